Context: an optimization exercise on an open-source flow, tuned for small area, a short achievable clock period and few clock cycles per item. The choices shown serve that exercise and are no tape-out recipe. Only simulation tests tie the RTL to the original design; equivalence was not proved. Order is by start time. A run may have started before the one above it ended, and the first run may already hold edits. Some runs may be left out. An edit can pass the tests and still lose a function that they never use. No driver is modelled on the clock port, so clocking that relies on it looks cheaper here than on a real chip.

<file path="run.sh">
#!/bin/bash
# synth_recipe.tcl (not shown) runs the flow's synth.tcl, then flattens the netlist and writes it again
# the make line also repeats each setting of config.mk as NAME=value (left out here)
make -C /OpenROAD-flow-scripts/flow DESIGN_CONFIG=/design/flow/config.mk WORK_HOME=/design/flow/orfs CLKGATE_MAP_FILE= SYNTH_SCRIPT=/design/flow/synth_recipe.tcl finish
</file>
<file path="constraint.sdc">
create_clock -name core_clock -period 50.0 [get_ports {clk_i}]
set_input_delay 10.0000 -clock core_clock [delete_from_list [all_inputs] [get_ports {clk_i}]]
set_output_delay 10.0000 -clock core_clock [all_outputs]
set_load 0.01 [all_outputs]
</file>
<file path="config.mk">
export PLATFORM = sky130hd
export DESIGN_NAME = binconv_array_top
export DESIGN_NICKNAME = binconv_array_top
export VERILOG_FILES = /design/flow/design.v
export SDC_FILE = /design/flow/constraint.sdc
export NUM_CORES = 4
export LEC_CHECK = 0
export CAP_MARGIN = 20
export CORE_MARGIN = 2
export CORE_UTILIZATION = 40
export PLACE_DENSITY = 0.6
export SLEW_MARGIN = 20
</file>
<file path="design.v">
`timescale 1ns/1ps
module binconv_hold_reg #(
  parameter int unsigned W = 1
) (
  input  logic         clk_i,
  input  logic         rst_ni,
  input  logic [W-1:0] data_i,
  input  logic         valid_i,
  output logic         ready_o,
  output logic [W-1:0] data_o,
  output logic         valid_o,
  input  logic         release_i
);
  logic         valid_q;
  logic [W-1:0] data_q;
  logic         load;
  assign ready_o = ~valid_q | release_i;
  assign load    = valid_i & ready_o;
  always_ff @(posedge clk_i or negedge rst_ni) begin
    if (!rst_ni) begin
      valid_q <= 1'b0;
    end else if (load) begin
      valid_q <= 1'b1;
    end else if (release_i) begin
      valid_q <= 1'b0;
    end
  end
  always_ff @(posedge clk_i) begin
    if (load) begin
      data_q <= data_i;
    end
  end
  assign data_o  = data_q;
  assign valid_o = valid_q;
endmodule
`timescale 1ns/1ps
module binconv_window_map (
  input  logic [255:0]     tile_i,
  input  logic             filter_mode_i,
  output logic [4*36*4-1:0] pe_act_o
);
  localparam int unsigned NUM_PE = 4;
  localparam int unsigned PE_W   = 2;
  localparam int unsigned BUF_W  = 4;
  localparam int unsigned TP_IN  = 4;
  localparam int unsigned ROWS   = 9;
  localparam int unsigned ACT_W  = 4;
  for (genvar p = 0; p < NUM_PE; p++) begin : g_pe
    localparam int unsigned PY = p / PE_W;
    localparam int unsigned PX = p % PE_W;
    localparam int unsigned PIX_1X1 = (PY + 1) * BUF_W + (PX + 1);
    for (genvar r = 0; r < ROWS; r++) begin : g_row
      localparam int unsigned PIX_3X3 = (PY + r / 3) * BUF_W + (PX + r % 3);
      for (genvar c = 0; c < TP_IN; c++) begin : g_ch
        logic [ACT_W-1:0] act_3x3;
        logic [ACT_W-1:0] act_1x1;
        assign act_3x3 = tile_i[(PIX_3X3 * TP_IN + c) * ACT_W +: ACT_W];
        if (r == 0) begin : g_centre
          assign act_1x1 = tile_i[(PIX_1X1 * TP_IN + c) * ACT_W +: ACT_W];
        end else begin : g_unused
          assign act_1x1 = '0;
        end
        assign pe_act_o[((p * ROWS + r) * TP_IN + c) * ACT_W +: ACT_W] =
          filter_mode_i ? act_1x1 : act_3x3;
      end
    end
  end
endmodule
`timescale 1ns/1ps
module binconv_sequencer (
  input  logic        clk_i,
  input  logic        rst_ni,
  input  logic [2:0]  qw_i,
  input  logic        tile_valid_i,
  input  logic        out_empty_i,
  input  logic        weight_valid_i,
  output logic        weight_ready_o,
  output logic        tile_release_o,
  output logic        out_push_o,
  output logic        acc_en_o,
  output logic        acc_clear_o,
  output logic [1:0]  bit_idx_o,
  output logic        last_o
);
  logic [1:0] cnt_q;
  logic       push_q;
  logic       beat;
  logic       final_plane;
  assign weight_ready_o = tile_valid_i & out_empty_i & ~push_q;
  assign beat           = weight_valid_i & weight_ready_o;
  assign final_plane = ({1'b0, cnt_q} + 3'd1) == qw_i;
  assign acc_en_o    = beat;
  assign acc_clear_o = beat & (cnt_q == 2'd0);
  assign bit_idx_o   = cnt_q;
  assign last_o      = beat & final_plane;
  always_ff @(posedge clk_i or negedge rst_ni) begin
    if (!rst_ni) begin
      cnt_q <= '0;
    end else if (beat) begin
      cnt_q <= last_o ? 2'd0 : cnt_q + 2'd1;
    end
  end
  always_ff @(posedge clk_i or negedge rst_ni) begin
    if (!rst_ni) begin
      push_q <= 1'b0;
    end else begin
      push_q <= last_o;
    end
  end
  assign tile_release_o = push_q;
  assign out_push_o     = push_q;
endmodule
`timescale 1ns/1ps
module binconv_pe (
  input  logic          clk_i,
  input  logic          rst_ni,
  input  logic [143:0]  act_i,
  input  logic [35:0]   wplane_i,
  input  logic          acc_en_i,
  input  logic          acc_clear_i,
  input  logic [1:0]    bit_idx_i,
  output logic [15:0]   pres_o
);
  localparam int unsigned ROWS  = 9;
  localparam int unsigned TP_IN = 4;
  localparam int unsigned ACT_W = 4;
  logic [15:0] dot_sum;
  logic [15:0] dot_shifted;
  logic [15:0] acc_q;
  always_comb begin
    dot_sum = '0;
    for (int i = 0; i < ROWS * TP_IN; i++) begin
      if (wplane_i[i]) begin
        dot_sum = dot_sum + 16'(act_i[i*ACT_W +: ACT_W]);
      end
    end
  end
  assign dot_shifted = dot_sum << bit_idx_i;
  always_ff @(posedge clk_i or negedge rst_ni) begin
    if (!rst_ni) begin
      acc_q <= '0;
    end else if (acc_en_i) begin
      if (acc_clear_i) begin
        acc_q <= dot_shifted;
      end else begin
        acc_q <= acc_q + dot_shifted;
      end
    end
  end
  assign pres_o = acc_q;
endmodule
`timescale 1ns/1ps
module binconv_array_top (
  input  logic          clk_i,
  input  logic          rst_ni,
  input  logic          filter_mode_i,
  input  logic [2:0]    qw_i,
  input  logic [255:0]  act_data_i,
  input  logic          act_valid_i,
  output logic          act_ready_o,
  input  logic [35:0]   weight_data_i,
  input  logic          weight_valid_i,
  output logic          weight_ready_o,
  output logic [63:0]   pres_data_o,
  output logic          pres_valid_o,
  input  logic          pres_ready_i
);
  localparam int unsigned NUM_PE = 4;
  logic [255:0]          tile_q;
  logic                  tile_valid;
  logic                  tile_release;
  logic [NUM_PE*144-1:0] pe_act;
  logic [63:0]           pres_vec;
  logic                  out_push;
  logic                  acc_en;
  logic                  acc_clear;
  logic [1:0]            bit_idx;
  binconv_hold_reg #(
    .W ( 256 )
  ) u_act_reg (
    .clk_i     ( clk_i        ),
    .rst_ni    ( rst_ni       ),
    .data_i    ( act_data_i   ),
    .valid_i   ( act_valid_i  ),
    .ready_o   ( act_ready_o  ),
    .data_o    ( tile_q       ),
    .valid_o   ( tile_valid   ),
    .release_i ( tile_release )
  );
  binconv_window_map u_window_map (
    .tile_i        ( tile_q        ),
    .filter_mode_i ( filter_mode_i ),
    .pe_act_o      ( pe_act        )
  );
  binconv_sequencer u_sequencer (
    .clk_i          ( clk_i          ),
    .rst_ni         ( rst_ni         ),
    .qw_i           ( qw_i           ),
    .tile_valid_i   ( tile_valid     ),
    .out_empty_i    ( ~pres_valid_o  ),
    .weight_valid_i ( weight_valid_i ),
    .weight_ready_o ( weight_ready_o ),
    .tile_release_o ( tile_release   ),
    .out_push_o     ( out_push       ),
    .acc_en_o       ( acc_en         ),
    .acc_clear_o    ( acc_clear      ),
    .bit_idx_o      ( bit_idx        ),
    .last_o         (                )
  );
  for (genvar p = 0; p < NUM_PE; p++) begin : g_pe
    binconv_pe u_pe (
      .clk_i       ( clk_i                   ),
      .rst_ni      ( rst_ni                  ),
      .act_i       ( pe_act[p*144 +: 144]    ),
      .wplane_i    ( weight_data_i           ),
      .acc_en_i    ( acc_en                  ),
      .acc_clear_i ( acc_clear               ),
      .bit_idx_i   ( bit_idx                 ),
      .pres_o      ( pres_vec[p*16 +: 16]    )
    );
  end
  binconv_hold_reg #(
    .W ( 64 )
  ) u_out_reg (
    .clk_i     ( clk_i        ),
    .rst_ni    ( rst_ni       ),
    .data_i    ( pres_vec     ),
    .valid_i   ( out_push     ),
    .ready_o   (              ),
    .data_o    ( pres_data_o  ),
    .valid_o   ( pres_valid_o ),
    .release_i ( pres_ready_i )
  );
endmodule
</file>
==> out/metrics.csv, run 1 <==
stage;metric;value;unit
timing;fin_tns_setup;0;ps
synth;synthTopCellsByCount;644 x ha_1, 558 x inv_1, 556 x o21ai_0;
synth;ys.flop_type;edfxtp_1;
timing;slew_headroom;20.1;%
worst_setup_path;crit_type;input pin to register;
worst_setup_path;cp-end-kind;register;
worst_setup_path;start_kind;input pin;
synth;ys_seq_elements;389;
synth;synthesis.area;65000;um2
place;hpwl;177000;um
worst_setup_path;worstPathArrival;44080;ps
outcome;status;complete, no violations;
worst_setup_path;crit_required;50520;ps
synth;ys_types;127;
cells_and_area;seqCellArea;11300;um2
clock_network;cts_buffers;45;
detailed_routing;first_pass_iters;6;
synth;yosysMostFrequentCell;ha_1;
detailed_routing;wl_met3;14800;um
place;place_area;71300;um2
clock_network;clkSlewWorstSetupHoldPaths;60;ps
synth;ys_seq_area_share;17.4;%
global_routing;grt_max_degree;95;
floorplan;start_util;40.4;%
synth;synth_cells;7702;
floorplan;fp.dieH;407;um
global_routing;grt_pass1_vias;53700;
floorplan;die-width;407;um
timing;final.min_clock_period;43560;ps
detailed_routing;routed.top_layer;met5;
detailed_routing;final_antenna_net_count;0;
worst_hold_path;min_path_type;register to register;
timing;finClkSkew;57.8;ps
detailed_routing;wl_met1;104000;um
clock_network;post_cts_resize_count;0;
detailed_routing;viasPerCell;5.62;
cells_and_area;multiInputGateArea;50600;um2
timing;drv_slew;0;
floorplan;rows;147;
clock_network;clk_path_buf_depth;3;
detailed_routing;vias;57300;
cells_and_area;n_fill_cell;15800;
clock_network;cts_setup_buffers;0;
clock_network;cts_hold_buf;0;
detailed_routing;wl_per_cell;21.3;um
detailed_routing;routed_wl;217000;um
clock_network;numClockSinks;389;
worst_setup_path;cpPeakStageDelay;620;ps
clock_network;worstSkewPairLatency;670;ps
cells_and_area;fin_nets;9083;
place;dp.cells;10100;
timing;fin_crit_sh;87.1;%
clock_network;cts_tree;built;
clock_network;htreeDepth;2;
worst_setup_path;cpMostUsedCell;fa_1;
timing;fmax;23.0;MHz
synth;synth_edf_count;320;
detailed_routing;drt-initial-drc-count;5073;
worst_setup_path;slowest_stage;inv_1;
global_routing;antenna_found_initial;8;
cells_and_area;final_util;45.2;%
cells_and_area;syn2layout_area_growth;12.0;%
synth;yosysTopAreaCell;edfxtp_1;
synth;syn_area_per_cell;8.44;um2
floorplan;core;161000;um2
timing;rsz0062_at_grt;no;
synth;synthTopCellsByArea;edfxtp_1 15%, ha_1 12%, xnor2_1 7.0%, nor2b_1 4.7%, fa_1 4.4%;
place;gp_congestion;0.951;
global_routing;grt_pass1_wl;325000;um
clock_network;root_buffer;clkbuf_16;
cells_and_area;stdcell_count;10200;
timing;worst_slew_pin_slew;1200;ps
synth;synthArstFlopShare;17.7;%
worst_setup_path;worstPathMaxFanout;22;
place;port-buffer-count;367;
detailed_routing;dr_wl_met2;91800;um
cells_and_area;final_layout_size_suffix_gt1_share;8.35;%
synth;synth_top_cell_area_share;14.8;%
floorplan;die-area;166000;um2
detailed_routing;drc;0;
global_routing;grt_overflow_total;0;
timing;setup_violations;0;
timing;final_hold_viol_count;0;
floorplan;ios;368;
synth;ys_warn_count;4;
cells_and_area;fin_area;72800;um2
run;max_cap_viol_count;0;
global_routing;grt_usage;25.6;%
==> placed cells by master, fill, tap and decap left out, types with 320 or more instances in the layout <==
master | synthesis | routed
nand2_1 | 549 | 548
edfxtp_1 | 320 | 320
nor2_1 | 485 | 485
ha_1 | 644 | 643
inv_1 | 558 | 558
a21oi_1 | 496 | 496
clkdlybuf4s50_1 | 0 | 358
nor2b_1 | 491 | 490
o21ai_0 | 556 | 555
xnor2_1 | 520 | 520
==> flip-flops by register name, indices dropped and copies added, names as in the netlist <==
signal              cells
g_pe.u_pe.acc_q        64
u_act_reg.data_q      256
u_act_reg.valid_q       1
u_out_reg.data_q       64
u_out_reg.valid_q       1
u_sequencer.cnt_q       2
u_sequencer.push_q      1
==> path summary, 6_finish.rpt <==
check | startpoint | to | slack (ps) | cells after the start
min reg2reg | g_pe[0].u_pe.acc_q[6] | u_out_reg.data_q[6] | 480 | 0
max reg2reg | u_act_reg.data_q[84] | g_pe[3].u_pe.acc_q[15] | 16080 | 136
min in group asynchronous | rst_ni | g_pe[1].u_pe.acc_q[14] | 9490 | 1
max | weight_data_i[0] | g_pe[2].u_pe.acc_q[15] | 6440 | 138
min | g_pe[0].u_pe.acc_q[6] | u_out_reg.data_q[6] | 480 | 0
max in group asynchronous | rst_ni | u_sequencer.cnt_q[1] | 39800 | 1
==> layer usage <==
metal | up-vias | GRT usage, %
met4 | 8 | 6.27
li1 | 27900 | -
met1 | 27400 | 37.5
met5 | - | 0
met2 | 1689 | 39.3
met3 | 226 | 3.56
==> through the flow <==
stage | hold WS (ps) | setup slack, ps
6_report | 482 | 6440
5_1_grt | 502 | 3880
3_5_place_dp | 473 | 5910
3_3_place_gp | 466 | 6630
4_1_cts | 487 | 6550
2_1_floorplan | 440 | 8820
==> worst max-delay path: cells and delay by family <==
family                   cells  cell delay (ps)
adder cells (fa/ha/maj)     37            17110
AO/OA/AOI/OAI               37             7080
multiplexers                15             3770
buffers and inverters       20             2870
AND/OR/NAND/NOR             26             2420
XOR/XNOR                     3              710
==> cell type report <==
cell class	count	area share, %
Antenna cell	1	0.00344
Clock buffer	53	1.66
Clock inverter	28	0.352
Inverter	566	2.92
Multi-Input combinational cell	6504	69.5
Sequential cell	389	15.6
Tap cell	2160	3.71
Timing Repair Buffer	488	6.25
==> logic make-up after synthesis <==
| logic type | share of synthesized area [%] |
|---|---|
| adder cells (fa/ha/maj) | 17.1 |
| buffers and inverters | 4.72 |
| XOR/XNOR | 15.1 |
| AO/OA/AOI/OAI | 20.5 |
| multiplexers | 7.01 |
| AND/OR/NAND/NOR | 18.2 |
| flip-flops | 17.4 |
Testbench counts, summed over its fixed seeds: cycles 7,373, items 1,592.
Power of run 1 is not shown: default switching activity piles up to over one toggle a cycle in this logic, so the estimate is an artifact.
==> run 2, diff against run 1 <==
==> design.v (replaced) <==
`timescale 1ns/1ps
module binconv_hold_reg #(
  parameter int unsigned W = 1
) (
  input  logic         clk_i,
  input  logic         en_i,
  input  logic [W-1:0] data_i,
  output logic [W-1:0] data_o
);
  always_ff @(posedge clk_i) begin
    if (en_i) begin
      data_o <= data_i;
    end
  end
endmodule
`timescale 1ns/1ps
module binconv_window_map (
  input  logic [35:0] wplane_i,
  input  logic        filter_mode_i,
  input  logic        en_i,
  output logic [35:0] wtap_o
);
  for (genvar r = 0; r < 9; r++) begin : g_row
    for (genvar c = 0; c < 4; c++) begin : g_ch
      if (r == 4) begin : g_centre
        assign wtap_o[r*4+c] = en_i & (filter_mode_i ? wplane_i[c] : wplane_i[r*4+c]);
      end else begin : g_other
        assign wtap_o[r*4+c] = en_i & ~filter_mode_i & wplane_i[r*4+c];
      end
    end
  end
endmodule
`timescale 1ns/1ps
module binconv_sequencer (
  input  logic        clk_i,
  input  logic        rst_ni,
  input  logic [2:0]  qw_i,
  input  logic        act_valid_i,
  output logic        act_ready_o,
  input  logic        weight_valid_i,
  output logic        weight_ready_o,
  output logic        pres_valid_o,
  input  logic        pres_ready_i,
  output logic        compute_o,
  output logic        clear_o,
  output logic [1:0]  bit_idx_o,
  output logic        out_load_o,
  output logic        out_from_acc_o
);
  logic       tv_q;     
  logic       wv_q;     
  logic       af_q;     
  logic       ov_q;     
  logic [1:0] cnt_q;    
  logic compute, last, islast, out_free;
  assign islast   = (cnt_q == 2'(qw_i - 3'd1));
  assign compute  = wv_q & tv_q & ~af_q;
  assign last     = compute & islast;
  assign out_free = ~ov_q | pres_ready_i;
  assign act_ready_o    = ~tv_q | last;
  assign weight_ready_o = ~wv_q | compute;
  assign pres_valid_o   = ov_q;
  assign compute_o      = compute;
  assign clear_o        = compute & (cnt_q == 2'd0);
  assign bit_idx_o      = cnt_q;
  assign out_load_o     = (last | af_q) & out_free;
  assign out_from_acc_o = af_q;
  always_ff @(posedge clk_i or negedge rst_ni) begin
    if (!rst_ni) begin
      tv_q  <= 1'b0;
      wv_q  <= 1'b0;
      af_q  <= 1'b0;
      ov_q  <= 1'b0;
      cnt_q <= 2'd0;
    end else begin
      tv_q  <= (act_valid_i & act_ready_o) | (tv_q & ~last);
      wv_q  <= (weight_valid_i & weight_ready_o) | (wv_q & ~compute);
      af_q  <= (last | af_q) & ~out_free;
      ov_q  <= last | af_q | (ov_q & ~pres_ready_i);
      if (compute) begin
        cnt_q <= islast ? 2'd0 : cnt_q + 2'd1;
      end
    end
  end
endmodule
`timescale 1ns/1ps
module binconv_pe (
  input  logic          clk_i,
  input  logic [143:0]  act_i,
  input  logic [35:0]   wtap_i,
  input  logic          clear_i,
  input  logic [1:0]    bit_idx_i,
  output logic [15:0]   res_o,
  output logic [15:0]   acc_o
);
  logic [9:0]  dot_sum;
  logic [15:0] acc_q;
  always_comb begin
    dot_sum = '0;
    for (int i = 0; i < 36; i++) begin
      dot_sum = dot_sum + (act_i[i*4 +: 4] & {4{wtap_i[i]}});
    end
  end
  assign res_o = (clear_i ? 16'd0 : acc_q) + (16'(dot_sum) << bit_idx_i);
  always_ff @(posedge clk_i) begin
    acc_q <= res_o;
  end
  assign acc_o = acc_q;
endmodule
`timescale 1ns/1ps
module binconv_array_top (
  input  logic          clk_i,
  input  logic          rst_ni,
  input  logic          filter_mode_i,
  input  logic [2:0]    qw_i,
  input  logic [255:0]  act_data_i,
  input  logic          act_valid_i,
  output logic          act_ready_o,
  input  logic [35:0]   weight_data_i,
  input  logic          weight_valid_i,
  output logic          weight_ready_o,
  output logic [63:0]   pres_data_o,
  output logic          pres_valid_o,
  input  logic          pres_ready_i
);
  logic       mode_q;
  logic [2:0] qw_q;
  always_ff @(posedge clk_i) begin
    mode_q <= filter_mode_i;
    qw_q   <= qw_i;
  end
  logic [255:0] tile_q;
  logic [35:0]  plane_q;
  logic [35:0]  wtap;
  logic         compute, clear, out_load, out_from_acc;
  logic [1:0]   bit_idx;
  logic [63:0]  res, acc;
  binconv_sequencer u_sequencer (
    .clk_i          ( clk_i          ),
    .rst_ni         ( rst_ni         ),
    .qw_i           ( qw_q           ),
    .act_valid_i    ( act_valid_i    ),
    .act_ready_o    ( act_ready_o    ),
    .weight_valid_i ( weight_valid_i ),
    .weight_ready_o ( weight_ready_o ),
    .pres_valid_o   ( pres_valid_o   ),
    .pres_ready_i   ( pres_ready_i   ),
    .compute_o      ( compute        ),
    .clear_o        ( clear          ),
    .bit_idx_o      ( bit_idx        ),
    .out_load_o     ( out_load       ),
    .out_from_acc_o ( out_from_acc   )
  );
  binconv_hold_reg #( .W ( 256 ) ) u_tile_reg (
    .clk_i  ( clk_i       ),
    .en_i   ( act_ready_o ),
    .data_i ( act_data_i  ),
    .data_o ( tile_q      )
  );
  binconv_hold_reg #( .W ( 36 ) ) u_plane_reg (
    .clk_i  ( clk_i          ),
    .en_i   ( weight_ready_o ),
    .data_i ( weight_data_i  ),
    .data_o ( plane_q        )
  );
  binconv_window_map u_window_map (
    .wplane_i      ( plane_q ),
    .filter_mode_i ( mode_q  ),
    .en_i          ( compute ),
    .wtap_o        ( wtap    )
  );
  for (genvar p = 0; p < 4; p++) begin : g_pe
    localparam int PY = p / 2;
    localparam int PX = p % 2;
    logic [143:0] win;
    for (genvar r = 0; r < 9; r++) begin : g_row
      assign win[r*16 +: 16] = tile_q[((PY + r/3) * 4 + (PX + r%3)) * 16 +: 16];
    end
    binconv_pe u_pe (
      .clk_i     ( clk_i            ),
      .act_i     ( win              ),
      .wtap_i    ( wtap             ),
      .clear_i   ( clear            ),
      .bit_idx_i ( bit_idx          ),
      .res_o     ( res[p*16 +: 16]  ),
      .acc_o     ( acc[p*16 +: 16]  )
    );
  end
  binconv_hold_reg #( .W ( 64 ) ) u_out_reg (
    .clk_i  ( clk_i                     ),
    .en_i   ( out_load                  ),
    .data_i ( out_from_acc ? acc : res  ),
    .data_o ( pres_data_o               )
  );
endmodule
==> run 2 against run 1 <==
Effect of this change: area after synthesis decreased by 45%; via count shrank 58%; synthesized cell count is 59% lower; sequential share of layout area grew 13 points; wire length shrank 48%; cell count is 54% lower; core utilization up 2.6 points; still clean on timing, DRC and antenna; clock skew fell by 26 ps; critical path depth down 133; non-clock buffer count shrank 94; clock-buffer cell count increased by 4; global-route usage fell by 1.0 points.
==> out/metrics.csv, run 2 <==
stage;metric;value;unit;change
outcome;status;complete, no violations;;
global_routing;grt_usage;24.6;%;-1.0 points
timing;drv_slew;0;;unchanged
floorplan;die-area;92100;um2;-44%
worst_setup_path;start_kind;register;;
synth;ys_seq_area_share;34.0;%;+17 points
synth;yosysMostFrequentCell;fa_1;;
floorplan;rows;109;;-26%
cells_and_area;n_fill_cell;8138;;-49%
clock_network;numClockSinks;429;;+10%
global_routing;antenna_found_initial;6;;-2
timing;fmax;74.4;MHz;+220%
worst_setup_path;slowest_stage;clkdlybuf4s50_1;;
clock_network;root_buffer;clkbuf_16;;
synth;ys_seq_elements;429;;+10%
timing;setup_violations;0;;unchanged
synth;synthArstFlopShare;1.40;%;-16 points
floorplan;core;88600;um2;-45%
global_routing;grt_max_degree;220;;+130%
synth;yosysTopAreaCell;fa_1;;
clock_network;cts_setup_buffers;0;;unchanged
worst_setup_path;path_delay_family;buffers and inverters;;
timing;worst_slew_pin_slew;1190;ps;-0.412 ps
detailed_routing;drc;0;;unchanged
clock_network;cts_hold_buf;0;;unchanged
cells_and_area;regMostFlops;u_tile_reg.data_o;;
timing;final_hold_viol_count;0;;unchanged
cells_and_area;syn2layout_area_growth;18.1;%;
clock_network;cts_tree;built;;
detailed_routing;drt-initial-drc-count;1973;;-61%
worst_setup_path;worstPathArrival;3440;ps;-40640 ps
synth;synth_top_cell_area_share;32.2;%;+17 points
synth;syn_area_per_cell;11.3;um2;+34%
floorplan;fp.dieH;303;um;-25%
detailed_routing;vias;24200;;-58%
worst_setup_path;critPathBufInv;3;;-85%
clock_network;worstSkewPairLatency;620;ps;-50 ps
synth;synthTopCellsByArea;fa_1 32%, edfxtp_1 30%, inv_1 6.0%, and3_1 4.5%, ha_1 4.5%;;
cells_and_area;final_common_cell;fa_1;;
clock_network;clk_path_buf_depth;3;;unchanged
detailed_routing;viasPerCell;5.16;;-8.2%
worst_setup_path;worstPathMaxFanout;76;;+250%
synth;ys_types;70;;-45%
place;hpwl;89900;um;-49%
worst_setup_path;crit_chain;buf_4, nand3b_1, o21ai_4, buf_4, clkdlybuf4s50_1;;
timing;final.min_clock_period;13440;ps;-30120 ps
detailed_routing;routed_wl;112000;um;-48%
place;port-buffer-count;366;;-0.27%
timing;slew_headroom;20.3;%;+0.19 points
detailed_routing;first_pass_iters;6;;unchanged
synth;synth_edf_count;356;;+11%
worst_setup_path;cpPeakStageDelay;640;ps;+20 ps
global_routing;grt_pass1_wl;163000;um;-50%
clock_network;post_cts_resize_count;0;;unchanged
cells_and_area;fin_nets;4496;;-51%
synth;synth_cells;3161;;-59%
run;max_cap_viol_count;0;;unchanged
floorplan;start_util;40.5;%;+0.083 points
worst_setup_path;rrSetupSlack;37610;ps;+21530 ps
synth;synthTopCellsByCount;576 x fa_1, 571 x inv_1, 356 x edfxtp_1;;
worst_setup_path;cp-end-kind;primary output;;
synth;synthesis.area;35900;um2;-45%
worst_setup_path;cpMostUsedCell;buf_4;;
worst_setup_path;crit_required;40000;ps;-10520 ps
worst_hold_path;min_path_type;register to register;;
synth;ys_warn_count;6;;+2
clock_network;htreeDepth;2;;unchanged
cells_and_area;largest_reg_flops;256;;unchanged
clock_network;clkSlewWorstSetupHoldPaths;60;ps;about the same
floorplan;die-width;303;um;-25%
cells_and_area;final_layout_size_suffix_gt1_share;4.99;%;-3.4 points
global_routing;grt_overflow_total;0;;unchanged
cells_and_area;final_cell_mix;576 x fa_1, 571 x inv_1, 366 x clkdlybuf4s50_1;;
timing;rsz0062_at_grt;no;;
timing;fin_crit_sh;26.9;%;-60 points
global_routing;grt_pass1_vias;25400;;-53%
place;gp_congestion;0.961;;+0.98%
floorplan;ios;368;;unchanged
detailed_routing;wl_per_cell;23.8;um;+12%
worst_setup_path;crit_type;register to primary output;;
detailed_routing;final_antenna_net_count;0;;unchanged
synth;ys.flop_type;edfxtp_1;;
cells_and_area;reg.largest.list;u_tile_reg.data_o x256, g_pe.u_pe.acc_q x64, u_out_reg.data_o x64;;
timing;fin_tns_setup;0;ps;unchanged
timing;finClkSkew;32.2;ps;-25.6 ps
clock_network;cts_buffers;48;;+6.7%
==> run 2: cell types whose count changed in the layout (fill, tap and decap cells not counted), sizes merged, moves of 208 or more <==
| cell | change |
|---|---|
| o21ai | -543 |
| ha | -515 |
| xnor2 | -513 |
| nor2b | -475 |
| fa | +432 |
| a21oi | -422 |
| nor2 | -409 |
| xor2 | -210 |
| a21o | -208 |
==> run 2: cells by family after synthesis <==
family	share of synthesized area (%)
adder cells (fa/ha/maj)	36.7
multiplexers	2.70
AND/OR/NAND/NOR	12.7
flip-flops	34.0
AO/OA/AOI/OAI	4.45
buffers and inverters	7.23
XOR/XNOR	2.22
==> run 2: path summary, 6_finish.rpt <==
kind	startpoint	to	depth (start not counted)
max	u_sequencer.af_q	act_ready_o	5
min	g_pe[0].u_pe.acc_q[14]	g_pe[0].u_pe.acc_q[14]	2
max reg2reg	u_sequencer.af_q	u_out_reg.data_o[13]	36
min reg2reg	g_pe[0].u_pe.acc_q[14]	g_pe[0].u_pe.acc_q[14]	2
max in group asynchronous	rst_ni	u_sequencer.af_q	1
min in group asynchronous	rst_ni	u_sequencer.ov_q	1
==> run 2: area by class of cell <==
type | instances | area, um2 | area share [%]
tap | 1165 | 1460 | 3.44
clock buffer | 57 | 1230 | 2.92
sequential | 429 | 12200 | 28.8
antenna | 1 | 2.50 | 0.00591
inverter | 571 | 2140 | 5.06
clock inverter | 30 | 319 | 0.753
multi-input combinational | 2046 | 21100 | 49.9
timing repair buffer | 394 | 3890 | 9.17
==> run 2: through the flow <==
step           utilization [%]  instance area, um2  cells  hold WS [ps]  setup WS [ps]
2_1_floorplan                -               35900   3161           477          20980
3_3_place_gp              46.0               40800   4605           492          37170
3_5_place_dp              46.0               40800   4605           503          37150
4_1_cts                   47.8               42400   4692           518          36480
5_1_grt                   47.8               42400   4692           560          36400
6_report                  47.8               42400   4693           518          36560
==> run 2: tightest hold or removal path: stages (launching register included) <==
cell,delay [ps]
dfxtp_1,340
nand3_1,90
nand2_1,50
==> run 2: layer usage <==
metal	vias up	track usage (%)	routed length [um]
met2	1104	38.4	50500
li1	10800	-	-
met1	12100	33.6	46000
met3	246	5.35	10300
met4	2	9.51	5080
met5	-	0	12
Testbench counts for the RTL of run 2, summed over its fixed seeds: cycles 4,285, items 1,592.
Power of run 2 is left out for the same reason.
==> run 3, diff against run 2 <==
--- a/design.v
+++ b/design.v
@@ -43,7 +43,7 @@
   input  logic        pres_ready_i,
+  output logic        tile_load_o,
+  output logic        plane_load_o,
   output logic        compute_o,
   output logic        clear_o,
-  output logic [1:0]  bit_idx_o,
-  output logic        out_load_o,
-  output logic        out_from_acc_o
+  output logic        out_load_o
 );
@@ -54,15 +54,26 @@
   logic [1:0] cnt_q;    
-  logic compute, last, islast, out_free;
-  assign islast   = (cnt_q == 2'(qw_i - 3'd1));
-  assign compute  = wv_q & tv_q & ~af_q;
-  assign last     = compute & islast;
-  assign out_free = ~ov_q | pres_ready_i;
-  assign act_ready_o    = ~tv_q | last;
-  assign weight_ready_o = ~wv_q | compute;
+  logic       ar_q;     
+  logic       wr_q;
+  logic compute, last, islast;
+  logic tv_d, wv_d, af_d, ov_d;
+  logic [1:0] cnt_d;
+  logic compute_d, last_d;
+  assign islast  = (cnt_q == 2'(qw_i - 3'd1));
+  assign compute = wv_q & tv_q & ~af_q;
+  assign last    = compute & islast;
+  assign tile_load_o  = ~tv_q | last;
+  assign plane_load_o = ~wv_q | compute;
+  assign act_ready_o    = ar_q;
+  assign weight_ready_o = wr_q;
   assign pres_valid_o   = ov_q;
-  assign compute_o      = compute;
-  assign clear_o        = compute & (cnt_q == 2'd0);
-  assign bit_idx_o      = cnt_q;
-  assign out_load_o     = (last | af_q) & out_free;
-  assign out_from_acc_o = af_q;
+  assign compute_o  = compute;
+  assign clear_o    = compute & (cnt_q == 2'd0);
+  assign out_load_o = ~ov_q | pres_ready_i;
+  assign tv_d  = (act_valid_i & ar_q) | (tv_q & ~last);
+  assign wv_d  = (weight_valid_i & wr_q) | (wv_q & ~compute);
+  assign af_d  = (last | af_q) & ov_q & ~pres_ready_i;
+  assign ov_d  = last | af_q | (ov_q & ~pres_ready_i);
+  assign cnt_d = compute ? (islast ? 2'd0 : cnt_q + 2'd1) : cnt_q;
+  assign compute_d = wv_d & tv_d & ~af_d;
+  assign last_d    = compute_d & (cnt_d == 2'(qw_i - 3'd1));
   always_ff @(posedge clk_i or negedge rst_ni) begin
@@ -74,10 +85,12 @@
       cnt_q <= 2'd0;
+      ar_q  <= 1'b1;
+      wr_q  <= 1'b1;
     end else begin
-      tv_q  <= (act_valid_i & act_ready_o) | (tv_q & ~last);
-      wv_q  <= (weight_valid_i & weight_ready_o) | (wv_q & ~compute);
-      af_q  <= (last | af_q) & ~out_free;
-      ov_q  <= last | af_q | (ov_q & ~pres_ready_i);
-      if (compute) begin
-        cnt_q <= islast ? 2'd0 : cnt_q + 2'd1;
-      end
+      tv_q  <= tv_d;
+      wv_q  <= wv_d;
+      af_q  <= af_d;
+      ov_q  <= ov_d;
+      cnt_q <= cnt_d;
+      ar_q  <= ~tv_d | last_d;
+      wr_q  <= ~wv_d | compute_d;
     end
@@ -90,20 +103,337 @@
   input  logic [35:0]   wtap_i,
+  input  logic          shift_i,
   input  logic          clear_i,
-  input  logic [1:0]    bit_idx_i,
-  output logic [15:0]   res_o,
-  output logic [15:0]   acc_o
+  input  logic [1:0]    align_i,
+  output logic [15:0]   res_o
 );
-  logic [9:0]  dot_sum;
-  logic [15:0] acc_q;
-  always_comb begin
-    dot_sum = '0;
-    for (int i = 0; i < 36; i++) begin
-      dot_sum = dot_sum + (act_i[i*4 +: 4] & {4{wtap_i[i]}});
-    end
+  wire [143:0] pn;
+  for (genvar i = 0; i < 36; i++) begin : g_prod
+    assign pn[i*4 +: 4] = ~(act_i[i*4 +: 4] & {4{wtap_i[i]}});
+  end
+  logic [12:0] r_n_q;
+  wire  [12:0] r_n_d;
+  wire  [12:0] fb_n;
+  wire  [13:0]   r_n_ext;
+  assign r_n_ext = {1'b1, r_n_q};
+  for (genvar k = 0; k < 13; k++) begin : g_fb
+    assign fb_n[k] = shift_i ? (clear_i | r_n_ext[k+1]) : r_n_q[k];
   end
-  assign res_o = (clear_i ? 16'd0 : acc_q) + (16'(dot_sum) << bit_idx_i);
+  wire fs0, fc0;
+  binconv_fa u_fa0 (.a_i(pn[0]), .b_i(pn[100]), .c_i(pn[104]), .s_o(fs0), .c_o(fc0));
+  wire fs1, fc1;
+  binconv_fa u_fa1 (.a_i(pn[108]), .b_i(pn[112]), .c_i(pn[116]), .s_o(fs1), .c_o(fc1));
+  wire fs2, fc2;
+  binconv_fa u_fa2 (.a_i(pn[120]), .b_i(pn[124]), .c_i(pn[128]), .s_o(fs2), .c_o(fc2));
+  wire fs3, fc3;
+  binconv_fa u_fa3 (.a_i(pn[12]), .b_i(pn[132]), .c_i(pn[136]), .s_o(fs3), .c_o(fc3));
+  wire fs4, fc4;
+  binconv_fa u_fa4 (.a_i(pn[140]), .b_i(pn[16]), .c_i(pn[20]), .s_o(fs4), .c_o(fc4));
+  wire fs5, fc5;
+  binconv_fa u_fa5 (.a_i(pn[24]), .b_i(pn[28]), .c_i(pn[32]), .s_o(fs5), .c_o(fc5));
+  wire fs6, fc6;
+  binconv_fa u_fa6 (.a_i(pn[36]), .b_i(pn[40]), .c_i(pn[44]), .s_o(fs6), .c_o(fc6));
+  wire fs7, fc7;
+  binconv_fa u_fa7 (.a_i(pn[48]), .b_i(pn[4]), .c_i(pn[52]), .s_o(fs7), .c_o(fc7));
+  wire fs8, fc8;
+  binconv_fa u_fa8 (.a_i(pn[56]), .b_i(pn[60]), .c_i(pn[64]), .s_o(fs8), .c_o(fc8));
+  wire fs9, fc9;
+  binconv_fa u_fa9 (.a_i(pn[68]), .b_i(pn[72]), .c_i(pn[76]), .s_o(fs9), .c_o(fc9));
+  wire fs10, fc10;
+  binconv_fa u_fa10 (.a_i(pn[80]), .b_i(pn[84]), .c_i(pn[88]), .s_o(fs10), .c_o(fc10));
+  wire fs11, fc11;
+  binconv_fa u_fa11 (.a_i(pn[8]), .b_i(pn[92]), .c_i(pn[96]), .s_o(fs11), .c_o(fc11));
+  wire fs12, fc12;
+  binconv_fa u_fa12 (.a_i(fb_n[3]), .b_i(fs0), .c_i(fs1), .s_o(fs12), .c_o(fc12));
+  wire fs13, fc13;
+  binconv_fa u_fa13 (.a_i(fs10), .b_i(fs11), .c_i(fs2), .s_o(fs13), .c_o(fc13));
+  wire fs14, fc14;
+  binconv_fa u_fa14 (.a_i(fs3), .b_i(fs4), .c_i(fs5), .s_o(fs14), .c_o(fc14));
+  wire fs15, fc15;
+  binconv_fa u_fa15 (.a_i(fs6), .b_i(fs7), .c_i(fs8), .s_o(fs15), .c_o(fc15));
+  wire fs16, fc16;
+  binconv_fa u_fa16 (.a_i(fs9), .b_i(fs12), .c_i(fs13), .s_o(fs16), .c_o(fc16));
+  wire fs17, fc17;
+  binconv_fa u_fa17 (.a_i(fs14), .b_i(fs15), .c_i(fs16), .s_o(fs17), .c_o(fc17));
+  wire fs18, fc18;
+  binconv_fa u_fa18 (.a_i(pn[101]), .b_i(pn[105]), .c_i(pn[109]), .s_o(fs18), .c_o(fc18));
+  wire fs19, fc19;
+  binconv_fa u_fa19 (.a_i(pn[113]), .b_i(pn[117]), .c_i(pn[121]), .s_o(fs19), .c_o(fc19));
+  wire fs20, fc20;
+  binconv_fa u_fa20 (.a_i(pn[125]), .b_i(pn[129]), .c_i(pn[133]), .s_o(fs20), .c_o(fc20));
+  wire fs21, fc21;
+  binconv_fa u_fa21 (.a_i(pn[137]), .b_i(pn[13]), .c_i(pn[141]), .s_o(fs21), .c_o(fc21));
+  wire fs22, fc22;
+  binconv_fa u_fa22 (.a_i(pn[17]), .b_i(pn[1]), .c_i(pn[21]), .s_o(fs22), .c_o(fc22));
+  wire fs23, fc23;
+  binconv_fa u_fa23 (.a_i(pn[25]), .b_i(pn[29]), .c_i(pn[33]), .s_o(fs23), .c_o(fc23));
+  wire fs24, fc24;
+  binconv_fa u_fa24 (.a_i(pn[37]), .b_i(pn[41]), .c_i(pn[45]), .s_o(fs24), .c_o(fc24));
+  wire fs25, fc25;
+  binconv_fa u_fa25 (.a_i(pn[49]), .b_i(pn[53]), .c_i(pn[57]), .s_o(fs25), .c_o(fc25));
+  wire fs26, fc26;
+  binconv_fa u_fa26 (.a_i(pn[5]), .b_i(pn[61]), .c_i(pn[65]), .s_o(fs26), .c_o(fc26));
+  wire fs27, fc27;
+  binconv_fa u_fa27 (.a_i(pn[69]), .b_i(pn[73]), .c_i(pn[77]), .s_o(fs27), .c_o(fc27));
+  wire fs28, fc28;
+  binconv_fa u_fa28 (.a_i(pn[81]), .b_i(pn[85]), .c_i(pn[89]), .s_o(fs28), .c_o(fc28));
+  wire fs29, fc29;
+  binconv_fa u_fa29 (.a_i(pn[93]), .b_i(pn[97]), .c_i(pn[9]), .s_o(fs29), .c_o(fc29));
+  wire fs30, fc30;
+  binconv_fa u_fa30 (.a_i(fb_n[4]), .b_i(fc0), .c_i(fc1), .s_o(fs30), .c_o(fc30));
+  wire fs31, fc31;
+  binconv_fa u_fa31 (.a_i(fc10), .b_i(fc11), .c_i(fc2), .s_o(fs31), .c_o(fc31));
+  wire fs32, fc32;
+  binconv_fa u_fa32 (.a_i(fc3), .b_i(fc4), .c_i(fc5), .s_o(fs32), .c_o(fc32));
+  wire fs33, fc33;
+  binconv_fa u_fa33 (.a_i(fc6), .b_i(fc7), .c_i(fc8), .s_o(fs33), .c_o(fc33));
+  wire fs34, fc34;
+  binconv_fa u_fa34 (.a_i(fc9), .b_i(fs18), .c_i(fs19), .s_o(fs34), .c_o(fc34));
+  wire fs35, fc35;
+  binconv_fa u_fa35 (.a_i(fs20), .b_i(fs21), .c_i(fs22), .s_o(fs35), .c_o(fc35));
+  wire fs36, fc36;
+  binconv_fa u_fa36 (.a_i(fs23), .b_i(fs24), .c_i(fs25), .s_o(fs36), .c_o(fc36));
+  wire fs37, fc37;
+  binconv_fa u_fa37 (.a_i(fs26), .b_i(fs27), .c_i(fs28), .s_o(fs37), .c_o(fc37));
+  wire fs38, fc38;
+  binconv_fa u_fa38 (.a_i(fs29), .b_i(fc12), .c_i(fc13), .s_o(fs38), .c_o(fc38));
+  wire fs39, fc39;
+  binconv_fa u_fa39 (.a_i(fc14), .b_i(fc15), .c_i(fs30), .s_o(fs39), .c_o(fc39));
+  wire fs40, fc40;
+  binconv_fa u_fa40 (.a_i(fs31), .b_i(fs32), .c_i(fs33), .s_o(fs40), .c_o(fc40));
+  wire fs41, fc41;
+  binconv_fa u_fa41 (.a_i(fs34), .b_i(fs35), .c_i(fs36), .s_o(fs41), .c_o(fc41));
+  wire fs42, fc42;
+  binconv_fa u_fa42 (.a_i(fs37), .b_i(fs38), .c_i(fs39), .s_o(fs42), .c_o(fc42));
+  wire fs43, fc43;
+  binconv_fa u_fa43 (.a_i(fs40), .b_i(fc16), .c_i(fs41), .s_o(fs43), .c_o(fc43));
+  wire fs44, fc44;
+  binconv_fa u_fa44 (.a_i(fc17), .b_i(fs42), .c_i(fs43), .s_o(fs44), .c_o(fc44));
+  wire fs45, fc45;
+  binconv_fa u_fa45 (.a_i(pn[102]), .b_i(pn[106]), .c_i(pn[10]), .s_o(fs45), .c_o(fc45));
+  wire fs46, fc46;
+  binconv_fa u_fa46 (.a_i(pn[110]), .b_i(pn[114]), .c_i(pn[118]), .s_o(fs46), .c_o(fc46));
+  wire fs47, fc47;
+  binconv_fa u_fa47 (.a_i(pn[122]), .b_i(pn[126]), .c_i(pn[130]), .s_o(fs47), .c_o(fc47));
+  wire fs48, fc48;
+  binconv_fa u_fa48 (.a_i(pn[134]), .b_i(pn[138]), .c_i(pn[142]), .s_o(fs48), .c_o(fc48));
+  wire fs49, fc49;
+  binconv_fa u_fa49 (.a_i(pn[14]), .b_i(pn[18]), .c_i(pn[22]), .s_o(fs49), .c_o(fc49));
+  wire fs50, fc50;
+  binconv_fa u_fa50 (.a_i(pn[26]), .b_i(pn[2]), .c_i(pn[30]), .s_o(fs50), .c_o(fc50));
+  wire fs51, fc51;
+  binconv_fa u_fa51 (.a_i(pn[34]), .b_i(pn[38]), .c_i(pn[42]), .s_o(fs51), .c_o(fc51));
+  wire fs52, fc52;
+  binconv_fa u_fa52 (.a_i(pn[46]), .b_i(pn[50]), .c_i(pn[54]), .s_o(fs52), .c_o(fc52));
+  wire fs53, fc53;
+  binconv_fa u_fa53 (.a_i(pn[58]), .b_i(pn[62]), .c_i(pn[66]), .s_o(fs53), .c_o(fc53));
+  wire fs54, fc54;
+  binconv_fa u_fa54 (.a_i(pn[6]), .b_i(pn[70]), .c_i(pn[74]), .s_o(fs54), .c_o(fc54));
+  wire fs55, fc55;
+  binconv_fa u_fa55 (.a_i(pn[78]), .b_i(pn[82]), .c_i(pn[86]), .s_o(fs55), .c_o(fc55));
+  wire fs56, fc56;
+  binconv_fa u_fa56 (.a_i(pn[90]), .b_i(pn[94]), .c_i(pn[98]), .s_o(fs56), .c_o(fc56));
+  wire fs57, fc57;
+  binconv_fa u_fa57 (.a_i(fb_n[5]), .b_i(fc18), .c_i(fc19), .s_o(fs57), .c_o(fc57));
+  wire fs58, fc58;
+  binconv_fa u_fa58 (.a_i(fc20), .b_i(fc21), .c_i(fc22), .s_o(fs58), .c_o(fc58));
+  wire fs59, fc59;
+  binconv_fa u_fa59 (.a_i(fc23), .b_i(fc24), .c_i(fc25), .s_o(fs59), .c_o(fc59));
+  wire fs60, fc60;
+  binconv_fa u_fa60 (.a_i(fc26), .b_i(fc27), .c_i(fc28), .s_o(fs60), .c_o(fc60));
+  wire fs61, fc61;
+  binconv_fa u_fa61 (.a_i(fc29), .b_i(fs45), .c_i(fs46), .s_o(fs61), .c_o(fc61));
+  wire fs62, fc62;
+  binconv_fa u_fa62 (.a_i(fs47), .b_i(fs48), .c_i(fs49), .s_o(fs62), .c_o(fc62));
+  wire fs63, fc63;
+  binconv_fa u_fa63 (.a_i(fs50), .b_i(fs51), .c_i(fs52), .s_o(fs63), .c_o(fc63));
+  wire fs64, fc64;
+  binconv_fa u_fa64 (.a_i(fs53), .b_i(fs54), .c_i(fs55), .s_o(fs64), .c_o(fc64));
+  wire fs65, fc65;
+  binconv_fa u_fa65 (.a_i(fs56), .b_i(fc30), .c_i(fc31), .s_o(fs65), .c_o(fc65));
+  wire fs66, fc66;
+  binconv_fa u_fa66 (.a_i(fc32), .b_i(fc33), .c_i(fc34), .s_o(fs66), .c_o(fc66));
+  wire fs67, fc67;
+  binconv_fa u_fa67 (.a_i(fc35), .b_i(fc36), .c_i(fc37), .s_o(fs67), .c_o(fc67));
+  wire fs68, fc68;
+  binconv_fa u_fa68 (.a_i(fs57), .b_i(fs58), .c_i(fs59), .s_o(fs68), .c_o(fc68));
+  wire fs69, fc69;
+  binconv_fa u_fa69 (.a_i(fs60), .b_i(fs61), .c_i(fs62), .s_o(fs69), .c_o(fc69));
+  wire fs70, fc70;
+  binconv_fa u_fa70 (.a_i(fs63), .b_i(fs64), .c_i(fc38), .s_o(fs70), .c_o(fc70));
+  wire fs71, fc71;
+  binconv_fa u_fa71 (.a_i(fc39), .b_i(fc40), .c_i(fs65), .s_o(fs71), .c_o(fc71));
+  wire fs72, fc72;
+  binconv_fa u_fa72 (.a_i(fs66), .b_i(fs67), .c_i(fs68), .s_o(fs72), .c_o(fc72));
+  wire fs73, fc73;
+  binconv_fa u_fa73 (.a_i(fc41), .b_i(fs69), .c_i(fs70), .s_o(fs73), .c_o(fc73));
+  wire fs74, fc74;
+  binconv_fa u_fa74 (.a_i(fc42), .b_i(fs71), .c_i(fc43), .s_o(fs74), .c_o(fc74));
+  wire fs75, fc75;
+  binconv_fa u_fa75 (.a_i(fs72), .b_i(fs73), .c_i(fc44), .s_o(fs75), .c_o(fc75));
+  wire hs0, hc0;
+  assign hs0 = ~(fs74 ^ fs75);
+  assign hc0 = fs74 | fs75;
+  wire fs76, fc76;
+  binconv_fa u_fa76 (.a_i(pn[103]), .b_i(pn[107]), .c_i(pn[111]), .s_o(fs76), .c_o(fc76));
+  wire fs77, fc77;
+  binconv_fa u_fa77 (.a_i(pn[115]), .b_i(pn[119]), .c_i(pn[11]), .s_o(fs77), .c_o(fc77));
+  wire fs78, fc78;
+  binconv_fa u_fa78 (.a_i(pn[123]), .b_i(pn[127]), .c_i(pn[131]), .s_o(fs78), .c_o(fc78));
+  wire fs79, fc79;
+  binconv_fa u_fa79 (.a_i(pn[135]), .b_i(pn[139]), .c_i(pn[143]), .s_o(fs79), .c_o(fc79));
+  wire fs80, fc80;
+  binconv_fa u_fa80 (.a_i(pn[15]), .b_i(pn[19]), .c_i(pn[23]), .s_o(fs80), .c_o(fc80));
+  wire fs81, fc81;
+  binconv_fa u_fa81 (.a_i(pn[27]), .b_i(pn[31]), .c_i(pn[35]), .s_o(fs81), .c_o(fc81));
+  wire fs82, fc82;
+  binconv_fa u_fa82 (.a_i(pn[39]), .b_i(pn[3]), .c_i(pn[43]), .s_o(fs82), .c_o(fc82));
+  wire fs83, fc83;
+  binconv_fa u_fa83 (.a_i(pn[47]), .b_i(pn[51]), .c_i(pn[55]), .s_o(fs83), .c_o(fc83));
+  wire fs84, fc84;
+  binconv_fa u_fa84 (.a_i(pn[59]), .b_i(pn[63]), .c_i(pn[67]), .s_o(fs84), .c_o(fc84));
+  wire fs85, fc85;
+  binconv_fa u_fa85 (.a_i(pn[71]), .b_i(pn[75]), .c_i(pn[79]), .s_o(fs85), .c_o(fc85));
+  wire fs86, fc86;
+  binconv_fa u_fa86 (.a_i(pn[7]), .b_i(pn[83]), .c_i(pn[87]), .s_o(fs86), .c_o(fc86));
+  wire fs87, fc87;
+  binconv_fa u_fa87 (.a_i(pn[91]), .b_i(pn[95]), .c_i(pn[99]), .s_o(fs87), .c_o(fc87));
+  wire fs88, fc88;
+  binconv_fa u_fa88 (.a_i(fb_n[6]), .b_i(fc45), .c_i(fc46), .s_o(fs88), .c_o(fc88));
+  wire fs89, fc89;
+  binconv_fa u_fa89 (.a_i(fc47), .b_i(fc48), .c_i(fc49), .s_o(fs89), .c_o(fc89));
+  wire fs90, fc90;
+  binconv_fa u_fa90 (.a_i(fc50), .b_i(fc51), .c_i(fc52), .s_o(fs90), .c_o(fc90));
+  wire fs91, fc91;
+  binconv_fa u_fa91 (.a_i(fc53), .b_i(fc54), .c_i(fc55), .s_o(fs91), .c_o(fc91));
+  wire fs92, fc92;
+  binconv_fa u_fa92 (.a_i(fc56), .b_i(fs76), .c_i(fs77), .s_o(fs92), .c_o(fc92));
+  wire fs93, fc93;
+  binconv_fa u_fa93 (.a_i(fs78), .b_i(fs79), .c_i(fs80), .s_o(fs93), .c_o(fc93));
+  wire fs94, fc94;
+  binconv_fa u_fa94 (.a_i(fs81), .b_i(fs82), .c_i(fs83), .s_o(fs94), .c_o(fc94));
+  wire fs95, fc95;
+  binconv_fa u_fa95 (.a_i(fs84), .b_i(fs85), .c_i(fs86), .s_o(fs95), .c_o(fc95));
+  wire fs96, fc96;
+  binconv_fa u_fa96 (.a_i(fs87), .b_i(fc57), .c_i(fc58), .s_o(fs96), .c_o(fc96));
+  wire fs97, fc97;
+  binconv_fa u_fa97 (.a_i(fc59), .b_i(fc60), .c_i(fc61), .s_o(fs97), .c_o(fc97));
+  wire fs98, fc98;
+  binconv_fa u_fa98 (.a_i(fc62), .b_i(fc63), .c_i(fc64), .s_o(fs98), .c_o(fc98));
+  wire fs99, fc99;
+  binconv_fa u_fa99 (.a_i(fs88), .b_i(fs89), .c_i(fs90), .s_o(fs99), .c_o(fc99));
+  wire fs100, fc100;
+  binconv_fa u_fa100 (.a_i(fs91), .b_i(fs92), .c_i(fs93), .s_o(fs100), .c_o(fc100));
+  wire fs101, fc101;
+  binconv_fa u_fa101 (.a_i(fs94), .b_i(fs95), .c_i(fc65), .s_o(fs101), .c_o(fc101));
+  wire fs102, fc102;
+  binconv_fa u_fa102 (.a_i(fc66), .b_i(fc67), .c_i(fc68), .s_o(fs102), .c_o(fc102));
+  wire fs103, fc103;
+  binconv_fa u_fa103 (.a_i(fs96), .b_i(fs97), .c_i(fs98), .s_o(fs103), .c_o(fc103));
+  wire fs104, fc104;
+  binconv_fa u_fa104 (.a_i(fs99), .b_i(fc69), .c_i(fs100), .s_o(fs104), .c_o(fc104));
+  wire fs105, fc105;
+  binconv_fa u_fa105 (.a_i(fc70), .b_i(fs101), .c_i(fc71), .s_o(fs105), .c_o(fc105));
+  wire fs106, fc106;
+  binconv_fa u_fa106 (.a_i(fs102), .b_i(fc72), .c_i(fs103), .s_o(fs106), .c_o(fc106));
+  wire fs107, fc107;
+  binconv_fa u_fa107 (.a_i(fs104), .b_i(fc73), .c_i(fs105), .s_o(fs107), .c_o(fc107));
+  wire fs108, fc108;
+  binconv_fa u_fa108 (.a_i(fc74), .b_i(fs106), .c_i(fs107), .s_o(fs108), .c_o(fc108));
+  wire fs109, fc109;
+  binconv_fa u_fa109 (.a_i(fc75), .b_i(hc0), .c_i(fs108), .s_o(fs109), .c_o(fc109));
+  wire fs110, fc110;
+  binconv_fa u_fa110 (.a_i(fb_n[7]), .b_i(fc76), .c_i(fc77), .s_o(fs110), .c_o(fc110));
+  wire fs111, fc111;
+  binconv_fa u_fa111 (.a_i(fc78), .b_i(fc79), .c_i(fc80), .s_o(fs111), .c_o(fc111));
+  wire fs112, fc112;
+  binconv_fa u_fa112 (.a_i(fc81), .b_i(fc82), .c_i(fc83), .s_o(fs112), .c_o(fc112));
+  wire fs113, fc113;
+  binconv_fa u_fa113 (.a_i(fc84), .b_i(fc85), .c_i(fc86), .s_o(fs113), .c_o(fc113));
+  wire fs114, fc114;
+  binconv_fa u_fa114 (.a_i(fc87), .b_i(fc88), .c_i(fc89), .s_o(fs114), .c_o(fc114));
+  wire fs115, fc115;
+  binconv_fa u_fa115 (.a_i(fc90), .b_i(fc91), .c_i(fc92), .s_o(fs115), .c_o(fc115));
+  wire fs116, fc116;
+  binconv_fa u_fa116 (.a_i(fc93), .b_i(fc94), .c_i(fc95), .s_o(fs116), .c_o(fc116));
+  wire fs117, fc117;
+  binconv_fa u_fa117 (.a_i(fs110), .b_i(fs111), .c_i(fs112), .s_o(fs117), .c_o(fc117));
+  wire fs118, fc118;
+  binconv_fa u_fa118 (.a_i(fs113), .b_i(fc96), .c_i(fc97), .s_o(fs118), .c_o(fc118));
+  wire fs119, fc119;
+  binconv_fa u_fa119 (.a_i(fc98), .b_i(fc99), .c_i(fs114), .s_o(fs119), .c_o(fc119));
+  wire fs120, fc120;
+  binconv_fa u_fa120 (.a_i(fs115), .b_i(fs116), .c_i(fs117), .s_o(fs120), .c_o(fc120));
+  wire fs121, fc121;
+  binconv_fa u_fa121 (.a_i(fc100), .b_i(fc101), .c_i(fc102), .s_o(fs121), .c_o(fc121));
+  wire fs122, fc122;
+  binconv_fa u_fa122 (.a_i(fs118), .b_i(fc103), .c_i(fs119), .s_o(fs122), .c_o(fc122));
+  wire fs123, fc123;
+  binconv_fa u_fa123 (.a_i(fc104), .b_i(fs120), .c_i(fc105), .s_o(fs123), .c_o(fc123));
+  wire fs124, fc124;
+  binconv_fa u_fa124 (.a_i(fs121), .b_i(fc106), .c_i(fs122), .s_o(fs124), .c_o(fc124));
+  wire fs125, fc125;
+  binconv_fa u_fa125 (.a_i(fc107), .b_i(fs123), .c_i(fs124), .s_o(fs125), .c_o(fc125));
+  wire fs126, fc126;
+  binconv_fa u_fa126 (.a_i(fc108), .b_i(fs125), .c_i(fc109), .s_o(fs126), .c_o(fc126));
+  wire fs127, fc127;
+  binconv_fa u_fa127 (.a_i(fb_n[8]), .b_i(fc110), .c_i(fc111), .s_o(fs127), .c_o(fc127));
+  wire fs128, fc128;
+  binconv_fa u_fa128 (.a_i(fc112), .b_i(fc113), .c_i(fc114), .s_o(fs128), .c_o(fc128));
+  wire fs129, fc129;
+  binconv_fa u_fa129 (.a_i(fc115), .b_i(fc116), .c_i(fc117), .s_o(fs129), .c_o(fc129));
+  wire fs130, fc130;
+  binconv_fa u_fa130 (.a_i(fs127), .b_i(fc118), .c_i(fs128), .s_o(fs130), .c_o(fc130));
+  wire fs131, fc131;
+  binconv_fa u_fa131 (.a_i(fc119), .b_i(fs129), .c_i(fc120), .s_o(fs131), .c_o(fc131));
+  wire fs132, fc132;
+  binconv_fa u_fa132 (.a_i(fc121), .b_i(fc122), .c_i(fs130), .s_o(fs132), .c_o(fc132));
+  wire fs133, fc133;
+  binconv_fa u_fa133 (.a_i(fs131), .b_i(fc123), .c_i(fc124), .s_o(fs133), .c_o(fc133));
+  wire fs134, fc134;
+  binconv_fa u_fa134 (.a_i(fs132), .b_i(fc125), .c_i(fs133), .s_o(fs134), .c_o(fc134));
+  wire hs1, hc1;
+  assign hs1 = ~(fs134 ^ fc126);
+  assign hc1 = fs134 | fc126;
+  wire fs135, fc135;
+  binconv_fa u_fa135 (.a_i(fb_n[9]), .b_i(fc127), .c_i(fc128), .s_o(fs135), .c_o(fc135));
+  wire fs136, fc136;
+  binconv_fa u_fa136 (.a_i(fc129), .b_i(fc130), .c_i(fs135), .s_o(fs136), .c_o(fc136));
+  wire fs137, fc137;
+  binconv_fa u_fa137 (.a_i(fc131), .b_i(fc132), .c_i(fs136), .s_o(fs137), .c_o(fc137));
+  wire fs138, fc138;
+  binconv_fa u_fa138 (.a_i(fc133), .b_i(fs137), .c_i(fc134), .s_o(fs138), .c_o(fc138));
+  wire hs2, hc2;
+  assign hs2 = ~(fs138 ^ hc1);
+  assign hc2 = fs138 | hc1;
+  wire fs139, fc139;
+  binconv_fa u_fa139 (.a_i(fb_n[10]), .b_i(fc135), .c_i(fc136), .s_o(fs139), .c_o(fc139));
+  wire fs140, fc140;
+  binconv_fa u_fa140 (.a_i(fc137), .b_i(fs139), .c_i(fc138), .s_o(fs140), .c_o(fc140));
+  wire hs3, hc3;
+  assign hs3 = ~(fs140 ^ hc2);
+  assign hc3 = fs140 | hc2;
+  wire fs141, fc141;
+  binconv_fa u_fa141 (.a_i(fb_n[11]), .b_i(fc139), .c_i(fc140), .s_o(fs141), .c_o(fc141));
+  wire hs4, hc4;
+  assign hs4 = ~(hc3 ^ fs141);
+  assign hc4 = hc3 | fs141;
+  wire fs142, fc142;
+  binconv_fa u_fa142 (.a_i(fb_n[12]), .b_i(fc141), .c_i(hc4), .s_o(fs142), .c_o(fc142));
+  assign r_n_d = {fs142, hs4, hs3, hs2, hs1, fs126, fs109, hs0, fs44, fs17, fb_n[2], fb_n[1], fb_n[0]};
   always_ff @(posedge clk_i) begin
-    acc_q <= res_o;
+    r_n_q <= r_n_d;
   end
-  assign acc_o = acc_q;
+  wire [12:0] r_d;
+  assign r_d   = ~r_n_d;
+  assign res_o = 16'(r_d >> align_i);
+endmodule
+module binconv_fa (
+  input  logic a_i,
+  input  logic b_i,
+  input  logic c_i,
+  output logic s_o,
+  output logic c_o
+);
+  assign s_o = a_i ^ b_i ^ c_i;
+  assign c_o = (a_i & b_i) | (a_i & c_i) | (b_i & c_i);
 endmodule
@@ -134,5 +464,6 @@
   logic [35:0]  wtap;
-  logic         compute, clear, out_load, out_from_acc;
-  logic [1:0]   bit_idx;
-  logic [63:0]  res, acc;
+  logic         compute, clear, out_load, tile_load, plane_load;
+  logic [1:0]   align;
+  assign align = 2'(3'd4 - qw_q);
+  logic [63:0]  res;
   binconv_sequencer u_sequencer (
@@ -147,7 +478,7 @@
     .pres_ready_i   ( pres_ready_i   ),
+    .tile_load_o    ( tile_load      ),
+    .plane_load_o   ( plane_load     ),
     .compute_o      ( compute        ),
     .clear_o        ( clear          ),
-    .bit_idx_o      ( bit_idx        ),
-    .out_load_o     ( out_load       ),
-    .out_from_acc_o ( out_from_acc   )
+    .out_load_o     ( out_load       )
   );
@@ -155,3 +486,3 @@
     .clk_i  ( clk_i       ),
-    .en_i   ( act_ready_o ),
+    .en_i   ( tile_load   ),
     .data_i ( act_data_i  ),
@@ -161,3 +492,3 @@
     .clk_i  ( clk_i          ),
-    .en_i   ( weight_ready_o ),
+    .en_i   ( plane_load     ),
     .data_i ( weight_data_i  ),
@@ -182,13 +513,18 @@
       .wtap_i    ( wtap             ),
+      .shift_i   ( compute          ),
       .clear_i   ( clear            ),
-      .bit_idx_i ( bit_idx          ),
-      .res_o     ( res[p*16 +: 16]  ),
-      .acc_o     ( acc[p*16 +: 16]  )
+      .align_i   ( align            ),
+      .res_o     ( res[p*16 +: 16]  )
     );
   end
-  binconv_hold_reg #( .W ( 64 ) ) u_out_reg (
-    .clk_i  ( clk_i                     ),
-    .en_i   ( out_load                  ),
-    .data_i ( out_from_acc ? acc : res  ),
-    .data_o ( pres_data_o               )
+  logic [51:0] res13, out_q;
+  for (genvar p = 0; p < 4; p++) begin : g_res
+    assign res13[p*13 +: 13]       = res[p*16 +: 13];
+    assign pres_data_o[p*16 +: 16] = {3'b000, out_q[p*13 +: 13]};
+  end
+  binconv_hold_reg #( .W ( 52 ) ) u_out_reg (
+    .clk_i  ( clk_i    ),
+    .en_i   ( out_load ),
+    .data_i ( res13    ),
+    .data_o ( out_q    )
   );
--- a/config.mk
+++ b/config.mk
@@ -12 +12,2 @@
 export SLEW_MARGIN = 20
+export SYNTH_HIERARCHICAL = 1
==> run 3 against run 2 <==
Effect of this change: still clean on timing, DRC and antenna; clock skew is 0.56 ps higher; wire length down 10%; global-route usage rose by 3.5 points; largest cell class unchanged; critical path depth fell by 4; highest routed layer is now met4.
==> out/metrics.csv, run 3 <==
stage;metric;value;unit;change
global_routing;met2_usage;43.6;%;+5.2 points
clock_network;clk_path_buf_depth;3;;unchanged
clock_network;cts_hold_buf;0;;unchanged
worst_setup_path;crit_chain;clkdlybuf4s50_1;;
floorplan;rows;97;;-11%
cells_and_area;final_layout_size_suffix_gt1_share;6.92;%;+1.9 points
timing;drv_slew;0;;unchanged
clock_network;clkSlewWorstSetupHoldPaths;60;ps;about the same
cells_and_area;fin_nets;3272;;-27%
global_routing;grt_overflow_total;0;;unchanged
global_routing;grt_pass1_wl;144000;um;-12%
worst_setup_path;slowest_stage;dfstp_2;;
cells_and_area;final_common_cell;nand2_1;;
timing;final_hold_viol_count;0;;unchanged
detailed_routing;routed_wl;100000;um;-10%
worst_setup_path;cp-end-kind;primary output;;
worst_hold_path;min_path_type;register to register;;
place;hpwl;78200;um;-13%
worst_setup_path;critPathBufInv;1;;-2
timing;final.min_clock_period;11660;ps;-1780 ps
timing;worst_slew_pin_slew;1210;ps;+10.2 ps
worst_setup_path;worstPathArrival;1660;ps;-1780 ps
cells_and_area;largest_reg_flops;256;;unchanged
synth;ys_warn_count;12;;+6
worst_setup_path;path_delay_family;flip-flops;;
cells_and_area;final_cell_mix;600 x nand2_1, 572 x fa_1, 354 x clkdlybuf4s50_1;;
worst_setup_path;cpPeakStageDelay;550;ps;-90 ps
floorplan;core;70100;um2;-21%
detailed_routing;vias;17900;;-26%
clock_network;root_buffer;clkbuf_16;;
outcome;status;complete, no violations;;
place;port-buffer-count;354;;-3.3%
timing;fmax;85.7;MHz;+15%
clock_network;post_cts_resize_count;0;;unchanged
global_routing;use_met3;5.11;%;-0.24 points
global_routing;use_met1;39.6;%;+6.0 points
global_routing;grt_pass1_vias;20300;;-20%
detailed_routing;viasPerCell;5.35;;+3.6%
global_routing;grt_busiest_layer;met2;;
worst_setup_path;start_kind;register;;
global_routing;grt_usage;28.1;%;+3.5 points
cells_and_area;reg.largest.list;u_tile_reg.data_o x256, g_pe.u_pe.r_n_q x52, u_out_reg.data_o x52;;
cells_and_area;seqCellArea;11600;um2;-4.5%
timing;finClkSkew;32.8;ps;+0.564 ps
floorplan;ios;368;;unchanged
timing;fin_crit_sh;23.3;%;-3.6 points
detailed_routing;final_antenna_net_count;0;;unchanged
floorplan;die-area;73100;um2;-21%
clock_network;numClockSinks;407;;-5.1%
worst_setup_path;crit_type;register to primary output;;
cells_and_area;multiInputGateArea;16200;um2;-23%
timing;fin_tns_setup;0;ps;unchanged
floorplan;fp.dieH;270;um;-11%
global_routing;antenna_found_initial;0;;-6
clock_network;worstSkewPairLatency;600;ps;-20 ps
floorplan;die-width;270;um;-11%
timing;setup_violations;0;;unchanged
synth;synth_cells;1978;;-37%
synth;syn_area_per_cell;14.4;um2;+27%
place;gp_congestion;0.927;;-3.6%
clock_network;cts_setup_buffers;0;;unchanged
detailed_routing;wl_per_cell;29.9;um;+25%
cells_and_area;diodes;0;;-1
clock_network;htreeDepth;2;;unchanged
worst_setup_path;worstPathMaxFanout;2;;-97%
floorplan;start_util;40.5;%;about the same
detailed_routing;first_pass_iters;6;;unchanged
synth;synthesis.area;28400;um2;-21%
global_routing;grt_max_degree;81;;-63%
timing;rsz0062_at_grt;no;;
cells_and_area;syn2layout_area_growth;21.6;%;
detailed_routing;drc;0;;unchanged
detailed_routing;drt-initial-drc-count;1587;;-20%
cells_and_area;n_fill_cell;6194;;-24%
run;max_cap_viol_count;0;;unchanged
clock_network;cts_tree;built;;
worst_setup_path;crit_required;40000;ps;about the same
clock_network;cts_buffers;46;;-4.2%
cells_and_area;regMostFlops;u_tile_reg.data_o;;
timing;slew_headroom;19.7;%;-0.68 points
[run 3: layout make-up]
| class | instances | area share, % |
|---|---|---|
| repair buffers | 385 | 10.9 |
| multi-input cells | 1473 | 47.1 |
| inverters | 65 | 0.707 |
| clock inverters | 23 | 0.576 |
| clock buffers | 62 | 3.60 |
| flip-flops and latches | 407 | 33.7 |
| well taps | 940 | 3.41 |
[run 3: final timing paths]
kind	from	endpoint	slack [ps]	cells past startpoint
worst max-delay path	u_sequencer.ar_q	act_ready_o	38340	1
worst min-delay path	g_pe[3].u_pe.r_n_q[0]	g_pe[3].u_pe.r_n_q[0]	520	2
worst max register to register	u_sequencer.af_q	u_out_reg.data_o[49]	40300	23
worst min register to register	g_pe[3].u_pe.r_n_q[0]	g_pe[3].u_pe.r_n_q[0]	520	2
max in group asynchronous	rst_ni	u_sequencer.ar_q	39960	1
min in group asynchronous	rst_ni	u_sequencer.tv_q	9720	1
[run 3: per-stage QoR]
stage	instances	cell area [um2]	util [%]	worst slack [ps]	hold WS (ps)
after detailed placement	3270	33100	47.2	38190	504
after CTS	3355	34500	49.2	38290	522
after global placement	3270	33100	47.2	38240	491
final	3355	34500	49.2	38340	521
after global routing	3355	34500	49.2	38290	553
after floorplan	1989	28400	-	38130	474
[run 3: per-layer routing]
metal,share of wire (%),vias up
li1,-,7285
met1,43,9608
met5,0,-
met4,4.2,0
met2,46,851
met3,7.4,199
Testbench counts for the RTL of run 3, summed over its fixed seeds: cycles 4,285, items 1,592.
Power of run 3 is left out for the same reason.
==> run 4, diff against run 3 <==
==> flow/run.sh (new file) <==
#!/bin/bash
# Own layout flow: the standard synthesis unchanged, then the standard ORFS
# layout with small port buffers (buffer_ports -buffer_cell) and a setup
# margin so that repair_timing works on the paths that set the period.
set -euo pipefail
bash standard.sh synth > synth.log 2>&1
bash standard.sh \
  'BUFFER_PORTS_ARGS=-buffer_cell sky130_fd_sc_hd__buf_2' \
  SETUP_SLACK_MARGIN=38.8 \
  finish > layout.log 2>&1
==> standard.sh (new file) <==
#!/bin/bash
# synth_recipe.tcl (not shown) runs the flow's synth.tcl, then flattens the netlist and writes it again
# the make line also repeats each setting of config.mk as NAME=value (left out here)
make -C /OpenROAD-flow-scripts/flow DESIGN_CONFIG=/design/flow/config.mk WORK_HOME=/design/flow/orfs CLKGATE_MAP_FILE= SYNTH_SCRIPT=/design/flow/synth_recipe.tcl "${@:-finish}"
removed: run.sh
==> run 4 against run 3 <==
Effect of this change: still clean on timing, DRC and antenna; die area stayed put; core utilization shrank 2.4 points; first-iteration DRC count grew 9.3%; clock skew is 16 ps lower; flip-flop and latch count did not move; global-route usage fell by 0.47 points; register-to-register slack better by 570 ps; synthesized cell count stayed put; cell area fell by 4.9%; critical path depth unchanged.
==> out/metrics.csv, run 4 <==
stage;metric;value;unit;change
synth;syn_area_per_cell;14.4;um2;unchanged
worst_setup_path;worstPathMaxFanout;2;;unchanged
floorplan;core;70100;um2;unchanged
global_routing;grt_max_degree;81;;unchanged
worst_setup_path;critPathBufInv;1;;unchanged
floorplan;rows;97;;unchanged
cells_and_area;regMostFlops;u_tile_reg.data_o;;
global_routing;antenna_found_initial;0;;unchanged
synth;synthesis.area;28400;um2;unchanged
outcome;status;complete, no violations;;
worst_hold_path;holdPathStages;2;;unchanged
synth;synth_cells;1978;;unchanged
timing;final_hold_viol_count;0;;unchanged
run;max_cap_viol_count;0;;unchanged
worst_setup_path;slowest_stage;dfstp_2;;
timing;rsz0062_at_grt;yes;;
place;hpwl;77100;um;-1.3%
worst_setup_path;r2r_start;u_sequencer.af_q;;
worst_hold_path;min_path_type;register to register;;
detailed_routing;drc;0;;unchanged
cells_and_area;fin_nets;3273;;+0.031%
worst_setup_path;crit_type;register to primary output;;
timing;slew_headroom;20.6;%;+0.92 points
detailed_routing;wl_per_cell;29.4;um;-1.7%
clock_network;numClockSinks;407;;unchanged
clock_network;cts_buffers;45;;-2.2%
worst_setup_path;crit_chain;buf_6;;
global_routing;grt_pass1_wl;142000;um;-1.3%
detailed_routing;drt-initial-drc-count;1735;;+9.3%
clock_network;root_buffer;clkbuf_16;;
worst_setup_path;r2r_cells;23;;unchanged
cells_and_area;final_common_cell;nand2_1;;
cells_and_area;stdcell_count;3356;;+0.030%
place;dp.cells;3271;;+0.031%
worst_hold_path;holdPathEnd;g_pe[3].u_pe.r_n_q[2];;
clock_network;htreeDepth;2;;unchanged
timing;setup_violations;0;;unchanged
global_routing;grt_pass1_vias;20100;;-1.1%
timing;worst_slew_pin_slew;1190;ps;-19.2 ps
timing;fmax;89.1;MHz;+3.9%
cells_and_area;largest_reg_flops;256;;unchanged
worst_setup_path;cpPeakStageDelay;540;ps;about the same
worst_setup_path;worstPathArrival;1220;ps;-440 ps
timing;fin_tns_setup;0;ps;unchanged
worst_setup_path;crit_cells;1;;unchanged
worst_setup_path;crit_required;40000;ps;about the same
timing;drv_slew;0;;unchanged
worst_setup_path;cp-end-kind;primary output;;
synth;ys_warn_count;12;;unchanged
cells_and_area;final_layout_size_suffix_gt1_share;21.7;%;+15 points
floorplan;start_util;40.5;%;unchanged
clock_network;cts_hold_buf;0;;unchanged
detailed_routing;routed_wl;98500;um;-1.7%
clock_network;clkSlewWorstSetupHoldPaths;60;ps;about the same
worst_setup_path;rrSetupSlack;40870;ps;+570 ps
worst_setup_path;rr_endpoint;u_out_reg.data_o[36];;
floorplan;die-area;73100;um2;unchanged
floorplan;fp.dieH;270;um;unchanged
cells_and_area;final_cell_mix;600 x nand2_1, 572 x fa_1, 352 x buf_2;;
worst_hold_path;hold_start;g_pe[3].u_pe.r_n_q[3];;
global_routing;grt_overflow_total;0;;unchanged
detailed_routing;final_antenna_net_count;0;;unchanged
place;port-buffer-count;354;;unchanged
floorplan;ios;368;;unchanged
clock_network;clk_path_buf_depth;3;;unchanged
place;gp_congestion;0.934;;+0.82%
detailed_routing;viasPerCell;5.34;;-0.12%
cells_and_area;reg.largest.list;u_tile_reg.data_o x256, g_pe.u_pe.r_n_q x52, u_out_reg.data_o x52;;
timing;finClkSkew;16.3;ps;-16.5 ps
detailed_routing;first_pass_iters;6;;unchanged
timing;final.min_clock_period;11220;ps;-442 ps
detailed_routing;vias;17900;;-0.095%
floorplan;die-width;270;um;unchanged
global_routing;grt_usage;27.6;%;-0.47 points
timing;fin_crit_sh;22.4;%;-0.88 points
cells_and_area;syn2layout_area_growth;15.6;%;
worst_setup_path;start_kind;register;;
worst_setup_path;path_delay_family;flip-flops;;
clock_network;cts_tree;built;;
clock_network;worstSkewPairLatency;580;ps;-20 ps
run 4: changes by cell type in the layout (fill, tap and decap cells not counted), sizes merged, moves of 2 or more:
cell / before / now
bufinv: 2 / 4
clkinvlp: 2 / 4
clkbuf: 62 / 56
buf: 31 / 387
clkdlybuf4s50: 354 / 0
run 4: area by class of cell:
cell class	count	area, um2
fillers	6431	37300
clock inverters	27	260
inverters	65	244
repair buffers	387	2030
clock buffers	56	1220
flip-flops and latches	407	11600
diodes	1	2.50
multi-input cells	1473	16300
well taps	940	1180
run 4: per-layer routing:
metal,share of wire [%],track usage [%]
met5,0,0
met4,3.8,9.42
met2,46,43.1
met1,42,39.7
met3,7.8,4.17
run 4: worst max-delay path by stage:
stage	from	endpoint	slack, ps
detailed placement	pres_ready_i	u_sequencer.ar_q	38580
global placement	pres_ready_i	u_sequencer.ar_q	38690
CTS	u_sequencer.ar_q	act_ready_o	38750
floorplan	pres_ready_i	u_sequencer.ar_q	39070
global route	u_sequencer.ar_q	act_ready_o	38740
finish	u_sequencer.wr_q	weight_ready_o	38780
run 4: metrics by stage:
stage               utilization (%)  hold WS, ps  area (um2)  setup WS, ps
floorplan                         -          474       28400         39070
global placement               44.7          490       31300         38690
detailed placement             44.7          498       31300         38580
CTS                            46.8          510       32800         38750
global route                   46.8          532       32800         38740
finish                         46.8          503       32800         38780
run 4: repair_timing:
item                       in CTS  in global routing
setup endpoints to repair       2                  2
pin swaps                       0                  0
gates resized for setup         2                  0
setup buffers                   1                  0
Power of run 4 is left out for the same reason.
==> run 5, diff against run 4 <==
--- a/design.v
+++ b/design.v
@@ -85,4 +85,2 @@
       cnt_q <= 2'd0;
-      ar_q  <= 1'b1;
-      wr_q  <= 1'b1;
     end else begin
@@ -93,6 +91,8 @@
       cnt_q <= cnt_d;
-      ar_q  <= ~tv_d | last_d;
-      wr_q  <= ~wv_d | compute_d;
     end
   end
+  always_ff @(posedge clk_i) begin
+    ar_q <= ~tv_d | last_d;
+    wr_q <= ~wv_d | compute_d;
+  end
 endmodule
==> flow/run.sh (replaced) <==
#!/bin/bash
# Own layout flow: the standard synthesis unchanged, then the standard ORFS
# layout with
#  - small port buffers (buffer_ports -buffer_cell buf_2),
#  - a setup margin, so that repair_timing works on the paths that set the
#    achieved period (the port paths),
#  - smaller, shallower clock-tree clusters,
set -euo pipefail
here=$(pwd)
bash standard.sh synth > synth.log 2>&1
bash standard.sh \
  'BUFFER_PORTS_ARGS=-buffer_cell sky130_fd_sc_hd__buf_2' \
  SETUP_SLACK_MARGIN=38.8 \
  'CTS_ARGS=-sink_clustering_enable -repair_clock_nets -sink_clustering_size 24 -sink_clustering_max_diameter 100 -balance_levels -buf_list {sky130_fd_sc_hd__clkbuf_8 sky130_fd_sc_hd__clkbuf_16}' \
  "POST_CTS_TCL=$here/flow/post_cts.tcl" \
  finish > layout.log 2>&1
==> flow/post_cts.tcl (new file) <==
set block [ord::get_db_block]
set clknet [$block findNet clk_i]
set iterms [$clknet getITerms]
if {[llength $iterms] == 1} {
  set root [[lindex $iterms 0] getInst]
  set master [[$root getMaster] getName]
  if {[string match "sky130_fd_sc_hd__clkbuf*" $master]} {
    set outnet ""
    foreach it [$root getITerms] {
      if {[$it isOutputSignal]} { set outnet [$it getNet] }
    }
    set loads {}
    foreach it [$outnet getITerms] {
      if {[$it getInst] != $root} { lappend loads $it }
    }
    set ok [expr {[llength $loads] <= 4 && [llength [$outnet getBTerms]] == 0}]
    foreach it $loads {
      if {![string match "sky130_fd_sc_hd__clkbuf*" [[[$it getInst] getMaster] getName]]} { set ok 0 }
    }
    if {$ok} {
      foreach it $loads { $it disconnect; $it connect $clknet }
      foreach it [$root getITerms] { $it disconnect }
      odb::dbInst_destroy $root
      odb::dbNet_destroy $outnet
      puts "post_cts: bypassed root clock buffer $master, port now drives [llength $loads] buffers"
    } else {
      puts "post_cts: root clock buffer kept ([llength $loads] loads)"
    }
  }
} else {
  puts "post_cts: clock port drives [llength $iterms] cells, left as is"
}
--- a/config.mk
+++ b/config.mk
@@ -9,4 +9,4 @@
 export CORE_MARGIN = 2
-export CORE_UTILIZATION = 40
-export PLACE_DENSITY = 0.6
+export CORE_UTILIZATION = 65
+export PLACE_DENSITY = 0.75
 export SLEW_MARGIN = 20
==> run 5 against run 4 <==
Effect of this change: largest cell class unchanged; first-iteration DRC count grew 31%; synthesized cell count stayed put; non-clock buffer count is 9 lower; cell count down 12%; hold slack better by 18 ps; maximum frequency grew 1.9%; still clean on timing, DRC and antenna.
==> out/metrics.csv, run 5 <==
stage;metric;value;unit;change
outcome;status;complete, no violations;;
detailed_routing;vias;18100;;+0.82%
detailed_routing;dr_wl_met2;38800;um;-15%
cells_and_area;syn2layout_area_growth;10.6;%;
timing;slew_headroom;16.7;%;-3.8 points
clock_network;numClockSinks;407;;unchanged
timing;worst_slew_pin_slew;1250;ps;+63.0 ps
worst_setup_path;rrSetupSlack;40790;ps;-80 ps
floorplan;die-width;213;um;-21%
timing;fmax;90.8;MHz;+1.9%
cells_and_area;final_layout_size_suffix_gt1_share;19.8;%;-1.9 points
cells_and_area;fin_nets;3238;;-1.1%
global_routing;grt_overflow_total;0;;unchanged
detailed_routing;viasPerCell;6.14;;+15%
floorplan;start_util;65.9;%;+25 points
clock_network;worstSkewPairLatency;420;ps;-160 ps
worst_setup_path;cpPeakStageDelay;440;ps;-100 ps
synth;synth_cells;1978;;unchanged
cells_and_area;final_common_cell;nand2_1;;
timing;fin_crit_sh;22.0;%;-0.42 points
cells_and_area;largest_reg_flops;256;;unchanged
clock_network;cts_tree;built;;
timing;drv_slew;0;;unchanged
synth;syn_area_per_cell;14.3;um2;about the same
worst_setup_path;path_delay_family;flip-flops;;
worst_setup_path;crit_required;40000;ps;about the same
place;port-buffer-count;354;;unchanged
timing;final.min_clock_period;11010;ps;-208 ps
detailed_routing;wl_met1;31800;um;-24%
timing;final_hold_viol_count;0;;unchanged
timing;fin_tns_setup;0;ps;unchanged
detailed_routing;drc;0;;unchanged
run;max_cap_viol_count;0;;unchanged
timing;setup_violations;0;;unchanged
worst_setup_path;crit_type;register to primary output;;
global_routing;antenna_found_initial;0;;unchanged
global_routing;grt_max_degree;81;;unchanged
worst_setup_path;crit_chain;buf_2;;
worst_setup_path;start_kind;register;;
floorplan;fp.dieH;213;um;-21%
detailed_routing;drt-initial-drc-count;2267;;+31%
place;gp_congestion;1.01;;+7.8%
floorplan;die-area;45400;um2;-38%
worst_setup_path;worstPathArrival;1010;ps;-210 ps
cells_and_area;regMostFlops;u_tile_reg.data_o;;
cells_and_area;reg.largest.list;u_tile_reg.data_o x256, g_pe.u_pe.r_n_q x52, u_out_reg.data_o x52;;
cells_and_area;final_cell_mix;600 x nand2_1, 572 x fa_1, 354 x buf_2;;
synth;ys_warn_count;12;;unchanged
worst_setup_path;slowest_stage;edfxtp_1;;
timing;finClkSkew;19.8;ps;+3.45 ps
detailed_routing;routed.top_layer;met4;;
clock_network;clkSlewWorstSetupHoldPaths;100;ps;+40 ps
detailed_routing;first_pass_iters;6;;unchanged
floorplan;core;43100;um2;-39%
detailed_routing;routed_wl;87100;um;-12%
floorplan;rows;76;;-22%
detailed_routing;wl_met3;12000;um;+55%
global_routing;grt_pass1_vias;19700;;-1.7%
worst_hold_path;min_path_type;register to register;;
synth;synthesis.area;28400;um2;about the same
floorplan;ios;368;;unchanged
worst_setup_path;cp-end-kind;primary output;;
place;hpwl;67600;um;-12%
detailed_routing;final_antenna_net_count;0;;unchanged
timing;rsz0062_at_grt;no;;
global_routing;grt_pass1_wl;126000;um;-11%
worst_setup_path;worstPathMaxFanout;1;;-1
worst_setup_path;critPathBufInv;1;;unchanged
global_routing;grt_usage;40.2;%;+13 points
detailed_routing;wl_per_cell;29.6;um;+0.76%
run 5: cell count changes in the layout (fill, tap and decap cells not counted), sizes merged:
| cell | delta |
|---|---|
| clkinv | -15 |
| bufinv | -4 |
| dfxtp | +2 |
| inv | +11 |
| buf | -9 |
| clkbuf | -36 |
| diode | +1 |
| dfstp | -2 |
| clkinvlp | -4 |
run 5: routing by layer:
metal,vias to the layer above,track usage (%)
li1,7182,-
met1,9203,57.6
met2,1403,59.9
met3,285,10.4
met4,0,16.5
met5,-,0
run 5: through the flow:
step           instances  instance area (um2)  setup WS (ps)  hold WS [ps]  util, %
2_1_floorplan       1989                28400          39040           474        -
3_3_place_gp        2907                30800          38670           494     71.5
3_5_place_dp        2907                30800          38590           506     71.5
5_1_grt             2943                31400          38960           554     72.8
6_report            2945                31400          38990           521     72.8
run 5: final cells by class:
class	instances	area, um2
Multi-Input combinational cell	1473	16300
Fill cell	2886	11700
Sequential cell	407	11600
Timing Repair Buffer	378	1960
Tap cell	585	732
Clock buffer	20	500
Inverter	65	244
Clock inverter	15	56.3
Antenna cell	2	5.00
run 5: worst min-delay path: cells and delay by family (launching register included):
kind | cells | cell delay, ps
DFF | 1 | 320
and+or+nand+nor | 2 | 150
run 5: path summary, 6_finish.rpt:
kind | cells after the start | start | to
setup reg to reg | 23 | u_sequencer.af_q | u_out_reg.data_o[36]
hold reg to reg | 2 | u_sequencer.wr_q | u_sequencer.wv_q
hold / removal | 2 | u_sequencer.wr_q | u_sequencer.wv_q
max in group asynchronous | 1 | rst_ni | u_sequencer.cnt_q[0]
min in group asynchronous | 1 | rst_ni | u_sequencer.tv_q
setup / recovery | 1 | u_out_reg.data_o[35] | pres_data_o[41]
Testbench counts for the RTL of run 5, summed over its fixed seeds: cycles 4,285, items 1,592.
Power of run 5 is left out for the same reason.
==> run 6, diff against run 5 <==
--- a/design.v
+++ b/design.v
@@ -59,3 +59,2 @@
   logic [1:0] cnt_d;
-  logic compute_d, last_d;
   assign islast  = (cnt_q == 2'(qw_i - 3'd1));
@@ -76,4 +75,13 @@
   assign cnt_d = compute ? (islast ? 2'd0 : cnt_q + 2'd1) : cnt_q;
-  assign compute_d = wv_d & tv_d & ~af_d;
-  assign last_d    = compute_d & (cnt_d == 2'(qw_i - 3'd1));
+  logic       islast_d;
+  logic [1:0] ready_pr0, ready_pr1;    
+  assign islast_d = (cnt_d == 2'(qw_i - 3'd1));
+  always_comb begin
+    logic af_n0, comp_n0, comp_n1;
+    af_n0   = (last | af_q) & ov_q;
+    comp_n0 = wv_d & tv_d & ~af_n0;
+    comp_n1 = wv_d & tv_d;
+    ready_pr0 = {~tv_d | (comp_n0 & islast_d), ~wv_d | comp_n0};
+    ready_pr1 = {~tv_d | (comp_n1 & islast_d), ~wv_d | comp_n1};
+  end
   always_ff @(posedge clk_i or negedge rst_ni) begin
@@ -94,4 +102,3 @@
   always_ff @(posedge clk_i) begin
-    ar_q <= ~tv_d | last_d;
-    wr_q <= ~wv_d | compute_d;
+    {ar_q, wr_q} <= pres_ready_i ? ready_pr1 : ready_pr0;
   end
--- a/flow/run.sh
+++ b/flow/run.sh
@@ -3,3 +3,5 @@
 # layout with
-#  - small port buffers (buffer_ports -buffer_cell buf_2),
+#  - small port buffers: buf_1 on the inputs (the standard buffer_ports call,
+#    inputs only) and buf_2 on the outputs (flow/post_gpl.tcl, right after
+#    global placement),
 #  - a setup margin, so that repair_timing works on the paths that set the
@@ -11,3 +13,4 @@
 bash standard.sh \
-  'BUFFER_PORTS_ARGS=-buffer_cell sky130_fd_sc_hd__buf_2' \
+  'BUFFER_PORTS_ARGS=-inputs -buffer_cell sky130_fd_sc_hd__buf_1' \
+  "POST_GLOBAL_PLACE_TCL=$here/flow/post_gpl.tcl" \
   SETUP_SLACK_MARGIN=38.8 \
==> flow/post_gpl.tcl (new file) <==
# Output ports get their own buffers here; the standard step buffered only
# the inputs (BUFFER_PORTS_ARGS=-inputs ...).
buffer_ports -outputs -buffer_cell sky130_fd_sc_hd__buf_2
==> run 6 against run 5 <==
Effect of this change: still clean; global-route usage up 0.67 points; via count up 0.85%; clock skew is essentially flat.
==> out/metrics.csv, run 6 <==
stage;metric;value;unit;change
timing;fmax;90.5;MHz;-0.34%
clock_network;numClockSinks;407;;unchanged
cells_and_area;diodes;0;;-2
floorplan;rows;76;;unchanged
worst_setup_path;crit_required;50370;ps;+10370 ps
synth;synthesis.area;28300;um2;-0.15%
worst_setup_path;crit_path_end;u_sequencer.ar_q;;
clock_network;clkSlewWorstSetupHoldPaths;100;ps;about the same
timing;fin_crit_sh;22.1;%;+0.075 points
outcome;status;complete, no violations;;
place;hpwl;68600;um;+1.5%
clock_network;worstSkewPairLatency;440;ps;+20 ps
global_routing;grt_usage;40.9;%;+0.67 points
timing;final_hold_viol_count;0;;unchanged
timing;worst_slew_pin_slew;1100;ps;-153 ps
detailed_routing;final_antenna_net_count;0;;unchanged
cells_and_area;fin_nets;3240;;+0.062%
worst_setup_path;worstPathMaxFanout;41;;+40
clock_network;cts_tree;built;;
worst_setup_path;r2r_start;u_sequencer.tv_q;;
worst_setup_path;rr_endpoint;u_out_reg.data_o[10];;
worst_hold_path;hold_start;u_sequencer.wr_q;;
detailed_routing;routed_wl;87900;um;+0.90%
floorplan;die-width;213;um;about the same
global_routing;grt_overflow_total;0;;unchanged
worst_hold_path;min_path_type;register to register;;
timing;setup_violations;0;;unchanged
cells_and_area;reg.largest.list;u_tile_reg.data_o x256, g_pe.u_pe.r_n_q x52, u_out_reg.data_o x52;;
cells_and_area;final_util;71.9;%;-0.90 points
detailed_routing;drt-initial-drc-count;2063;;-9.0%
worst_setup_path;startpoint;pres_ready_i;;
cells_and_area;syn2layout_area_growth;9.35;%;
detailed_routing;wl_per_cell;29.9;um;+0.97%
floorplan;die-area;45300;um2;-0.14%
global_routing;grt_pass1_wl;127000;um;+0.89%
worst_setup_path;cp-end-kind;register;;
timing;final.min_clock_period;11050;ps;+37.4 ps
timing;slew_headroom;26.9;%;+10 points
global_routing;grt_pass1_vias;19600;;-0.75%
synth;syn_area_per_cell;14.3;um2;about the same
cells_and_area;final_layout_size_suffix_gt1_share;7.21;%;-13 points
cells_and_area;largest_reg_flops;256;;unchanged
place;port-buffer-count;354;;unchanged
detailed_routing;vias;18200;;+0.85%
floorplan;start_util;65.8;%;-0.096 points
worst_setup_path;start_kind;input pin;;
timing;rsz0062_at_grt;no;;
timing;finClkSkew;19.7;ps;-0.124 ps
worst_setup_path;worstPathArrival;11420;ps;+10410 ps
worst_setup_path;r2r_cells;24;;+4.3%
synth;synth_cells;1976;;-0.10%
floorplan;core;43100;um2;unchanged
worst_setup_path;rrSetupSlack;40510;ps;-280 ps
timing;drv_slew;0;;unchanged
synth;ys_warn_count;12;;unchanged
floorplan;fp.dieH;213;um;about the same
cells_and_area;final_common_cell;nand2_1;;
cells_and_area;final_cell_mix;605 x nand2_1, 572 x fa_1, 344 x edfxtp_1;;
timing;fin_tns_setup;0;ps;unchanged
detailed_routing;first_pass_iters;7;;+1
run;max_cap_viol_count;0;;unchanged
detailed_routing;viasPerCell;6.19;;+0.92%
global_routing;antenna_found_initial;2;;+2
floorplan;ios;368;;unchanged
detailed_routing;drc;0;;unchanged
cells_and_area;n_fill_cell;2933;;+1.6%
global_routing;grt_max_degree;81;;unchanged
worst_setup_path;crit_type;input pin to register;;
cells_and_area;regMostFlops;u_tile_reg.data_o;;
==> run 6: how the worst min path moves through the flow <==
stage / end / slack (ps) / cells after the start
global placement: g_pe[0].u_pe.r_n_q[1] / 490 / 2
floorplan: g_pe[0].u_pe.r_n_q[2] / 470 / 2
detailed placement: u_sequencer.wv_q / 480 / 2
finish: u_sequencer.wv_q / 480 / 2
global route: u_sequencer.wv_q / 550 / 2
==> run 6: area by class of cell <==
cell class                      count  area [um2]  share of cell area, %
Clock inverter                     14        71.3                  0.230
Inverter                           65         244                  0.787
Sequential cell                   407       11600                   37.5
Timing Repair Buffer              381        1610                   5.19
Clock buffer                       20         500                   1.61
Tap cell                          585         732                   2.36
Multi-Input combinational cell   1471       16200                   52.3
==> run 6: routing by layer <==
| metal | global-route usage, % | wire length [um] |
|---|---|---|
| met1 | 58.6 | 32100 |
| met2 | 60.6 | 39200 |
| met3 | 9.31 | 11300 |
| met4 | 19.5 | 5350 |
| met5 | 0 | 0 |
==> run 6: metrics by stage <==
step / hold slack [ps] / cells / area (um2) / setup slack [ps]
finish: 480 / 2943 / 31000 / 38950
global route: 545 / 2943 / 31000 / 38820
detailed placement: 482 / 2908 / 30400 / 38480
global placement: 493 / 2853 / 30100 / 38570
floorplan: 474 / 1987 / 28400 / 38810
==> run 6: worst max-delay path, stage by stage <==
cell and delay [ps]:
buf_1 60, nand2b_2 350, buf_4 580, nor2_2 130, o31ai_2 250
Testbench counts for the RTL of run 6, summed over its fixed seeds: cycles 4,285, items 1,592.
Power of run 6 is left out for the same reason.
==> run 7, diff against run 6 <==
--- a/design.v
+++ b/design.v
@@ -46,4 +46,3 @@
   output logic        compute_o,
-  output logic        clear_o,
-  output logic        out_load_o
+  output logic        clear_o
 );
@@ -69,3 +68,2 @@
   assign clear_o    = compute & (cnt_q == 2'd0);
-  assign out_load_o = ~ov_q | pres_ready_i;
   assign tv_d  = (act_valid_i & ar_q) | (tv_q & ~last);
@@ -488,4 +486,3 @@
     .compute_o      ( compute        ),
-    .clear_o        ( clear          ),
-    .out_load_o     ( out_load       )
+    .clear_o        ( clear          )
   );
@@ -526,2 +523,3 @@
   end
+  assign out_load = ~pres_valid_o | pres_ready_i;
   logic [51:0] res13, out_q;
--- a/flow/run.sh
+++ b/flow/run.sh
@@ -15,3 +15,3 @@
   "POST_GLOBAL_PLACE_TCL=$here/flow/post_gpl.tcl" \
-  SETUP_SLACK_MARGIN=38.8 \
+  SETUP_SLACK_MARGIN=39.0 \
   'CTS_ARGS=-sink_clustering_enable -repair_clock_nets -sink_clustering_size 24 -sink_clustering_max_diameter 100 -balance_levels -buf_list {sky130_fd_sc_hd__clkbuf_8 sky130_fd_sc_hd__clkbuf_16}' \
--- a/config.mk
+++ b/config.mk
@@ -9,4 +9,4 @@
 export CORE_MARGIN = 2
-export CORE_UTILIZATION = 65
-export PLACE_DENSITY = 0.75
+export CORE_UTILIZATION = 70
+export PLACE_DENSITY = 0.8
 export SLEW_MARGIN = 20
==> run 7 against run 6 <==
Effect of this change: maximum frequency up 0.23%; wire length up 1.6%; highest routed layer unchanged; synthesized cell count down 0.20%; flip-flop and latch count unchanged; largest cell class unchanged; hold slack better by 45 ps; first-iteration DRC count up 16%; cell count down 2.2%.
==> out/metrics.csv, run 7 <==
stage;metric;value;unit;change
global_routing;met2_usage;67.0;%;+6.3 points
cells_and_area;stdcell_count;2879;;-2.2%
cells_and_area;fin_nets;3234;;-0.19%
global_routing;grt_pass1_vias;20200;;+3.3%
detailed_routing;routed_wl;89300;um;+1.6%
synth;ys_warn_count;12;;unchanged
detailed_routing;drc;0;;unchanged
worst_hold_path;hold_start;g_pe[3].u_pe.r_n_q[1];;
worst_setup_path;worstPathArrival;1030;ps;-10390 ps
floorplan;die-width;205;um;-3.6%
timing;setup_violations;0;;unchanged
global_routing;use_met3;13.0;%;+3.7 points
global_routing;grt_overflow_total;0;;unchanged
floorplan;rows;73;;-3.9%
clock_network;worstSkewPairLatency;440;ps;about the same
floorplan;die-area;42100;um2;-7.1%
synth;synthesis.area;28300;um2;about the same
cells_and_area;diodes;0;;unchanged
floorplan;fp.dieH;205;um;-3.6%
worst_hold_path;holdPathStages;2;;unchanged
cells_and_area;final_layout_size_suffix_gt1_share;7.14;%;-0.073 points
cells_and_area;seqCellArea;11600;um2;about the same
cells_and_area;final_cell_mix;601 x nand2_1, 572 x fa_1, 344 x edfxtp_1;;
timing;drv_slew;0;;unchanged
global_routing;use_met1;59.9;%;+1.3 points
worst_setup_path;cpPeakStageDelay;440;ps;-140 ps
worst_setup_path;rr_endpoint;u_out_reg.data_o[36];;
worst_setup_path;r2r_cells;24;;unchanged
cells_and_area;reg.largest.list;u_tile_reg.data_o x256, g_pe.u_pe.r_n_q x52, u_out_reg.data_o x52;;
global_routing;grt_busiest_layer;met2;;
worst_setup_path;critPathBufInv;1;;-1
timing;final_hold_viol_count;0;;unchanged
detailed_routing;vias;18700;;+2.4%
cells_and_area;regMostFlops;u_tile_reg.data_o;;
cells_and_area;multiInputGateArea;16200;um2;about the same
worst_setup_path;crit_required;40000;ps;-10370 ps
cells_and_area;syn2layout_area_growth;9.09;%;
timing;rsz0062_at_grt;yes;;
floorplan;ios;368;;unchanged
timing;timing.hold.ws;525;ps;+44.7 ps
worst_setup_path;cp-end-kind;primary output;;
place;hpwl;68700;um;+0.12%
cells_and_area;largest_reg_flops;256;;unchanged
floorplan;start_util;71.1;%;+5.3 points
synth;syn_area_per_cell;14.4;um2;+0.14%
detailed_routing;drt-initial-drc-count;2395;;+16%
worst_setup_path;worstPathMaxFanout;1;;-98%
clock_network;clkSlewWorstSetupHoldPaths;90;ps;about the same
worst_setup_path;crit_chain;buf_2;;
place;dp.cells;2842;;-2.3%
timing;worst_slew_pin_slew;1250;ps;+157 ps
global_routing;grt_max_degree;88;;+8.6%
place;port-buffer-count;354;;unchanged
run;max_cap_viol_count;0;;unchanged
clock_network;numClockSinks;407;;unchanged
timing;fmax;90.7;MHz;+0.23%
global_routing;grt_pass1_wl;129000;um;+1.5%
outcome;status;complete, no violations;;
worst_setup_path;r2r_start;u_sequencer.tv_q;;
cells_and_area;final_common_cell;nand2_1;;
detailed_routing;first_pass_iters;8;;+1
worst_setup_path;crit_type;register to primary output;;
timing;fin_tns_setup;0;ps;unchanged
clock_network;cts_tree;built;;
worst_hold_path;min_path_type;register to register;;
detailed_routing;wl_per_cell;31.0;um;+3.9%
worst_setup_path;rrSetupSlack;39990;ps;-520 ps
worst_setup_path;path_delay_family;flip-flops;;
worst_hold_path;holdPathEnd;g_pe[3].u_pe.r_n_q[1];;
cells_and_area;n_fill_cell;2360;;-20%
worst_setup_path;start_kind;register;;
timing;slew_headroom;16.5;%;-10 points
timing;final.min_clock_period;11030;ps;-25.2 ps
synth;synth_cells;1972;;-0.20%
worst_setup_path;slowest_stage;edfxtp_1;;
detailed_routing;final_antenna_net_count;0;;unchanged
detailed_routing;viasPerCell;6.48;;+4.6%
timing;finClkSkew;27.7;ps;+8.01 ps
global_routing;antenna_found_initial;0;;-2
floorplan;core;39800;um2;-7.6%
global_routing;grt_usage;44.6;%;+3.7 points
timing;fin_crit_sh;22.1;%;-0.050 points
## run 7: worst register-to-register path, cell delays in order (launching register included)
cell	delay [ps]
dfrtp_1	460
inv_1	140
nor3b_4	470
buf_4	460
nor2b_4	610
and2_1	1050
nand2_1	390
fa_1	570
fa_1	430
fa_1	510
fa_1	550
fa_1	440
fa_1	400
fa_1	460
fa_1	410
fa_1	380
fa_1	380
fa_1	430
inv_1	70
ha_1	150
inv_1	60
fa_1	560
nand2_1	70
o21ai_1	140
o22ai_1	120
## run 7: how the worst max path moves through the flow
stage	start	endpoint	slack (ps)	cells after the start
global placement	pres_ready_i	u_out_reg.data_o[37]	38880	2
global route	u_out_reg.data_o[36]	pres_data_o[42]	38950	1
finish	u_out_reg.data_o[35]	pres_data_o[41]	38970	1
floorplan	pres_ready_i	u_out_reg.data_o[0]	39190	1
detailed placement	pres_ready_i	u_out_reg.data_o[39]	38790	2
## run 7: routing by layer
metal  vias up  wire length [um]  share of wire [%]
met1      9354             29600                 33
met2      1721             40200                 45
li1       7176                 -                  -
met5         -                 0                  0
met3       407             13000                 15
met4         0              6530                7.3
## run 7: cell type report
cell class | count | area share [%]
clock inverter | 15 | 0.182
clock buffer | 20 | 1.62
inverter | 64 | 0.778
sequential | 407 | 37.6
multi-input combinational | 1468 | 52.4
timing repair buffer | 380 | 5.24
tap | 525 | 2.13
## run 7: through the flow
stage                     util (%)  worst slack [ps]  cell area [um2]
after floorplan                  -             39190            28400
after global placement        75.4             38880            30000
after detailed placement      76.1             38790            30300
after global routing          77.6             38950            30900
final                         77.6             38970            30900
Testbench counts for the RTL of run 7, summed over its fixed seeds: cycles 4,285, items 1,592.
Power of run 7 is left out for the same reason.
==> run 8, diff against run 7 <==
==> flow/post_cts.tcl (replaced) <==
set block [ord::get_db_block]
set clknet [$block findNet clk_i]

proc clk_out_net {inst} {
  foreach it [$inst getITerms] { if {[$it isOutputSignal]} { return [$it getNet] } }
  return ""
}
proc is_clkbuf {inst} { return [string match "sky130_fd_sc_hd__clkbuf*" [[$inst getMaster] getName]] }

set iterms [$clknet getITerms]
if {[llength $iterms] == 1 && [is_clkbuf [[lindex $iterms 0] getInst]]} {
  set root [[lindex $iterms 0] getInst]
  set outnet [clk_out_net $root]
  set loads {}
  foreach it [$outnet getITerms] { if {[$it getInst] != $root} { lappend loads $it } }
  set ok [expr {[llength $loads] <= 4 && [llength [$outnet getBTerms]] == 0}]
  foreach it $loads { if {![is_clkbuf [$it getInst]]} { set ok 0 } }
  if {$ok} {
    foreach it $loads { $it disconnect; $it connect $clknet }
    foreach it [$root getITerms] { $it disconnect }
    odb::dbInst_destroy $root
    odb::dbNet_destroy $outnet
    puts "post_cts: bypassed the root clock buffer"
  }
}

set n_split 0
while {1} {
  set drivers {}
  foreach it [$clknet getITerms] { lappend drivers [$it getInst] }
  if {[llength $drivers] >= 4} break
  set best ""; set bestn 0
  foreach d $drivers {
    if {![is_clkbuf $d]} continue
    set n [llength [[clk_out_net $d] getITerms]]
    if {$n > $bestn} { set best $d; set bestn $n }
  }
  if {$best eq "" || $bestn < 5} break
  set onet [clk_out_net $best]
  set sinks {}
  foreach it [$onet getITerms] { if {[$it getInst] != $best} { lappend sinks $it } }
  # split along the wider spread of the sinks
  set xs {}; set ys {}
  foreach it $sinks { set l [[$it getInst] getLocation]; lappend xs [lindex $l 0]; lappend ys [lindex $l 1] }
  set xr [expr {[tcl::mathfunc::max {*}$xs] - [tcl::mathfunc::min {*}$xs]}]
  set yr [expr {[tcl::mathfunc::max {*}$ys] - [tcl::mathfunc::min {*}$ys]}]
  set idx [expr {$xr >= $yr ? 0 : 1}]
  set keyed {}
  foreach it $sinks { lappend keyed [list [lindex [[$it getInst] getLocation] $idx] $it] }
  set keyed [lsort -integer -index 0 $keyed]
  set half [expr {[llength $keyed] / 2}]
  set moved [lrange $keyed $half end]
  incr n_split
  set name "clkbuf_split_${n_split}_clk_i"
  set nb [odb::dbInst_create $block [$best getMaster] $name]
  set nn [odb::dbNet_create $block "clknet_split_${n_split}_clk_i"]
  $nn setSigType CLOCK
  set sx 0; set sy 0
  foreach p $moved {
    set it [lindex $p 1]
    set l [[$it getInst] getLocation]
    set sx [expr {$sx + [lindex $l 0]}]; set sy [expr {$sy + [lindex $l 1]}]
    $it disconnect; $it connect $nn
  }
  set cnt [llength $moved]
  $nb setLocation [expr {$sx / $cnt}] [expr {$sy / $cnt}]
  $nb setPlacementStatus PLACED
  foreach it [$nb getITerms] {
    set mt [$it getMTerm]
    if {[$mt getSigType] eq "POWER" || [$mt getSigType] eq "GROUND"} continue
    if {[$it isOutputSignal]} { $it connect $nn } elseif {[$it isInputSignal]} { $it connect $clknet }
  }
  # the old buffer moves to the centre of the loads it keeps
  set sx 0; set sy 0; set kept [lrange $keyed 0 [expr {$half - 1}]]
  foreach p $kept { set l [[[lindex $p 1] getInst] getLocation]; set sx [expr {$sx + [lindex $l 0]}]; set sy [expr {$sy + [lindex $l 1]}] }
  $best setLocation [expr {$sx / [llength $kept]}] [expr {$sy / [llength $kept]}]
  puts "post_cts: split [$best getName] ($bestn pins) into two"
}
if {$n_split > 0} {
  detailed_placement
  check_placement -verbose
}
==> run 8 against run 7 <==
Effect of this change: wire length barely moved; flip-flop and latch count unchanged; synthesized cell count unchanged; setup slack improved by 69 ps; die area stayed put; clock skew grew 7.2 ps; cell area increased by 0.16%; cell count grew 0.14%; critical path depth did not move; maximum frequency up 0.62%; register-to-register slack better by 20 ps; sequential share of layout area is 0.059 points lower; largest cell class unchanged; highest routed layer unchanged.
==> out/metrics.csv, run 8 <==
stage;metric;value;unit;change
worst_setup_path;r2r_cells;24;;unchanged
worst_setup_path;cpPeakStageDelay;450;ps;about the same
timing;fmax;91.3;MHz;+0.62%
detailed_routing;final_antenna_net_count;0;;unchanged
worst_hold_path;holdPathStages;2;;unchanged
floorplan;core;39800;um2;unchanged
timing;final_hold_viol_count;0;;unchanged
floorplan;die-width;205;um;unchanged
clock_network;cts_tree;built;;
place;port-buffer-count;354;;unchanged
floorplan;start_util;71.1;%;unchanged
synth;ys_warn_count;12;;unchanged
global_routing;use_met1;60.1;%;+0.17 points
detailed_routing;viasPerCell;6.52;;+0.66%
clock_network;numClockSinks;407;;unchanged
timing;worst_slew_pin_slew;1300;ps;+44.1 ps
worst_setup_path;worstPathMaxFanout;1;;unchanged
detailed_routing;drc;0;;unchanged
worst_setup_path;path_delay_family;flip-flops;;
place;hpwl;68700;um;unchanged
worst_setup_path;cp-end-kind;primary output;;
detailed_routing;drt-initial-drc-count;2251;;-6.0%
worst_setup_path;start_kind;register;;
cells_and_area;final_cell_mix;601 x nand2_1, 572 x fa_1, 344 x edfxtp_1;;
worst_setup_path;rrSetupSlack;40010;ps;+20 ps
timing;setup_violations;0;;unchanged
worst_setup_path;worstPathArrival;960;ps;-70 ps
timing;fin_crit_sh;21.9;%;-0.14 points
global_routing;grt_pass1_wl;130000;um;+0.47%
worst_setup_path;crit_path_end;pres_data_o[41];;
worst_hold_path;min_path_type;register to register;;
cells_and_area;regMostFlops;u_tile_reg.data_o;;
cells_and_area;multiInputGateArea;16200;um2;unchanged
global_routing;use_met3;13.8;%;+0.87 points
floorplan;rows;73;;unchanged
worst_setup_path;crit_type;register to primary output;;
global_routing;grt_max_degree;88;;unchanged
detailed_routing;vias;18800;;+0.80%
timing;finClkSkew;34.9;ps;+7.22 ps
worst_setup_path;rr_endpoint;u_out_reg.data_o[36];;
floorplan;die-area;42100;um2;unchanged
worst_setup_path;crit_cells;1;;unchanged
floorplan;fp.dieH;205;um;unchanged
global_routing;antenna_found_initial;1;;+1
cells_and_area;n_fill_cell;2352;;-0.34%
worst_setup_path;crit_required;40000;ps;about the same
timing;final.min_clock_period;10960;ps;-68.5 ps
global_routing;grt_pass1_vias;20300;;+0.52%
clock_network;clkSlewWorstSetupHoldPaths;90;ps;about the same
floorplan;ios;368;;unchanged
cells_and_area;reg.largest.list;u_tile_reg.data_o x256, g_pe.u_pe.r_n_q x52, u_out_reg.data_o x52;;
worst_setup_path;crit_chain;buf_2;;
detailed_routing;wl_per_cell;31.0;um;about the same
outcome;status;complete, no violations;;
cells_and_area;syn2layout_area_growth;9.26;%;
worst_setup_path;startpoint;u_out_reg.data_o[35];;
timing;slew_headroom;13.5;%;-2.9 points
worst_hold_path;hold_start;g_pe[3].u_pe.r_n_q[1];;
timing;rsz0062_at_grt;no;;
run;max_cap_viol_count;0;;unchanged
cells_and_area;seqCellArea;11600;um2;unchanged
cells_and_area;final_layout_size_suffix_gt1_share;7.22;%;+0.079 points
timing;drv_slew;0;;unchanged
global_routing;grt_usage;45.0;%;+0.38 points
timing;fin_tns_setup;0;ps;unchanged
global_routing;grt_busiest_layer;met2;;
worst_setup_path;critPathBufInv;1;;unchanged
global_routing;grt_overflow_total;0;;unchanged
synth;syn_area_per_cell;14.4;um2;unchanged
synth;synthesis.area;28300;um2;unchanged
detailed_routing;routed_wl;89400;um;about the same
synth;synth_cells;1972;;unchanged
worst_setup_path;r2r_start;u_sequencer.tv_q;;
detailed_routing;first_pass_iters;6;;-2
clock_network;worstSkewPairLatency;350;ps;-90 ps
global_routing;met2_usage;67.0;%;unchanged
cells_and_area;final_util;77.7;%;+0.12 points
cells_and_area;largest_reg_flops;256;;unchanged
worst_setup_path;slowest_stage;edfxtp_1;;
cells_and_area;fin_nets;3236;;+0.062%
cells_and_area;final_common_cell;nand2_1;;
-- run 8: final cells by class, without the clock buffers --
| class | count | area share (%) |
|---|---|---|
| timing repair buffer | 380 | 5.21 |
| clock inverter | 15 | 0.182 |
| multi-input combinational | 1468 | 52.3 |
| sequential | 407 | 37.6 |
| tap | 525 | 2.12 |
| antenna | 2 | 0.0162 |
| buffer | 2 | 0.162 |
| inverter | 64 | 0.776 |
-- run 8: per-stage QoR --
stage / instance area [um2] / instances / setup WS [ps] / hold slack, ps
detailed placement: 30300 / 2842 / 38790 / 491
global route: 30900 / 2882 / 39040 / 548
finish: 30900 / 2883 / 39040 / 524
global placement: 30000 / 2787 / 38880 / 490
floorplan: 28400 / 1983 / 39190 / 474
-- run 8: tightest hold or removal path, stage by stage, from the launching register on --
cell     delay [ps]
dfxtp_1         350
nor2_1           70
nor2_1           70
-- run 8: metal layers --
| layer | routed length, um | part of all wire (%) |
|---|---|---|
| met3 | 13100 | 15 |
| met4 | 6380 | 7.1 |
| met2 | 40400 | 45 |
| met1 | 29500 | 33 |
| met5 | 0 | 0 |
-- run 8: worst min path at each step --
stage / slack (ps) / end
floorplan: 470 / g_pe[0].u_pe.r_n_q[2]
global placement: 490 / g_pe[0].u_pe.r_n_q[1]
detailed placement: 490 / u_sequencer.wv_q
global route: 550 / u_sequencer.wv_q
finish: 520 / g_pe[3].u_pe.r_n_q[1]
Power of run 8 is left out for the same reason.

afterwards: timing with drivers on the ports:
Ports are ideal in the flow. The routed layouts listed here were re-timed in OpenROAD.
Step 1, drivers: a clkbuf_16 drives clk_i and a buf_2 each remaining input, both assumed.
Step 2 times the ports against the registers' clock, not the clock port: input delays grow and output delays shrink by t, the midpoint of the rising clock arrivals with the driver on.
Three values: ideal ports, drivers, drivers and shift; two values: the first two.
run | t (ns) | setup slack, ns | hold WS [ns] | worst setup path at the end | cell pins on the clock port's net
run 1 | 0.716 | 6.442 / 6.482 / 5.766 | 0.482 / 0.482 / 0.482 | input to register | 1
run 2 | 0.678 | 36.558 / 36.484 / 37.162 | 0.518 / 0.518 / 0.518 | register to output | 1
run 3 | 0.647 | 38.336 / 38.275 / 38.159 | 0.521 / 0.521 / 0.521 | input to register | 1
run 4 | 0.636 | 38.778 / 38.718 / 38.523 | 0.503 / 0.503 / 0.503 | input to register | 1
run 5 | 0.498 | 38.986 / 38.899 / 38.582 | 0.521 / 0.521 / 0.521 | input to register | 2
run 6 | 0.508 | 38.948 / 38.888 / 38.498 | 0.480 / 0.480 / 0.480 | input to register | 2
run 7 | 0.503 | 38.974 / 38.892 / 38.756 | 0.525 / 0.525 / 0.525 | input to register | 2
run 8 | 0.468 | 39.042 / 38.910 / 38.764 | 0.524 / 0.524 / 0.524 | input to register | 4
After both steps every run listed still meets setup and hold. For run 1, which loses most, drivers alone change the setup slack by +0.040 ns; drivers and shift together by -0.676 ns.
